What follows belongs to an exercise in optimizing a design on an open flow for small area, a short achievable clock period and few clock cycles per item; a production flow would make more cautious choices.
Where RTL was checked, it was by simulation tests only, not by an equivalence proof against the original.
The runs stand in the order in which they began. Some may have run side by side, so a run need not build on the results above it, and the first need not be the original design.
The series may have gaps, and a smaller design here may also do less where the tests do not look.
The RTL of run 3 was laid out without a check of its function.
Power figures rest on the tool's default switching activity, not on a simulated workload.

<file path="flow/design.v">
module pipe_ex_mdu #(
  parameter int XLEN           = 64,
  parameter int LANES          = 2,
  parameter int BITS_PER_CYCLE = 1
) (
  input  logic                        clk_i,
  input  logic                        rst_ni,
  input  logic                        flush_i,
  input  logic [LANES-1:0]            req_valid_i,
  input  logic [LANES-1:0][2:0]       req_op_i,
  input  logic [LANES-1:0]            req_word32_i,
  input  logic [LANES-1:0][XLEN-1:0]  req_a_i,
  input  logic [LANES-1:0][XLEN-1:0]  req_b_i,
  output logic                        mdu_stall_o,
  output logic                        done_o,
  output logic [LANES-1:0][XLEN-1:0]  res_o
);
  localparam int LW = (LANES > 1) ? $clog2(LANES) : 1;
  localparam int CW = $clog2(XLEN) + 1;
  localparam int B  = BITS_PER_CYCLE;
  localparam logic [XLEN-1:0] MIN_VAL = {1'b1, {(XLEN-1){1'b0}}};
  typedef enum logic [1:0] {S_IDLE, S_CALC, S_DONE} state_t;
  function automatic logic [XLEN-1:0] sext32(input logic [31:0] v);
    sext32 = {{(XLEN-32){v[31]}}, v};
  endfunction
  state_t                state_q;
  logic [LANES-1:0]      pend_q;
  logic [LW-1:0]         lane_q;
  logic [CW-1:0]         cnt_q;
  logic [2:0]            op_q;
  logic                  w_q, spec_q, a_neg_q, b_neg_q;
  logic [XLEN-1:0]       spec_res_q;
  logic [2*XLEN-1:0]     acc_q, mcand_q;
  logic [XLEN-1:0]       mplier_q, quo_q, dvsr_q;
  logic [XLEN:0]         rem_q;
  logic [LANES-1:0]      pend_nxt;
  logic [LW-1:0]         sel;
  logic [2:0]            ld_op;
  logic                  ld_w, ld_sa, ld_sb, ld_a_neg, ld_b_neg, ld_ovf, ld_spec, ld_en;
  logic [XLEN-1:0]       ax, bx, ld_mag_a, ld_mag_b, ld_dvd, ld_spec_res;
  logic [CW-1:0]         ld_cnt;
  logic [2*XLEN-1:0]     acc_d, mcand_d, prod;
  logic [XLEN-1:0]       mplier_d, quo_d, quo_s, rem_s, res_val;
  logic [XLEN:0]         rem_d;
  always_comb begin
    pend_nxt = (state_q == S_IDLE) ? req_valid_i : pend_q;
    if (state_q == S_CALC) pend_nxt[lane_q] = 1'b0;
    sel = '0;
    for (int i = LANES-1; i >= 0; i--) begin
      if (pend_nxt[i]) sel = LW'(i);
    end
    ld_op    = req_op_i[sel];
    ld_w     = req_word32_i[sel] & ((ld_op == 3'b000) | ld_op[2]);
    ld_sa    = (ld_op == 3'b001) | (ld_op == 3'b010) | (ld_op == 3'b100) | (ld_op == 3'b110);
    ld_sb    = (ld_op == 3'b001) | (ld_op == 3'b100) | (ld_op == 3'b110);
    ax       = ld_w ? (ld_sa ? sext32(req_a_i[sel][31:0]) : XLEN'(req_a_i[sel][31:0])) : req_a_i[sel];
    bx       = ld_w ? (ld_sb ? sext32(req_b_i[sel][31:0]) : XLEN'(req_b_i[sel][31:0])) : req_b_i[sel];
    ld_a_neg = ld_sa & ax[XLEN-1];
    ld_b_neg = ld_sb & bx[XLEN-1];
    ld_mag_a = ld_a_neg ? -ax : ax;
    ld_mag_b = ld_b_neg ? -bx : bx;
    ld_dvd   = ld_w ? sext32(req_a_i[sel][31:0]) : req_a_i[sel];
    ld_ovf   = ld_sa & (ld_w ? ((req_a_i[sel][31:0] == 32'h8000_0000) & (req_b_i[sel][31:0] == 32'hFFFF_FFFF))
                             : ((req_a_i[sel] == MIN_VAL) & (req_b_i[sel] == '1)));
    ld_spec  = ld_op[2] & ((bx == '0) | ld_ovf);
    if (bx == '0) ld_spec_res = ld_op[1] ? ld_dvd : '1;
    else          ld_spec_res = ld_op[1] ? '0 : ld_dvd;
    ld_cnt   = ld_spec ? '0 : (ld_w ? CW'(32/B - 1) : CW'(XLEN/B - 1));
    ld_en    = ~flush_i & (((state_q == S_IDLE) & (|req_valid_i)) |
                           ((state_q == S_CALC) & (cnt_q == '0) & (|pend_nxt)));
  end
  always_comb begin
    acc_d    = acc_q;
    mcand_d  = mcand_q;
    mplier_d = mplier_q;
    rem_d    = rem_q;
    quo_d    = quo_q;
    for (int j = 0; j < B; j++) begin
      if (mplier_d[0]) acc_d = acc_d + mcand_d;
      mcand_d  = mcand_d << 1;
      mplier_d = mplier_d >> 1;
      rem_d    = {rem_d[XLEN-1:0], quo_d[XLEN-1]};
      quo_d    = quo_d << 1;
      if (rem_d >= {1'b0, dvsr_q}) begin
        rem_d    = rem_d - {1'b0, dvsr_q};
        quo_d[0] = 1'b1;
      end
    end
  end
  always_comb begin
    prod  = (a_neg_q ^ b_neg_q) ? -acc_d : acc_d;
    quo_s = (a_neg_q ^ b_neg_q) ? -quo_d : quo_d;
    rem_s = a_neg_q ? -rem_d[XLEN-1:0] : rem_d[XLEN-1:0];
    case (op_q)
      3'b000:                 res_val = prod[XLEN-1:0];
      3'b001, 3'b010, 3'b011: res_val = prod[2*XLEN-1:XLEN];
      3'b100, 3'b101:         res_val = quo_s;
      default:                res_val = rem_s;
    endcase
    if (w_q)    res_val = sext32(res_val[31:0]);
    if (spec_q) res_val = spec_res_q;
  end
  assign mdu_stall_o = (|req_valid_i) & ~done_o;
  always_ff @(posedge clk_i or negedge rst_ni) begin
    if (!rst_ni) begin
      state_q    <= S_IDLE;
      pend_q     <= '0;
      lane_q     <= '0;
      cnt_q      <= '0;
      op_q       <= '0;
      w_q        <= 1'b0;
      spec_q     <= 1'b0;
      a_neg_q    <= 1'b0;
      b_neg_q    <= 1'b0;
      spec_res_q <= '0;
      acc_q      <= '0;
      mcand_q    <= '0;
      mplier_q   <= '0;
      quo_q      <= '0;
      dvsr_q     <= '0;
      rem_q      <= '0;
      done_o     <= 1'b0;
      res_o      <= '0;
    end else begin
      done_o <= 1'b0;
      if (flush_i) begin
        state_q <= S_IDLE;
        pend_q  <= '0;
      end else begin
        case (state_q)
          S_IDLE: if (|req_valid_i) begin
            pend_q  <= req_valid_i;
            state_q <= S_CALC;
          end
          S_CALC: if (cnt_q == '0) begin
            res_o[lane_q] <= res_val;
            pend_q        <= pend_nxt;
            if (~|pend_nxt) begin
              state_q <= S_DONE;
              done_o  <= 1'b1;
            end
          end
          S_DONE:  state_q <= S_IDLE;
          default: state_q <= S_IDLE;
        endcase
      end
      if (ld_en) begin
        lane_q     <= sel;
        op_q       <= ld_op;
        w_q        <= ld_w;
        spec_q     <= ld_spec;
        spec_res_q <= ld_spec_res;
        a_neg_q    <= ld_a_neg;
        b_neg_q    <= ld_b_neg;
        cnt_q      <= ld_cnt;
        acc_q      <= '0;
        mcand_q    <= {{XLEN{1'b0}}, ld_mag_a};
        mplier_q   <= ld_mag_b;
        rem_q      <= '0;
        quo_q      <= ld_w ? (ld_mag_a << (XLEN-32)) : ld_mag_a;
        dvsr_q     <= ld_mag_b;
      end else if (!flush_i && state_q == S_CALC && cnt_q != '0) begin
        acc_q    <= acc_d;
        mcand_q  <= mcand_d;
        mplier_q <= mplier_d;
        rem_q    <= rem_d;
        quo_q    <= quo_d;
        cnt_q    <= cnt_q - 1'b1;
      end
    end
  end
endmodule
</file>
<file path="flow/run.sh">
#!/bin/bash
# synth_recipe.tcl (not shown) runs the flow's synth.tcl, then flattens the netlist and writes it again
# the make line also repeats each setting of config.mk as NAME=value (left out here)
make -C /OpenROAD-flow-scripts/flow DESIGN_CONFIG=/design/flow/config.mk WORK_HOME=/design/flow/orfs CLKGATE_MAP_FILE= SYNTH_SCRIPT=/design/flow/synth_recipe.tcl finish
</file>
<file path="flow/config.mk">
export PLATFORM = sky130hd
export DESIGN_NAME = pipe_ex_mdu
export DESIGN_NICKNAME = pipe_ex_mdu
export VERILOG_FILES = /design/flow/design.v
export SDC_FILE = /design/flow/constraint.sdc
export NUM_CORES = 4
export LEC_CHECK = 0
export CAP_MARGIN = 20
export CORE_MARGIN = 2
export CORE_UTILIZATION = 40
export SLEW_MARGIN = 20
</file>
<file path="flow/constraint.sdc">
create_clock -name core_clock -period 10.0 [get_ports {clk_i}]
set_input_delay 2.0000 -clock core_clock [delete_from_list [all_inputs] [get_ports {clk_i}]]
set_output_delay 2.0000 -clock core_clock [all_outputs]
set_load 0.01 [all_outputs]
</file>
==> results.json, run 1 <==
{
  "synthToLayoutAreaGrowth_pct": 14.7,
  "setup_slack_after_layout_ns": 1.67,
  "route.detailed.wl_per_inst_um": 36.1,
  "final.period_utilization": 0.833,
  "clock_sinks": 724,
  "top_level_ports": 399,
  "postCtsResizedCells": 0,
  "drive_gt1_frac": 0.0734,
  "max-clock-path-buffers": 3,
  "post_drt_via_cell_ratio": 6.85,
  "synth_warnings": 1,
  "worstSetupEndpointType": "flip-flop",
  "final.setup_skew_ns": 0.0524,
  "antenna_found_initial": 42,
  "irDropWorstVdd_v": 0.000458,
  "grt_util_all_layers": 0.455,
  "worst_hold_check_path_type": "flip-flop to flip-flop",
  "initial_utilization": 0.402,
  "final_net_count": 8940,
  "max_freq_ghz": 0.120,
  "place_congestion": 1.11,
  "grt_first_pass_wirelength_mm": 530,
  "async_flop_share": 1.00,
  "post_cts_hold_buffer_count": 0,
  "ctsRootBufferMaster": "clkbuf_16",
  "met3RoutedLength_mm": 34.6,
  "postSynthAreaPerCell_um2": 7.61,
  "placement.io_buffers": 398,
  "row_count": 146,
  "grt_max_degree": 189,
  "mappedNetlistArea_um2": 63600,
  "synth_edf_count": 0,
  "hold-worst-slack_ns": 0.480,
  "crit_type": "flip-flop to flip-flop",
  "worst_r2r_startpoint": "mcand_q[41]",
  "run_status": "timing/DRC/antenna clean",
  "synth_fp_nets": 8826,
  "die_y_um": 403,
  "numCtsBuffers": 93,
  "ys_dominant_reg_cell": "dfrtp_1",
  "syn_inst": 8356,
  "worst_pin_slew_ns": 1.31,
  "cp_data_arrival_time_ns": 8.97,
  "postLayoutCellArea_um2": 73000,
  "globalRouteOverflowTotal": 0,
  "regToRegSetupSlack_ns": 1.67,
  "max_cap_viols": 0,
  "detail-route-antenna-nets": 0,
  "ff2ff_path_depth": 19,
  "clk-insertion-delay-late_ns": 0.80,
  "die-width_um": 403,
  "numPlacedInstances": 10400,
  "detail_route.wirelength.met1_mm": 136,
  "report.final.hold_viol_count": 0,
  "layout_min_cycle_time_ns": 8.33,
  "finalSetupTns_ns": 0,
  "post-route-drc-count": 0,
  "total_wire_length_mm": 384,
  "floorplan.die_area_um2": 162000,
  "drt-pass1-iter-count": 9,
  "placedInstanceArea_um2": 69600,
  "cts_tree": "built",
  "coreArea_um2": 158000,
  "h-tree-depth": 3,
  "placement.setup.worst_slack_ns": 1.77,
  "stdcell_count": 10600,
  "top_layer_used": "met5",
  "synth.ff_latch_count": 724,
  "cp_data_required_time_ns": 10.64,
  "drv_slew": 0,
  "powerDensity_nw_per_um2": 341,
  "dr_wl_met2_mm": 172,
  "dr.first_iter.drc_count": 9590,
  "num_vias": 72800,
  "postCtsSetupRepairBufs": 0,
  "final_setup_vio_count": 0,
  "power_leakage_nw": 29.4,
  "worst_setup_path_start_kind": "flip-flop",
  "rsz0062_at_grt": "no",
  "largest_driver_fanout_on_the_critical_path": 9,
  "dp_hpwl_mm": 308,
  "grt_pass1_vias": 68200,
  "sequential_element_share_of_the_synthesized_area": 0.285,
  "synth.lib_cells_used.distinct": 121,
  "crit_start": "mcand_q[41]",
  "clk_pin_slew_worst_paths_ns": 0.06,
  "timing.slew.headroom": 0.120
}
==> cell usage in the layout, fill, tap and decap left out, drive strengths merged, types with 51 or more instances in the layout <==
master            n
a22oi           151
mux2             75
and2             53
nor2            694
nand2          1160
xor2            186
and3             77
nor3            231
clkbuf          118
o21ai           911
o31ai            99
nor4            129
dfrtp           724
ha              199
inv             150
a21o            105
a31oi           127
nand2b           64
o211ai           80
a21oi           642
nand4           200
nand3           251
xnor2           177
or3             110
buf             182
nor2b            51
clkdlybuf4s50   397
a211oi          105
o22ai            51
mux2i           248
==> power by group <==
part	leakage [nW]	total, W	internal [W]	switching [W]
Sequential	9.53	0.00461	0.00362	0.000991
Combinational	18.3	0.0166	0.00468	0.0119
Clock	1.57	0.00371	0.00212	0.00159
Total	29.4	0.0249	0.0104	0.0145
==> cell usage after synthesis, types with 176 or more instances <==
| master | n | area, µm² |
|---|---|---|
| xnor2_1 | 176 | 1540 |
| nand4_1 | 194 | 1210 |
| nor2_1 | 692 | 2600 |
| ha_1 | 199 | 2490 |
| xor2_1 | 186 | 1630 |
| clkbuf_1 | 373 | 1400 |
| nor3_1 | 225 | 1130 |
| o21ai_0 | 852 | 4260 |
| nand3_1 | 249 | 1250 |
| a21oi_1 | 635 | 3180 |
| mux2i_1 | 248 | 2480 |
| nand2_1 | 1159 | 4350 |
| dfrtp_1 | 724 | 18100 |
==> worst min path at each step <==
stage                     end           start  cells past startpoint
2_1_floorplan  spec_res_q[21]  spec_res_q[21]                      1
4_1_cts             flip-flop       flip-flop                      2
6_report            flip-flop       flip-flop                      2
3_3_place_gp   spec_res_q[15]  spec_res_q[15]                      1
5_1_grt        spec_res_q[19]  spec_res_q[19]                      1
3_5_place_dp        flip-flop       flip-flop                      2
==> layer usage <==
metal  vias up  track usage
li1      31400            -
met1     35600        0.513
met2      4508        0.724
met3      1284        0.107
met4        22        0.399
met5         -            0
==> stage by stage <==
step	util	total power, W
floorplan	-	0.0136
global route	0.461	0.0256
finish	0.461	0.0249
CTS	0.461	0.0241
detailed placement	0.440	0.0203
global placement	0.440	0.0203
==> area by class of cell <==
cell class	instances	area [µm²]
multi-input cells	6926	42900
clock buffers	117	2560
flip-flops and latches	724	18100
well taps	2072	2590
diodes	22	55.1
repair buffers	580	5490
fillers	16000	85200
inverters	145	547
clock inverters	51	724
==> critical path: stages (launching register included) <==
cell and delay [ns]:
dfrtp_1 0.46, ha_1 0.45, a21oi_1 0.38, o21ai_1 0.32, a221oi_2 0.52, a21boi_2 0.90
o2111ai_1 0.48, or3_1 0.51, a21oi_1 0.27, a21oi_1 0.24, or3_1 0.59, nor4_4 0.33
buf_4 0.20, nand2_1 0.23, o21ai_0 0.28, xor2_1 0.25, a2111oi_1 1.04, buf_4 0.30
a21oi_1 0.10, mux2_2 0.33
==> cell families after synthesis <==
| kind of cell | synth area share |
|---|---|
| and+or+nand+nor | 0.244 |
| AOI/OAI and AO/OA | 0.283 |
| DFF | 0.285 |
| buffers and inverters | 0.0452 |
| xor gates and xnor gates | 0.0501 |
| muxes | 0.0523 |
| adders and majority gates | 0.0402 |
Testbench counts, summed over its fixed seeds: cycles 551,456, ops 10,683.
==> inputs of run 2 (changes only) <==
==> flow/design.v (replaced) <==
module pipe_ex_mdu #(
  parameter int XLEN  = 64,
  parameter int LANES = 2
) (
  input  logic                        clk_i,
  input  logic                        rst_ni,
  input  logic                        flush_i,
  input  logic [LANES-1:0]            req_valid_i,
  input  logic [LANES-1:0][2:0]       req_op_i,
  input  logic [LANES-1:0]            req_word32_i,
  input  logic [LANES-1:0][XLEN-1:0]  req_a_i,
  input  logic [LANES-1:0][XLEN-1:0]  req_b_i,
  output logic                        mdu_stall_o,
  output logic                        done_o,
  output logic [LANES-1:0][XLEN-1:0]  res_o
);
  localparam int TW = 74;   
  typedef enum logic [2:0] {ST_MUL, ST_MULH, ST_PREP, ST_DIV, ST_FIN} st_t;
  function automatic logic [63:0] sext32(input logic [31:0] v);
    sext32 = {{32{v[31]}}, v};
  endfunction
  function automatic logic [2:0] booth(input logic [2:0] t);
    booth = {t[2] & ~(t[1] & t[0]),
             (t[2] & ~t[1] & ~t[0]) | (~t[2] & t[1] & t[0]),
             t[1] ^ t[0]};
  endfunction
  function automatic logic [11:0] grp_enc(input logic [63:0] v, input logic [2:0] g);
    logic [64:0] ve;
    logic [8:0]  t;
    ve = {v, 1'b0};
    t  = ve[{g, 3'b000} +: 9];
    grp_enc = {booth(t[8:6]), booth(t[6:4]), booth(t[4:2]), booth(t[2:0])};
  endfunction
  function automatic logic [6:0] bitlen(input logic [63:0] v);
    bitlen = '0;
    for (int i = 0; i < 64; i++) if (v[i]) bitlen = 7'(i + 1);
  endfunction
  logic             busy_q, last_q, lane_q, w_q, isrem_q, neg_q, hic_q;
  st_t              st_q;
  logic [5:0]       cnt_q;
  logic [64:0]      x_q;       
  logic [65:0]      r_q;       
  logic [63:0]      q_q;       
  logic [11:0]      dg_q;      
  logic [LANES-1:0][XLEN-1:0] res_q;
  logic             done_q;
  assign done_o      = done_q;
  assign res_o       = res_q;
  assign mdu_stall_o = (|req_valid_i) & ~done_o;
  logic       start, fin, ld, ld_lane;
  logic [2:0] ld_op;
  logic       ld_w, ld_sa, ld_sb, ld_mul, ld_div, ld_an, ld_bn;
  logic [63:0] la_raw, lb_raw, ax, bx, mag_a, mag_b;
  logic [2:0]  gt;
  always_comb begin
    start   = ~busy_q & ~done_q & (|req_valid_i);
    ld      = ~flush_i & (start | (busy_q & fin & ~last_q));
    ld_lane = busy_q ? 1'b1 : ~req_valid_i[0];
    ld_op   = req_op_i[ld_lane];
    la_raw  = req_a_i[ld_lane];
    lb_raw  = req_b_i[ld_lane];
    ld_mul  = (ld_op == 3'b000);
    ld_div  = ld_op[2];
    ld_w    = req_word32_i[ld_lane] & (ld_mul | ld_div);
    ld_sa   = (ld_op == 3'b001) | (ld_op == 3'b010) | (ld_op == 3'b100) | (ld_op == 3'b110);
    ld_sb   = (ld_op == 3'b001) | (ld_op == 3'b100) | (ld_op == 3'b110);
    ax      = ld_w ? (ld_sa ? sext32(la_raw[31:0]) : {32'd0, la_raw[31:0]}) : la_raw;
    bx      = ld_w ? (ld_sb ? sext32(lb_raw[31:0]) : {32'd0, lb_raw[31:0]}) : lb_raw;
    ld_an   = ld_sa & ax[63];
    ld_bn   = ld_sb & bx[63];
    mag_a   = ld_an ? -ax : ax;
    mag_b   = ld_bn ? -bx : bx;
    gt = '0;
    for (int g = 0; g < 7; g++) begin
      logic all_sign;
      all_sign = 1'b1;
      for (int j = 8*g+7; j < 63; j++) if (bx[j] != bx[63]) all_sign = 1'b0;
      if (!all_sign) gt = 3'(g + 1);
    end
  end
  logic [TW-1:0] base, corr, mt;
  logic [3:0][TW-1:0] pp;
  function automatic logic [2*TW-1:0] csa(input logic [TW-1:0] a, input logic [TW-1:0] b, input logic [TW-1:0] c);
    logic [TW-1:0] s, cy;
    s  = a ^ b ^ c;
    cy = ((a & b) | (a & c) | (b & c));
    csa = {cy[TW-2:0], 1'b0, s};
  endfunction
  always_comb begin
    logic [65:0] xs, mag;
    logic [TW-1:0] s1, c1, s2, c2, s3, c3, s4, c4;
    xs = {x_q[64], x_q};
    for (int j = 0; j < 4; j++) begin
      mag = dg_q[3*j+1] ? {xs[64:0], 1'b0} : (dg_q[3*j] ? xs : '0);
      pp[j] = ({{(TW-66){mag[65]}}, mag} ^ {TW{dg_q[3*j+2]}}) << (2*j);
    end
    corr = '0;
    for (int j = 0; j < 4; j++) corr[2*j] = dg_q[3*j+2];
    if (st_q == ST_MULH && cnt_q[2:0] == 3'd7 && hic_q) corr[TW-1:8] = {x_q[64], x_q};
    case (st_q)
      ST_MUL:  base = {{(TW-64){1'b0}}, r_q[55:0], 8'd0};
      ST_MULH: base = {{(TW-66){r_q[65]}}, r_q};
      default: begin
        base    = {{(TW-64){1'b0}}, ~(isrem_q ? r_q[63:0] : q_q)};
        corr[0] = 1'b1;
      end
    endcase
    {c1, s1} = csa(base, pp[0], pp[1]);
    {c2, s2} = csa(pp[2], pp[3], corr);
    {c3, s3} = csa(s1, c1, s2);
    {c4, s4} = csa(s3, c3, c2);
    mt = s4 + c4;
  end
  logic [63:0] d_r1, d_q1, d_r2, d_q2;
  always_comb begin
    logic [65:0] t1, t2;
    logic [64:0] r1, r2;
    r1   = {r_q[63:0], q_q[63]};
    t1   = {1'b0, r1} - {2'b00, x_q[63:0]};
    d_r1 = t1[65] ? r1[63:0] : t1[63:0];
    d_q1 = {q_q[62:0], ~t1[65]};
    r2   = {d_r1, d_q1[63]};
    t2   = {1'b0, r2} - {2'b00, x_q[63:0]};
    d_r2 = t2[65] ? r2[63:0] : t2[63:0];
    d_q2 = {d_q1[62:0], ~t2[65]};
  end
  logic [6:0]  p_n;
  logic [63:0] p_r, p_q;
  always_comb begin
    logic [6:0]  la, lb;
    logic [7:0]  diff;
    logic [63:0] rot, lowm;
    la   = bitlen(q_q);
    lb   = bitlen(x_q[63:0]);
    diff = {1'b0, la} - {1'b0, lb} + 8'd1;
    if (lb == 0)       p_n = w_q ? 7'd32 : 7'd64;
    else if (diff[7])  p_n = 7'd0;
    else               p_n = diff[6:0] + {6'd0, diff[0]};
    rot  = (q_q >> p_n[5:0]) | (q_q << (7'd64 - {1'b0, p_n[5:0]}));
    lowm = ~64'd0 >> p_n;
    p_r  = rot & lowm;
    p_q  = rot & ~lowm;
  end
  logic        res_we;
  logic [63:0] res_raw;
  always_comb begin
    fin     = 1'b0;
    res_we  = 1'b0;
    res_raw = mt[63:0];
    case (st_q)
      ST_MUL:  begin fin = (cnt_q[2:0] == 3'd0); res_raw = mt[63:0]; end
      ST_MULH: begin fin = (cnt_q[2:0] == 3'd7); res_raw = mt[71:8]; end
      ST_PREP: begin fin = (p_n == 7'd0) & ~neg_q; res_raw = isrem_q ? q_q : 64'd0; end
      ST_DIV:  begin fin = (cnt_q == 6'd1) & ~neg_q; res_raw = isrem_q ? d_r2 : d_q2; end
      default: begin fin = 1'b1; res_raw = mt[63:0]; end
    endcase
    res_we = busy_q & fin;
  end
  always_ff @(posedge clk_i or negedge rst_ni) begin
    if (!rst_ni) begin
      busy_q <= 1'b0;
      done_q <= 1'b0;
    end else begin
      done_q <= 1'b0;
      if (flush_i) begin
        busy_q <= 1'b0;
      end else if (start) begin
        busy_q <= 1'b1;
      end else if (busy_q & fin & last_q) begin
        busy_q <= 1'b0;
        done_q <= 1'b1;
      end
    end
  end
  always_ff @(posedge clk_i) begin
    if (res_we) res_q[lane_q] <= w_q ? sext32(res_raw[31:0]) : res_raw;
    if (ld) begin
      lane_q  <= ld_lane;
      last_q  <= busy_q | ~(req_valid_i[0] & req_valid_i[1]);
      w_q     <= ld_w;
      isrem_q <= ld_op[1];
      if (ld_div) begin
        st_q  <= ST_PREP;
        x_q   <= {1'b0, mag_b};
        q_q   <= mag_a;
        dg_q  <= '0;
        neg_q <= ld_op[1] ? ld_an : ((ld_an ^ ld_bn) & (bx != 64'd0));
      end else if (ld_mul) begin
        st_q  <= ST_MUL;
        x_q   <= {1'b0, ax};
        r_q   <= '0;
        cnt_q <= {3'd0, gt};
        dg_q  <= grp_enc(bx, gt);
        neg_q <= 1'b0;
      end else begin
        st_q  <= ST_MULH;
        x_q   <= {ld_sa & la_raw[63], la_raw};
        r_q   <= '0;
        hic_q <= ~ld_sb & lb_raw[63];
        cnt_q <= '0;
        dg_q  <= grp_enc(lb_raw, 3'd0);
        neg_q <= 1'b0;
      end
    end else if (busy_q) begin
      case (st_q)
        ST_MUL: begin
          r_q   <= {2'b00, mt[63:0]};
          cnt_q <= cnt_q - 6'd1;
          dg_q  <= grp_enc(w_q ? sext32(req_b_i[lane_q][31:0]) : req_b_i[lane_q], cnt_q[2:0] - 3'd1);
        end
        ST_MULH: begin
          r_q   <= mt[TW-1:8];
          cnt_q <= cnt_q + 6'd1;
          dg_q  <= grp_enc(req_b_i[lane_q], cnt_q[2:0] + 3'd1);
        end
        ST_PREP: begin
          r_q   <= {2'b00, p_r};
          q_q   <= p_q;
          cnt_q <= p_n[6:1];
          st_q  <= (p_n == 7'd0) ? ST_FIN : ST_DIV;
        end
        ST_DIV: begin
          r_q   <= {2'b00, d_r2};
          q_q   <= d_q2;
          cnt_q <= cnt_q - 6'd1;
          if (cnt_q == 6'd1) st_q <= ST_FIN;
        end
        default: ;
      endcase
    end
  end
endmodule
==> results.json, run 2 <==
{
  "ys_top_cells_by_count": "nand2_1, nor2_1, a21oi_1, inv_1, o21ai_0",
  "placement.io_buffers": 398,
  "async_flop_share": 0.00568,
  "crit_path_top_delay_cell": "o21ai_0",
  "drive_gt1_frac": 0.105,
  "final_common_cell": "nand2_1",
  "synth_top_cell_by_area": "edfxtp_1",
  "coreArea_um2": 152000,
  "synth.ff_latch_count": 352,
  "worst_pin_slew_ns": 1.51,
  "floorplan.die_area_um2": 156000,
  "synth_top_cells_by_area": "edfxtp_1, fa_1, mux2i_1",
  "grt_util_all_layers": 0.454,
  "crit_type": "flip-flop to flip-flop",
  "post-route-drc-count": 0,
  "initial_utilization": 0.403,
  "clk-insertion-delay-late_ns": 0.67,
  "final_setup_vio_count": 0,
  "sequential_element_share_of_the_synthesized_area": 0.172,
  "mappedNetlistArea_um2": 61300,
  "numCtsBuffers": 47,
  "postCtsSetupRepairBufs": 0,
  "h-tree-depth": 2,
  "dr.first_iter.drc_count": 11600,
  "detail-route-antenna-nets": 0,
  "synthToLayoutAreaGrowth_pct": 15.9,
  "drt-pass1-iter-count": 9,
  "timing.slew.headroom": -0.0145,
  "grt_first_pass_wirelength_mm": 505,
  "rsz0062_at_grt": "no",
  "max_freq_ghz": 0.105,
  "grt_pass1_vias": 63900,
  "final.period_utilization": 0.951,
  "synth_fp_nets": 8381,
  "syn_inst": 7584,
  "largest_driver_fanout_on_the_critical_path": 17,
  "ys_dominant_reg_cell": "edfxtp_1",
  "post_drt_via_cell_ratio": 6.92,
  "ctsRootBufferMaster": "clkbuf_16",
  "synth.lib_cells_used.distinct": 121,
  "die-width_um": 395,
  "die_y_um": 395,
  "globalRouteOverflowTotal": 0,
  "num_vias": 69100,
  "netlist.area_leader.share": 0.172,
  "postCtsResizedCells": 0,
  "most-common-layout-cells": "nand2_1, nor2_1, a21oi_1",
  "top_level_ports": 399,
  "max_cap_viols": 1,
  "total_wire_length_mm": 371,
  "post_cts_hold_buffer_count": 0,
  "antenna_found_initial": 41,
  "placement.setup.worst_slack_ns": 0.828,
  "clk_pin_slew_worst_paths_ns": 0.06,
  "yosys.cell_count.top_type": "nand2_1",
  "grt_max_degree": 117,
  "final_net_count": 8684,
  "cp_data_arrival_time_ns": 9.90,
  "place_congestion": 1.10,
  "layout_min_cycle_time_ns": 9.51,
  "postSynthAreaPerCell_um2": 8.08,
  "run_status": "failed layout checks",
  "route.detailed.wl_per_inst_um": 37.1,
  "max-clock-path-buffers": 3,
  "clock_sinks": 352,
  "failed_checks": "max-capacitance violations, max-slew violations",
  "worst_setup_path_start_kind": "flip-flop",
  "worst_hold_check_path_type": "flip-flop to flip-flop",
  "drv_slew": 3,
  "timing.critical_path.slowest_cell_delay_ns": 0.66,
  "setup_slack_after_layout_ns": 0.490,
  "report.final.hold_viol_count": 0,
  "synth_warnings": 1,
  "cts_tree": "built",
  "finalSetupTns_ns": 0,
  "dp_hpwl_mm": 295,
  "row_count": 143,
  "synth_edf_count": 350,
  "worstSetupEndpointType": "flip-flop",
  "cp_data_required_time_ns": 10.39,
  "final.setup_skew_ns": 0.0533
}
run 2: cell types whose count changed in the layout (fill, tap and decap cells not counted), sizes merged, moves of 276 or more:
| cell | previous run | this run |
|---|---|---|
| buf | 182 | 458 |
| dfrtp | 724 | 2 |
| inv | 150 | 486 |
| o21ai | 911 | 496 |
| nand2 | 1160 | 677 |
| edfxtp | 0 | 350 |
run 2: stage by stage:
stage	cells	cell area, µm²	hold slack (ns)	utilization
after floorplan	7584	61300	0.456	-
after global placement	9865	69200	0.615	0.455
after detailed placement	9867	69200	0.590	0.455
after CTS	9951	70900	0.608	0.466
after global routing	9961	71000	0.633	0.467
final	9992	71000	0.647	0.467
run 2: critical path, delay by kind of cell (launching register included):
family,cells,cell delay [ns]
buffers and inverters,5,1.14
DFF,1,0.60
AOI/OAI and AO/OA,12,3.81
adders and majority gates,2,0.87
and+or+nand+nor,11,2.80
run 2: cell families (layout without fill, tap and decap cells):
kind of cell / after synthesis / in the layout / share of synthesized area
muxes: 624 / 624 / 0.120
other: 0 / 40 / 0
adders and majority gates: 528 / 528 / 0.141
buffers and inverters: 1090 / 1428 / 0.0721
AOI/OAI and AO/OA: 2400 / 2400 / 0.261
and+or+nand+nor: 2046 / 2046 / 0.156
xor gates and xnor gates: 544 / 544 / 0.0780
DFF: 352 / 352 / 0.172
run 2: path summary, 6_finish.rpt:
path	from	end	depth (start not counted)	slack, ns
hold / removal	last_q	busy_q	1	0.65
max in group asynchronous	rst_ni	done_q	1	8.38
hold reg to reg	last_q	busy_q	1	0.65
setup / recovery	x_q[30]	flip-flop	30	0.49
min in group asynchronous	rst_ni	busy_q	1	1.50
setup reg to reg	x_q[30]	flip-flop	30	0.49
run 2: layer usage:
| layer | share of wire | track usage |
|---|---|---|
| met5 | 0.0020 | 0.0252 |
| met2 | 0.40 | 0.643 |
| met3 | 0.14 | 0.163 |
| met4 | 0.094 | 0.347 |
| met1 | 0.36 | 0.556 |
run 2: area by class of cell:
cell class / instances / area (µm²)
Clock buffer: 49 / 1200
Antenna cell: 40 / 100
Clock inverter: 35 / 464
Inverter: 488 / 1850
Sequential cell: 352 / 10600
Tap cell: 2030 / 2540
Fill cell: 15200 / 81000
Timing Repair Buffer: 856 / 7780
Multi-Input combinational cell: 6142 / 46600
Testbench counts for the RTL of run 2, summed over its fixed seeds: cycles 74,405, ops 10,683.
Power of run 2 is left out: the tool's default activity adds up to more than one toggle a clock period on the data nets, which glitch-free logic cannot reach.
==> inputs of run 3 (changes only) <==
--- a/flow/design.v
+++ b/flow/design.v
@@ -52,6 +52,17 @@
   logic       ld_w, ld_sa, ld_sb, ld_mul, ld_div, ld_an, ld_bn;
   logic [63:0] la_raw, lb_raw, ax, bx, mag_a, mag_b;
   logic [2:0]  gt;
+  function automatic logic [63:0] cneg(input logic [63:0] x, input logic neg);
+    logic [63:0] below;
+    below[0] = 1'b0;
+    for (int i = 1; i < 64; i++) below[i] = below[i-1] | x[i-1];
+    cneg = x ^ (below & {64{neg}});
+  endfunction
+  logic        g_lane, g_w;
+  logic [2:0]  g_idx;
+  logic [63:0] g_src;
+  logic [5:0]  ld_n2;
+  logic        ld_bz;
   always_comb begin
     start   = ~busy_q & ~done_q & (|req_valid_i);
     ld      = ~flush_i & (start | (busy_q & fin & ~last_q));
@@ -68,15 +79,33 @@
     bx      = ld_w ? (ld_sb ? sext32(lb_raw[31:0]) : {32'd0, lb_raw[31:0]}) : lb_raw;
     ld_an   = ld_sa & ax[63];
     ld_bn   = ld_sb & bx[63];
-    mag_a   = ld_an ? -ax : ax;
-    mag_b   = ld_bn ? -bx : bx;
+    mag_a   = cneg(ax, ld_an);
+    mag_b   = cneg(bx, ld_bn);
+    ld_bz   = (bx == 64'd0);
+    begin
+      logic [6:0] la, lb;
+      logic [7:0] diff;
+      la = bitlen(ld_an ? ~ax : ax) + {6'd0, ld_an};
+      lb = bitlen(ld_bn ? ~bx : bx);
+      if (ld_bn && lb == 7'd0) lb = 7'd1;
+      diff = {1'b0, la} - {1'b0, lb} + 8'd1;
+      if (ld_bz)        ld_n2 = ld_w ? 6'd16 : 6'd32;
+      else if (diff[7]) ld_n2 = 6'd0;
+      else              ld_n2 = diff[6:1] + {5'd0, diff[0]};
+    end
+    g_lane = ld ? ld_lane : lane_q;
+    g_w    = ld ? ld_w : w_q;
+    g_src  = g_w ? sext32(req_b_i[g_lane][31:0]) : req_b_i[g_lane];
     gt = '0;
     for (int g = 0; g < 7; g++) begin
       logic all_sign;
       all_sign = 1'b1;
-      for (int j = 8*g+7; j < 63; j++) if (bx[j] != bx[63]) all_sign = 1'b0;
+      for (int j = 8*g+7; j < 63; j++) if (g_src[j] != g_src[63]) all_sign = 1'b0;
       if (!all_sign) gt = 3'(g + 1);
     end
+    if (ld)                  g_idx = ld_mul ? gt : 3'd0;
+    else if (st_q == ST_MUL) g_idx = cnt_q[2:0] - 3'd1;
+    else                     g_idx = cnt_q[2:0] + 3'd1;
   end
   logic [TW-1:0] base, corr, mt;
   logic [3:0][TW-1:0] pp;
@@ -124,20 +153,11 @@
     d_r2 = t2[65] ? r2[63:0] : t2[63:0];
     d_q2 = {d_q1[62:0], ~t2[65]};
   end
-  logic [6:0]  p_n;
   logic [63:0] p_r, p_q;
   always_comb begin
-    logic [6:0]  la, lb;
-    logic [7:0]  diff;
     logic [63:0] rot, lowm;
-    la   = bitlen(q_q);
-    lb   = bitlen(x_q[63:0]);
-    diff = {1'b0, la} - {1'b0, lb} + 8'd1;
-    if (lb == 0)       p_n = w_q ? 7'd32 : 7'd64;
-    else if (diff[7])  p_n = 7'd0;
-    else               p_n = diff[6:0] + {6'd0, diff[0]};
-    rot  = (q_q >> p_n[5:0]) | (q_q << (7'd64 - {1'b0, p_n[5:0]}));
-    lowm = ~64'd0 >> p_n;
+    rot  = (q_q >> {cnt_q[4:0], 1'b0}) | (q_q << (7'd64 - {1'b0, cnt_q[4:0], 1'b0}));
+    lowm = ~64'd0 >> {cnt_q, 1'b0};
     p_r  = rot & lowm;
     p_q  = rot & ~lowm;
   end
@@ -150,7 +170,7 @@
     case (st_q)
       ST_MUL:  begin fin = (cnt_q[2:0] == 3'd0); res_raw = mt[63:0]; end
       ST_MULH: begin fin = (cnt_q[2:0] == 3'd7); res_raw = mt[71:8]; end
-      ST_PREP: begin fin = (p_n == 7'd0) & ~neg_q; res_raw = isrem_q ? q_q : 64'd0; end
+      ST_PREP: begin fin = (cnt_q == 6'd0) & ~neg_q; res_raw = isrem_q ? q_q : 64'd0; end
       ST_DIV:  begin fin = (cnt_q == 6'd1) & ~neg_q; res_raw = isrem_q ? d_r2 : d_q2; end
       default: begin fin = 1'b1; res_raw = mt[63:0]; end
     endcase
@@ -184,13 +204,14 @@
         x_q   <= {1'b0, mag_b};
         q_q   <= mag_a;
         dg_q  <= '0;
-        neg_q <= ld_op[1] ? ld_an : ((ld_an ^ ld_bn) & (bx != 64'd0));
+        cnt_q <= ld_n2;
+        neg_q <= ld_op[1] ? ld_an : ((ld_an ^ ld_bn) & ~ld_bz);
       end else if (ld_mul) begin
         st_q  <= ST_MUL;
         x_q   <= {1'b0, ax};
         r_q   <= '0;
         cnt_q <= {3'd0, gt};
-        dg_q  <= grp_enc(bx, gt);
+        dg_q  <= grp_enc(g_src, g_idx);
         neg_q <= 1'b0;
       end else begin
         st_q  <= ST_MULH;
@@ -198,7 +219,7 @@
         r_q   <= '0;
         hic_q <= ~ld_sb & lb_raw[63];
         cnt_q <= '0;
-        dg_q  <= grp_enc(lb_raw, 3'd0);
+        dg_q  <= grp_enc(g_src, g_idx);
         neg_q <= 1'b0;
       end
     end else if (busy_q) begin
@@ -206,18 +227,17 @@
         ST_MUL: begin
           r_q   <= {2'b00, mt[63:0]};
           cnt_q <= cnt_q - 6'd1;
-          dg_q  <= grp_enc(w_q ? sext32(req_b_i[lane_q][31:0]) : req_b_i[lane_q], cnt_q[2:0] - 3'd1);
+          dg_q  <= grp_enc(g_src, g_idx);
         end
         ST_MULH: begin
           r_q   <= mt[TW-1:8];
           cnt_q <= cnt_q + 6'd1;
-          dg_q  <= grp_enc(req_b_i[lane_q], cnt_q[2:0] + 3'd1);
+          dg_q  <= grp_enc(g_src, g_idx);
         end
         ST_PREP: begin
           r_q   <= {2'b00, p_r};
           q_q   <= p_q;
-          cnt_q <= p_n[6:1];
-          st_q  <= (p_n == 7'd0) ? ST_FIN : ST_DIV;
+          st_q  <= (cnt_q == 6'd0) ? ST_FIN : ST_DIV;
         end
         ST_DIV: begin
           r_q   <= {2'b00, d_r2};
--- a/flow/config.mk
+++ b/flow/config.mk
@@ -5,7 +5,9 @@
 export SDC_FILE = /design/flow/constraint.sdc
 export NUM_CORES = 4
 export LEC_CHECK = 0
+export ABC_CLOCK_PERIOD_IN_PS = 5500
 export CAP_MARGIN = 20
 export CORE_MARGIN = 2
 export CORE_UTILIZATION = 40
+export SETUP_SLACK_MARGIN = 4
 export SLEW_MARGIN = 20
==> results.json, run 3 <==
{
  "drt-pass1-iter-count": 7,
  "detail-route-antenna-nets": 0,
  "async_flop_share": 0.00568,
  "min_to": "busy_q",
  "post_cts_hold_buffer_count": 0,
  "final_net_count": 9133,
  "max_cap_viols": 0,
  "ff2ff_path_depth": 45,
  "drv_slew": 0,
  "post-route-drc-count": 0,
  "numCtsBuffers": 48,
  "synth_top_cell_by_area": "edfxtp_1",
  "die-width_um": 392,
  "route.detailed.wl_per_inst_um": 34.4,
  "critical_path.most_common_cell": "buf_4",
  "final_common_cell": "nand2_1",
  "h-tree-depth": 2,
  "dr.first_iter.drc_count": 9456,
  "final_setup_vio_count": 0,
  "post_drt_via_cell_ratio": 6.58,
  "layout_min_cycle_time_ns": 8.46,
  "synth.lib_cells_used.distinct": 117,
  "worst_hold_check_path_type": "flip-flop to flip-flop",
  "crit_path_top_delay_cell": "edfxtp_1",
  "rsz0062_at_grt": "yes",
  "total_buffers_and_inverters_traversed_by_the_critical_path": 18,
  "largest_driver_fanout_on_the_critical_path": 7,
  "grt_util_all_layers": 0.447,
  "grt_first_pass_wirelength_mm": 492,
  "netlist.area_leader.share": 0.174,
  "grt_max_degree": 82,
  "worst_pin_slew_ns": 1.28,
  "ys_dominant_reg_cell": "edfxtp_1",
  "synth_top_cells_by_area": "edfxtp_1, fa_1, mux2i_1",
  "ctsRootBufferMaster": "clkbuf_16",
  "timing.critical_path.slowest_cell_delay_ns": 0.57,
  "synth_warnings": 1,
  "synth.ff_latch_count": 352,
  "cp_data_arrival_time_ns": 8.92,
  "drive_gt1_frac": 0.202,
  "total_wire_length_mm": 359,
  "clock_sinks": 352,
  "clk-insertion-delay-late_ns": 0.71,
  "placement.io_buffers": 398,
  "mappedNetlistArea_um2": 60100,
  "final.period_utilization": 0.846,
  "top_level_ports": 399,
  "worstSetupEndpointType": "flip-flop",
  "postSynthAreaPerCell_um2": 7.85,
  "num-fill-cells": 14300,
  "dp_hpwl_mm": 274,
  "holdPathStages": 1,
  "run_status": "timing/DRC/antenna clean",
  "syn_inst": 7651,
  "synthToLayoutAreaGrowth_pct": 29.4,
  "most-common-layout-cells": "nand2_1, buf_4, nor2_1",
  "footprint_of_the_multi_input_gates_um2": 49000,
  "cp_data_required_time_ns": 10.46,
  "worst_r2r_startpoint": "x_q[25]",
  "synth_fp_nets": 8434,
  "regToRegSetupSlack_ns": 1.54,
  "finalSetupTns_ns": 0,
  "num_vias": 68600,
  "die_y_um": 392,
  "coreArea_um2": 149000,
  "final.setup_skew_ns": 0.0521,
  "layout.area.seq_um2": 10500,
  "grt_pass1_vias": 63900,
  "antenna_found_initial": 31,
  "cts_tree": "built",
  "yosys.cell_count.top_type": "nand2_1",
  "report.final.hold_viol_count": 0,
  "globalRouteOverflowTotal": 0,
  "crit_type": "flip-flop to flip-flop",
  "holdCritStartpoint": "last_q",
  "timing.slew.headroom": 0.145,
  "sequential_element_share_of_the_synthesized_area": 0.175,
  "row_count": 142,
  "worst_setup_path_start_kind": "flip-flop",
  "max_freq_ghz": 0.118,
  "synth_edf_count": 348,
  "ys_top_cells_by_count": "nand2_1, a21oi_1, nor2_1, inv_1, o21ai_0",
  "initial_utilization": 0.402,
  "place_congestion": 1.08,
  "floorplan.die_area_um2": 153000,
  "crit_family": "compound AO/OA/AOI/OAI gates",
  "clk_pin_slew_worst_paths_ns": 0.06,
  "max-clock-path-buffers": 3
}
==> run 3: cell count changes after synthesis, moves of 44 or more <==
| cell | before | now |
|---|---|---|
| nor2_1 | 556 | 600 |
| o22ai_1 | 101 | 39 |
| buf_2 | 80 | 31 |
| buf_1 | 56 | 100 |
| nand2_1 | 676 | 778 |
| a21oi_1 | 516 | 623 |
==> run 3: logic make-up after synthesis <==
family | synth area share
AO/OA/AOI/OAI | 0.261
AND/OR/NAND/NOR | 0.167
buffers and inverters | 0.0726
XOR/XNOR | 0.0803
multiplexers | 0.103
adder cells (fa/ha/maj) | 0.141
flip-flops | 0.175
==> run 3: per-layer routing <==
metal | wire [µm] | part of all wire | global-route usage
met1 | 138000 | 0.38 | 0.575
met2 | 148000 | 0.41 | 0.654
met3 | 41600 | 0.12 | 0.117
met4 | 31700 | 0.088 | 0.307
met5 | 181 | 0.00050 | 0.000638
==> run 3: cell type report <==
class / count / area share
timing repair buffer: 1233 / 0.154
sequential: 352 / 0.136
clock buffer: 54 / 0.0157
clock inverter: 34 / 0.00534
multi-input combinational: 6193 / 0.630
antenna: 16 / 0.000515
tap: 2016 / 0.0324
inverter: 522 / 0.0260
==> run 3: worst max-delay path by stage <==
stage              startpoint        end  slack, ns  cells past startpoint
2_1_floorplan  req_valid_i[0]   cnt_q[5]       1.59                     44
3_3_place_gp   req_valid_i[0]   cnt_q[5]       0.52                     37
3_5_place_dp   req_valid_i[0]   cnt_q[5]       0.55                     37
4_1_cts               x_q[18]  flip-flop       1.61                     41
5_1_grt               x_q[41]  flip-flop       1.40                     43
6_report              x_q[25]  flip-flop       1.54                     45
==> run 3: timing repair <==
action,in CTS,in global routing
setup endpoints to repair,286,241
setup buffers,196,80
endpoints found under the hold margin,0,0
gates cloned,22,9
gates resized for setup,498,286
pin swaps,109,147
==> run 3: through the flow <==
step | util | instance area (µm²) | setup slack [ns] | hold slack (ns) | std cells
global placement | 0.465 | 69500 | 0.523 | 0.511 | 10000
global route | 0.520 | 77700 | 1.40 | 0.544 | 10400
floorplan | - | 61400 | 1.59 | 0.479 | 7651
CTS | 0.506 | 75600 | 1.61 | 0.529 | 10300
detailed placement | 0.465 | 69500 | 0.553 | 0.524 | 10000
finish | 0.520 | 77800 | 1.54 | 0.526 | 10400
Power of run 3 is left out for the same reason.
==> inputs of run 4 (changes only) <==
--- a/flow/design.v
+++ b/flow/design.v
@@ -51,17 +51,30 @@
   logic [2:0] ld_op;
   logic       ld_w, ld_sa, ld_sb, ld_mul, ld_div, ld_an, ld_bn;
   logic [63:0] la_raw, lb_raw, ax, bx, mag_a, mag_b;
-  logic [2:0]  gt;
   function automatic logic [63:0] cneg(input logic [63:0] x, input logic neg);
     logic [63:0] below;
     below[0] = 1'b0;
     for (int i = 1; i < 64; i++) below[i] = below[i-1] | x[i-1];
     cneg = x ^ (below & {64{neg}});
   endfunction
-  logic        g_lane, g_w;
-  logic [2:0]  g_idx;
-  logic [63:0] g_src;
-  logic [5:0]  ld_n2;
+  logic        ld_swp, swp_q;
+  logic [11:0] ld_grp, it_grp;
+  logic [2:0]  ld_idx;
+  logic [63:0] it_src;
+  logic [2:0]  gt_a, gt_b;
+  logic [63:0] m_a, m_b;
+  function automatic logic [2:0] top_grp(input logic [63:0] v);
+    top_grp = '0;
+    for (int g = 0; g < 7; g++) begin
+      logic all_sign;
+      all_sign = 1'b1;
+      for (int j = 8*g+7; j < 63; j++) if (v[j] != v[63]) all_sign = 1'b0;
+      if (!all_sign) top_grp = 3'(g + 1);
+    end
+  endfunction
+  logic [6:0]  ld_la, ld_lb;
+  logic [6:0]  la_q, lb_q;
+  logic [65:0] x3_q;      
   logic        ld_bz;
   always_comb begin
     start   = ~busy_q & ~done_q & (|req_valid_i);
@@ -83,29 +96,21 @@
     mag_b   = cneg(bx, ld_bn);
     ld_bz   = (bx == 64'd0);
     begin
-      logic [6:0] la, lb;
-      logic [7:0] diff;
-      la = bitlen(ld_an ? ~ax : ax) + {6'd0, ld_an};
-      lb = bitlen(ld_bn ? ~bx : bx);
-      if (ld_bn && lb == 7'd0) lb = 7'd1;
-      diff = {1'b0, la} - {1'b0, lb} + 8'd1;
-      if (ld_bz)        ld_n2 = ld_w ? 6'd16 : 6'd32;
-      else if (diff[7]) ld_n2 = 6'd0;
-      else              ld_n2 = diff[6:1] + {5'd0, diff[0]};
-    end
-    g_lane = ld ? ld_lane : lane_q;
-    g_w    = ld ? ld_w : w_q;
-    g_src  = g_w ? sext32(req_b_i[g_lane][31:0]) : req_b_i[g_lane];
-    gt = '0;
-    for (int g = 0; g < 7; g++) begin
-      logic all_sign;
-      all_sign = 1'b1;
-      for (int j = 8*g+7; j < 63; j++) if (g_src[j] != g_src[63]) all_sign = 1'b0;
-      if (!all_sign) gt = 3'(g + 1);
-    end
-    if (ld)                  g_idx = ld_mul ? gt : 3'd0;
-    else if (st_q == ST_MUL) g_idx = cnt_q[2:0] - 3'd1;
-    else                     g_idx = cnt_q[2:0] + 3'd1;
+      ld_la = bitlen(ld_an ? ~ax : ax) + {6'd0, ld_an};
+      ld_lb = bitlen(ld_bn ? ~bx : bx);
+      if (ld_bn && ld_lb == 7'd0) ld_lb = 7'd1;
+      if (ld_bz) ld_la = ld_w ? 7'd31 : 7'd63;
+    end
+    m_a    = ld_w ? sext32(la_raw[31:0]) : la_raw;
+    m_b    = ld_w ? sext32(lb_raw[31:0]) : lb_raw;
+    gt_a   = top_grp(m_a);
+    gt_b   = top_grp(m_b);
+    ld_swp = ld_mul & (gt_a < gt_b);
+    ld_idx = ld_swp ? gt_a : gt_b;
+    ld_grp = ld_swp ? grp_enc(m_a, gt_a) : grp_enc(m_b, ld_mul ? gt_b : 3'd0);
+    it_src = swp_q ? req_a_i[lane_q] : req_b_i[lane_q];
+    if (w_q) it_src = sext32(it_src[31:0]);
+    it_grp = grp_enc(it_src, (st_q == ST_MUL) ? cnt_q[2:0] - 3'd1 : cnt_q[2:0] + 3'd1);
   end
   logic [TW-1:0] base, corr, mt;
   logic [3:0][TW-1:0] pp;
@@ -129,6 +134,7 @@
     case (st_q)
       ST_MUL:  base = {{(TW-64){1'b0}}, r_q[55:0], 8'd0};
       ST_MULH: base = {{(TW-66){r_q[65]}}, r_q};
+      ST_PREP: base = '0;
       default: begin
         base    = {{(TW-64){1'b0}}, ~(isrem_q ? r_q[63:0] : q_q)};
         corr[0] = 1'b1;
@@ -140,24 +146,30 @@
     {c4, s4} = csa(s3, c3, c2);
     mt = s4 + c4;
   end
-  logic [63:0] d_r1, d_q1, d_r2, d_q2;
-  always_comb begin
-    logic [65:0] t1, t2;
-    logic [64:0] r1, r2;
-    r1   = {r_q[63:0], q_q[63]};
-    t1   = {1'b0, r1} - {2'b00, x_q[63:0]};
-    d_r1 = t1[65] ? r1[63:0] : t1[63:0];
-    d_q1 = {q_q[62:0], ~t1[65]};
-    r2   = {d_r1, d_q1[63]};
-    t2   = {1'b0, r2} - {2'b00, x_q[63:0]};
-    d_r2 = t2[65] ? r2[63:0] : t2[63:0];
-    d_q2 = {d_q1[62:0], ~t2[65]};
+  logic [63:0] d_r2, d_q2;
+  always_comb begin
+    logic [66:0] r4, t1, t2, t3;
+    logic [1:0]  qd;
+    r4 = {1'b0, r_q[63:0], q_q[63:62]};
+    t1 = r4 - {3'b000, x_q[63:0]};
+    t2 = r4 - {2'b00, x_q[63:0], 1'b0};
+    t3 = r4 - {1'b0, x3_q};
+    if (!t3[66])      begin d_r2 = t3[63:0]; qd = 2'd3; end
+    else if (!t2[66]) begin d_r2 = t2[63:0]; qd = 2'd2; end
+    else if (!t1[66]) begin d_r2 = t1[63:0]; qd = 2'd1; end
+    else              begin d_r2 = r4[63:0]; qd = 2'd0; end
+    d_q2 = {q_q[61:0], qd};
   end
   logic [63:0] p_r, p_q;
+  logic [5:0]  p_c;       
   always_comb begin
     logic [63:0] rot, lowm;
-    rot  = (q_q >> {cnt_q[4:0], 1'b0}) | (q_q << (7'd64 - {1'b0, cnt_q[4:0], 1'b0}));
-    lowm = ~64'd0 >> {cnt_q, 1'b0};
+    logic [7:0]  diff;
+    diff = {1'b0, la_q} - {1'b0, lb_q} + 8'd1;
+    if (diff[7]) p_c = 6'd0;
+    else         p_c = diff[6:1] + {5'd0, diff[0]};
+    rot  = (q_q >> {p_c[4:0], 1'b0}) | (q_q << (7'd64 - {1'b0, p_c[4:0], 1'b0}));
+    lowm = ~64'd0 >> {p_c, 1'b0};
     p_r  = rot & lowm;
     p_q  = rot & ~lowm;
   end
@@ -170,7 +182,7 @@
     case (st_q)
       ST_MUL:  begin fin = (cnt_q[2:0] == 3'd0); res_raw = mt[63:0]; end
       ST_MULH: begin fin = (cnt_q[2:0] == 3'd7); res_raw = mt[71:8]; end
-      ST_PREP: begin fin = (cnt_q == 6'd0) & ~neg_q; res_raw = isrem_q ? q_q : 64'd0; end
+      ST_PREP: begin fin = (p_c == 6'd0) & ~neg_q; res_raw = isrem_q ? q_q : 64'd0; end
       ST_DIV:  begin fin = (cnt_q == 6'd1) & ~neg_q; res_raw = isrem_q ? d_r2 : d_q2; end
       default: begin fin = 1'b1; res_raw = mt[63:0]; end
     endcase
@@ -199,54 +211,35 @@
       last_q  <= busy_q | ~(req_valid_i[0] & req_valid_i[1]);
       w_q     <= ld_w;
       isrem_q <= ld_op[1];
-      if (ld_div) begin
-        st_q  <= ST_PREP;
-        x_q   <= {1'b0, mag_b};
-        q_q   <= mag_a;
-        dg_q  <= '0;
-        cnt_q <= ld_n2;
-        neg_q <= ld_op[1] ? ld_an : ((ld_an ^ ld_bn) & ~ld_bz);
-      end else if (ld_mul) begin
-        st_q  <= ST_MUL;
-        x_q   <= {1'b0, ax};
-        r_q   <= '0;
-        cnt_q <= {3'd0, gt};
-        dg_q  <= grp_enc(g_src, g_idx);
-        neg_q <= 1'b0;
-      end else begin
-        st_q  <= ST_MULH;
-        x_q   <= {ld_sa & la_raw[63], la_raw};
-        r_q   <= '0;
-        hic_q <= ~ld_sb & lb_raw[63];
-        cnt_q <= '0;
-        dg_q  <= grp_enc(g_src, g_idx);
-        neg_q <= 1'b0;
-      end
-    end else if (busy_q) begin
-      case (st_q)
-        ST_MUL: begin
-          r_q   <= {2'b00, mt[63:0]};
-          cnt_q <= cnt_q - 6'd1;
-          dg_q  <= grp_enc(g_src, g_idx);
-        end
-        ST_MULH: begin
-          r_q   <= mt[TW-1:8];
-          cnt_q <= cnt_q + 6'd1;
-          dg_q  <= grp_enc(g_src, g_idx);
-        end
-        ST_PREP: begin
-          r_q   <= {2'b00, p_r};
-          q_q   <= p_q;
-          st_q  <= (cnt_q == 6'd0) ? ST_FIN : ST_DIV;
-        end
-        ST_DIV: begin
-          r_q   <= {2'b00, d_r2};
-          q_q   <= d_q2;
-          cnt_q <= cnt_q - 6'd1;
-          if (cnt_q == 6'd1) st_q <= ST_FIN;
-        end
-        default: ;
-      endcase
-    end
+      swp_q   <= ld_swp;
+      hic_q   <= ~ld_sb & lb_raw[63];
+      la_q    <= ld_la;
+      lb_q    <= ld_lb;
+      neg_q   <= ld_div & (ld_op[1] ? ld_an : ((ld_an ^ ld_bn) & ~ld_bz));
+      st_q    <= ld_div ? ST_PREP : (ld_mul ? ST_MUL : ST_MULH);
+      x_q     <= ld_div ? {1'b0, mag_b} : (ld_mul ? {1'b0, ld_swp ? m_b : m_a} : {ld_sa & la_raw[63], la_raw});
+    end else if (st_q == ST_PREP) begin
+      st_q    <= (p_c == 6'd0) ? ST_FIN : ST_DIV;
+    end else if (st_q == ST_DIV && cnt_q == 6'd1) begin
+      st_q    <= ST_FIN;
+    end
+    if (st_q == ST_PREP) x3_q <= mt[65:0];
+  end
+  always_ff @(posedge clk_i) begin
+    if (ld)                  r_q <= '0;
+    else if (st_q == ST_MUL) r_q <= {2'b00, mt[63:0]};
+    else if (st_q == ST_MULH) r_q <= mt[TW-1:8];
+    else if (st_q == ST_PREP) r_q <= {2'b00, p_r};
+    else                     r_q <= {2'b00, d_r2};
+    if (ld)                   q_q <= mag_a;
+    else if (st_q == ST_PREP) q_q <= p_q;
+    else                      q_q <= d_q2;
+    if (ld)                   cnt_q <= ld_mul ? {3'd0, ld_idx} : 6'd0;
+    else if (st_q == ST_PREP) cnt_q <= p_c;
+    else if (st_q == ST_MULH) cnt_q <= cnt_q + 6'd1;
+    else                      cnt_q <= cnt_q - 6'd1;
+    if (ld)                                     dg_q <= ld_div ? 12'b000_000_001_101 : ld_grp;
+    else if (st_q == ST_MUL | st_q == ST_MULH)  dg_q <= it_grp;
+    else                                        dg_q <= '0;
   end
 endmodule
--- a/flow/config.mk
+++ b/flow/config.mk
@@ -5,7 +5,7 @@
 export SDC_FILE = /design/flow/constraint.sdc
 export NUM_CORES = 4
 export LEC_CHECK = 0
-export ABC_CLOCK_PERIOD_IN_PS = 5500
+export ABC_CLOCK_PERIOD_IN_PS = 5000
 export CAP_MARGIN = 20
 export CORE_MARGIN = 2
 export CORE_UTILIZATION = 40
==> results.json, run 4 <==
{
  "coreArea_um2": 176000,
  "clk_pin_slew_worst_paths_ns": 0.07,
  "grt_util_all_layers": 0.526,
  "dp_hpwl_mm": 360,
  "ys_top_cells_by_count": "nand2_1, nor2_1, a21oi_1, inv_1, o21ai_0",
  "drt-pass1-iter-count": 8,
  "max-clock-path-buffers": 3,
  "top_layer_used": "met5",
  "die-width_um": 424,
  "ctsRootBufferMaster": "clkbuf_16",
  "total_buffers_and_inverters_traversed_by_the_critical_path": 4,
  "dr.first_iter.drc_count": 13500,
  "drive_gt1_frac": 0.212,
  "initial_utilization": 0.402,
  "worstSetupEndpointType": "flip-flop",
  "h-tree-depth": 2,
  "worst_pin_slew_ns": 1.33,
  "num-fill-cells": 16500,
  "async_flop_share": 0.00462,
  "largest_driver_fanout_on_the_critical_path": 68,
  "num_vias": 85700,
  "numCtsBuffers": 58,
  "post-route-drc-count": 0,
  "crit_path_top_delay_cell": "o22ai_2",
  "top_level_ports": 399,
  "synth_fp_nets": 9755,
  "sequential_element_share_of_the_synthesized_area": 0.163,
  "postLayoutCellArea_um2": 92200,
  "numPlacedInstances": 11300,
  "hold-worst-slack_ns": 0.646,
  "synth.lib_cells_used.distinct": 126,
  "report.final.hold_viol_count": 0,
  "yosys.cell_count.top_type": "nand2_1",
  "drv_slew": 0,
  "detail-route-antenna-nets": 0,
  "place_congestion": 1.13,
  "crit_type": "flip-flop to flip-flop",
  "final.period_utilization": 0.705,
  "placedInstanceArea_um2": 78700,
  "route.detailed.wl_per_inst_um": 41.3,
  "die_y_um": 424,
  "final_common_cell": "nand2_1",
  "grt_pass1_vias": 79000,
  "antenna_found_initial": 46,
  "timing.critical_path.slowest_cell_delay_ns": 0.53,
  "grt_max_degree": 104,
  "final_net_count": 10400,
  "post_drt_via_cell_ratio": 7.13,
  "cts_tree": "built",
  "critical_path.most_common_cell": "fa_1",
  "cp_data_arrival_time_ns": 7.51,
  "timing.slew.headroom": 0.0963,
  "grt_first_pass_wirelength_mm": 662,
  "crit_family": "compound AO/OA/AOI/OAI gates",
  "synth_edf_count": 283,
  "postSynthAreaPerCell_um2": 7.95,
  "finalSetupTns_ns": 0,
  "synth.ff_latch_count": 433,
  "detail_route.wirelength.met1_mm": 174,
  "syn_inst": 8894,
  "crit_path_cell_trace": "or2_4 > buf_16 > o22ai_2 > fa_1 > inv_1 > fa_1 > inv_1 > fa_1 > ha_4 > a21o_1 > a21o_1 > a2111oi_4 > nor2_2 > a211o_1 > and2_4 > o2111a_1 > buf_8 > or2_4 > a21oi_4 > xnor2_4 > a221oi_2 > a211oi_1 > a311o_1",
  "mappedNetlistArea_um2": 70700,
  "worst_hold_check_path_type": "flip-flop to flip-flop",
  "row_count": 154,
  "clock_sinks": 433,
  "placement.io_buffers": 398,
  "netlist.area_leader.share": 0.120,
  "ys_dominant_reg_cell": "edfxtp_1",
  "max_cap_viols": 0,
  "final_setup_vio_count": 0,
  "cp_data_required_time_ns": 10.46,
  "final.setup_skew_ns": 0.0313,
  "globalRouteOverflowTotal": 0,
  "run_status": "timing/DRC/antenna clean",
  "most-common-layout-cells": "nand2_1, nor2_1, a21oi_1",
  "worst_setup_path_start_kind": "flip-flop",
  "stdcell_count": 12000,
  "layout_min_cycle_time_ns": 7.05,
  "rsz0062_at_grt": "yes",
  "dr_wl_met2_mm": 194,
  "synth_warnings": 1,
  "synth_top_cell_by_area": "edfxtp_1",
  "max_freq_ghz": 0.142,
  "met3RoutedLength_mm": 69.8,
  "clk-insertion-delay-late_ns": 0.77,
  "total_wire_length_mm": 496,
  "synth_top_cells_by_area": "edfxtp_1, fa_1, mux2i_1",
  "synthToLayoutAreaGrowth_pct": 30.4,
  "floorplan.die_area_um2": 180000
}
## run 4: timing repair
| action | CTS | global route |
|---|---|---|
| cloned | 48 | 10 |
| pin swaps | 183 | 151 |
| setup buffers | 278 | 209 |
| hold buffers | 0 | 0 |
| endpoints found under the setup margin | 488 | 532 |
| resized for setup | 738 | 424 |
## run 4: cell type report
type	count	area, µm²	share of cell area
inverters	601	2420	0.0263
repair buffers	1302	14100	0.153
flip-flops and latches	433	11600	0.125
clock buffers	62	1470	0.0159
repair inverters	5	53.8	0.000584
diodes	42	105	0.00114
clock inverters	44	499	0.00542
well taps	2340	2930	0.0318
multi-input cells	7186	59000	0.641
## run 4: path summary, 6_finish.rpt
path                            depth (start not counted)  slack (ns)         to  startpoint
worst max-delay path                                   23        2.95  flip-flop     st_q[2]
worst min-delay path                                    2        0.65     done_q      last_q
worst max register to register                         23        2.95  flip-flop     st_q[2]
worst min register to register                          2        0.65     done_q      last_q
max in group asynchronous                               1        8.47     done_q      rst_ni
min in group asynchronous                               1        1.41     busy_q      rst_ni
## run 4: metrics by stage
step                      setup WS (ns)   util
after floorplan                    3.58      -
after global placement            0.917  0.447
after detailed placement          0.960  0.447
after CTS                          3.16  0.501
after global routing               2.99  0.523
final                              2.95  0.524
## run 4: kinds of logic (layout without fill, tap and decap cells)
| group | Yosys count | in the layout | synth area share |
|---|---|---|---|
| AO/OA/AOI/OAI | 2866 | 2866 | 0.272 |
| AND/OR/NAND/NOR | 2431 | 2439 | 0.162 |
| buffers and inverters | 1285 | 2014 | 0.0731 |
| multiplexers | 673 | 675 | 0.120 |
| XOR/XNOR | 614 | 614 | 0.0767 |
| adder cells (fa/ha/maj) | 592 | 592 | 0.134 |
| flip-flops | 433 | 433 | 0.163 |
| other | 0 | 42 | 0 |
## run 4: routing by layer
layer | track usage | up-vias
met5 | 0 | -
met4 | 0.472 | 24
met3 | 0.206 | 2117
met2 | 0.730 | 7541
met1 | 0.622 | 41700
li1 | - | 34300
## run 4: tightest hold or removal path, cell delays in order (launching register included)
cell and delay [ns]:
edfxtp_1 0.42, inv_1 0.12, nor3_1 0.07
Testbench counts for the RTL of run 4, summed over its fixed seeds: cycles 69,709, ops 10,683.
Power of run 4 is left out for the same reason.
==> inputs of run 5 (changes only) <==
--- a/flow/design.v
+++ b/flow/design.v
@@ -15,7 +15,7 @@
   output logic [LANES-1:0][XLEN-1:0]  res_o
 );
   localparam int TW = 74;   
-  typedef enum logic [2:0] {ST_MUL, ST_MULH, ST_PREP, ST_DIV, ST_FIN} st_t;
+  typedef enum logic [2:0] {ST_MUL, ST_MULH, ST_PREP, ST_DIV, ST_FIN, ST_ALIGN, ST_FIN1} st_t;
   function automatic logic [63:0] sext32(input logic [31:0] v);
     sext32 = {{32{v[31]}}, v};
   endfunction
@@ -35,17 +35,19 @@
     bitlen = '0;
     for (int i = 0; i < 64; i++) if (v[i]) bitlen = 7'(i + 1);
   endfunction
-  logic             busy_q, last_q, lane_q, w_q, isrem_q, neg_q, hic_q;
+  logic             busy_q, last_q, lane_q, w_q, isrem_q, neg_q, hic_q, hicn_q;
+  logic [2:0]       lastg_q;   
   st_t              st_q;
   logic [5:0]       cnt_q;
   logic [64:0]      x_q;       
   logic [65:0]      r_q;       
   logic [63:0]      q_q;       
   logic [11:0]      dg_q;      
+  logic [11:0]      dgn_q;     
   logic [LANES-1:0][XLEN-1:0] res_q;
   logic             done_q;
   assign done_o      = done_q;
-  assign res_o       = res_q;
+  always_comb for (int i = 0; i < LANES; i++) res_o[i] = resw_q[i] ? sext32(res_q[i][31:0]) : res_q[i];
   assign mdu_stall_o = (|req_valid_i) & ~done_o;
   logic       start, fin, ld, ld_lane;
   logic [2:0] ld_op;
@@ -59,7 +61,8 @@
   endfunction
   logic        ld_swp, swp_q;
   logic [11:0] ld_grp, it_grp;
-  logic [2:0]  ld_idx;
+  logic [2:0]  ld_idx, ld_lastg;
+  logic [3:0]  ka, kb;
   logic [63:0] it_src;
   logic [2:0]  gt_a, gt_b;
   logic [63:0] m_a, m_b;
@@ -73,7 +76,10 @@
     end
   endfunction
   logic [6:0]  ld_la, ld_lb;
-  logic [6:0]  la_q, lb_q;
+  logic [6:0]  la_q, lb_q;    
+  logic        q0;            
+  logic        ld_neg, fin_q;
+  logic [LANES-1:0] resw_q;
   logic [65:0] x3_q;      
   logic        ld_bz;
   always_comb begin
@@ -95,6 +101,7 @@
     mag_a   = cneg(ax, ld_an);
     mag_b   = cneg(bx, ld_bn);
     ld_bz   = (bx == 64'd0);
+    ld_neg  = ld_div & (ld_op[1] ? ld_an : ((ld_an ^ ld_bn) & ~ld_bz));
     begin
       ld_la = bitlen(ld_an ? ~ax : ax) + {6'd0, ld_an};
       ld_lb = bitlen(ld_bn ? ~bx : bx);
@@ -105,9 +112,12 @@
     m_b    = ld_w ? sext32(lb_raw[31:0]) : lb_raw;
     gt_a   = top_grp(m_a);
     gt_b   = top_grp(m_b);
-    ld_swp = ld_mul & (gt_a < gt_b);
+    ka     = (~ld_sa & la_raw[63]) ? 4'd8 : {1'b0, gt_a} + 4'd1;
+    kb     = (~ld_sb & lb_raw[63]) ? 4'd8 : {1'b0, gt_b} + 4'd1;
+    ld_swp = ld_mul ? (gt_a < gt_b) : (~ld_div & (ka < kb));
     ld_idx = ld_swp ? gt_a : gt_b;
-    ld_grp = ld_swp ? grp_enc(m_a, gt_a) : grp_enc(m_b, ld_mul ? gt_b : 3'd0);
+    ld_lastg = ld_swp ? gt_a : ((~ld_sb & lb_raw[63]) ? 3'd7 : gt_b);
+    ld_grp = ld_swp ? grp_enc(m_a, ld_mul ? gt_a : 3'd0) : grp_enc(m_b, ld_mul ? gt_b : 3'd0);
     it_src = swp_q ? req_a_i[lane_q] : req_b_i[lane_q];
     if (w_q) it_src = sext32(it_src[31:0]);
     it_grp = grp_enc(it_src, (st_q == ST_MUL) ? cnt_q[2:0] - 3'd1 : cnt_q[2:0] + 3'd1);
@@ -125,21 +135,18 @@
     logic [TW-1:0] s1, c1, s2, c2, s3, c3, s4, c4;
     xs = {x_q[64], x_q};
     for (int j = 0; j < 4; j++) begin
+      logic [TW-1:0] lo, hi;
       mag = dg_q[3*j+1] ? {xs[64:0], 1'b0} : (dg_q[3*j] ? xs : '0);
-      pp[j] = ({{(TW-66){mag[65]}}, mag} ^ {TW{dg_q[3*j+2]}}) << (2*j);
+      lo  = ({{(TW-66){mag[65]}}, mag} ^ {TW{dg_q[3*j+2]}}) << (2*j);
+      mag = ~dgn_q[3*j+1] ? {xs[64:0], 1'b0} : (~dgn_q[3*j] ? xs : '0);
+      hi  = ({{(TW-66){mag[65]}}, mag} ^ {TW{~dgn_q[3*j+2]}}) << (2*j);
+      pp[j] = {hi[TW-1:37], lo[36:0]};
     end
     corr = '0;
     for (int j = 0; j < 4; j++) corr[2*j] = dg_q[3*j+2];
-    if (st_q == ST_MULH && cnt_q[2:0] == 3'd7 && hic_q) corr[TW-1:8] = {x_q[64], x_q};
-    case (st_q)
-      ST_MUL:  base = {{(TW-64){1'b0}}, r_q[55:0], 8'd0};
-      ST_MULH: base = {{(TW-66){r_q[65]}}, r_q};
-      ST_PREP: base = '0;
-      default: begin
-        base    = {{(TW-64){1'b0}}, ~(isrem_q ? r_q[63:0] : q_q)};
-        corr[0] = 1'b1;
-      end
-    endcase
+    if (hicn_q) corr[TW-1:8] = {x_q[64], x_q};
+    if (st_q == ST_FIN) corr[0] = 1'b1;
+    base = {{(TW-66){r_q[65]}}, r_q};
     {c1, s1} = csa(base, pp[0], pp[1]);
     {c2, s2} = csa(pp[2], pp[3], corr);
     {c3, s3} = csa(s1, c1, s2);
@@ -161,31 +168,45 @@
     d_q2 = {q_q[61:0], qd};
   end
   logic [63:0] p_r, p_q;
-  logic [5:0]  p_c;       
+  logic [5:0]  p_c;
   always_comb begin
     logic [63:0] rot, lowm;
-    logic [7:0]  diff;
+    logic [7:0] diff;
     diff = {1'b0, la_q} - {1'b0, lb_q} + 8'd1;
     if (diff[7]) p_c = 6'd0;
     else         p_c = diff[6:1] + {5'd0, diff[0]};
-    rot  = (q_q >> {p_c[4:0], 1'b0}) | (q_q << (7'd64 - {1'b0, p_c[4:0], 1'b0}));
-    lowm = ~64'd0 >> {p_c, 1'b0};
+    q0   = (la_q < lb_q);
+    rot = q_q;
+    if (p_c[0]) rot = {rot[1:0],  rot[63:2]};
+    if (p_c[1]) rot = {rot[3:0],  rot[63:4]};
+    if (p_c[2]) rot = {rot[7:0],  rot[63:8]};
+    if (p_c[3]) rot = {rot[15:0], rot[63:16]};
+    if (p_c[4]) rot = {rot[31:0], rot[63:32]};
+    for (int i = 0; i < 64; i++) lowm[i] = ({1'b0, p_c, 1'b0} < 8'(64 - i));
     p_r  = rot & lowm;
     p_q  = rot & ~lowm;
   end
   logic        res_we;
+  logic [63:0] al_res;
+  always_comb begin
+    logic signed [65:0] hs;
+    hs     = r_q;
+    al_res = 64'(hs >>> {3'd7 - lastg_q, 3'b000});
+  end
   logic [63:0] res_raw;
   always_comb begin
     fin     = 1'b0;
     res_we  = 1'b0;
     res_raw = mt[63:0];
     case (st_q)
-      ST_MUL:  begin fin = (cnt_q[2:0] == 3'd0); res_raw = mt[63:0]; end
-      ST_MULH: begin fin = (cnt_q[2:0] == 3'd7); res_raw = mt[71:8]; end
-      ST_PREP: begin fin = (p_c == 6'd0) & ~neg_q; res_raw = isrem_q ? q_q : 64'd0; end
-      ST_DIV:  begin fin = (cnt_q == 6'd1) & ~neg_q; res_raw = isrem_q ? d_r2 : d_q2; end
-      default: begin fin = 1'b1; res_raw = mt[63:0]; end
+      ST_MUL:   res_raw = mt[63:0];
+      ST_MULH:  res_raw = mt[71:8];
+      ST_PREP:  res_raw = isrem_q ? q_q : 64'd0;
+      ST_DIV:   res_raw = isrem_q ? d_r2 : d_q2;
+      ST_ALIGN: res_raw = al_res;
+      default:  res_raw = mt[63:0];
     endcase
+    fin = fin_q | ((st_q == ST_PREP) & q0 & ~neg_q);
     res_we = busy_q & fin;
   end
   always_ff @(posedge clk_i or negedge rst_ni) begin
@@ -205,32 +226,49 @@
     end
   end
   always_ff @(posedge clk_i) begin
-    if (res_we) res_q[lane_q] <= w_q ? sext32(res_raw[31:0]) : res_raw;
+    if (res_we) begin
+      res_q[lane_q]  <= res_raw;
+      resw_q[lane_q] <= w_q;
+    end
     if (ld) begin
       lane_q  <= ld_lane;
       last_q  <= busy_q | ~(req_valid_i[0] & req_valid_i[1]);
       w_q     <= ld_w;
       isrem_q <= ld_op[1];
       swp_q   <= ld_swp;
-      hic_q   <= ~ld_sb & lb_raw[63];
+      hic_q   <= ~ld_swp & ~ld_sb & lb_raw[63];
+      lastg_q <= ld_lastg;
       la_q    <= ld_la;
       lb_q    <= ld_lb;
-      neg_q   <= ld_div & (ld_op[1] ? ld_an : ((ld_an ^ ld_bn) & ~ld_bz));
+      neg_q   <= ld_neg;
       st_q    <= ld_div ? ST_PREP : (ld_mul ? ST_MUL : ST_MULH);
-      x_q     <= ld_div ? {1'b0, mag_b} : (ld_mul ? {1'b0, ld_swp ? m_b : m_a} : {ld_sa & la_raw[63], la_raw});
+      x_q     <= ld_div ? {1'b0, mag_b} : (ld_mul ? {1'b0, ld_swp ? m_b : m_a} :
+                 (ld_swp ? {ld_sb & lb_raw[63], lb_raw} : {ld_sa & la_raw[63], la_raw}));
     end else if (st_q == ST_PREP) begin
-      st_q    <= (p_c == 6'd0) ? ST_FIN : ST_DIV;
+      st_q    <= q0 ? ST_FIN : ST_DIV;
     end else if (st_q == ST_DIV && cnt_q == 6'd1) begin
+      st_q    <= ST_FIN1;
+    end else if (st_q == ST_FIN1) begin
       st_q    <= ST_FIN;
+    end else if (st_q == ST_MULH && cnt_q[2:0] == lastg_q) begin
+      st_q    <= ST_ALIGN;
     end
     if (st_q == ST_PREP) x3_q <= mt[65:0];
   end
   always_ff @(posedge clk_i) begin
-    if (ld)                  r_q <= '0;
-    else if (st_q == ST_MUL) r_q <= {2'b00, mt[63:0]};
+    if (ld)                   r_q <= '0;
+    else if (st_q == ST_MUL)  r_q <= {2'b00, mt[55:0], 8'd0};
     else if (st_q == ST_MULH) r_q <= mt[TW-1:8];
-    else if (st_q == ST_PREP) r_q <= {2'b00, p_r};
-    else                     r_q <= {2'b00, d_r2};
+    else if (st_q == ST_PREP) r_q <= q0 ? {2'b00, ~(isrem_q ? q_q : 64'd0)} : {2'b00, p_r};
+    else if (st_q == ST_FIN1) r_q <= {2'b00, ~(isrem_q ? r_q[63:0] : q_q)};
+    else                      r_q <= {2'b00, d_r2};
+    hicn_q <= ~ld & (st_q == ST_MULH) & (cnt_q[2:0] == 3'd6) & hic_q;
+    if (ld)                   fin_q <= ld_mul & (ld_idx == 3'd0);
+    else if (st_q == ST_MUL)  fin_q <= (cnt_q[2:0] == 3'd1);
+    else if (st_q == ST_MULH) fin_q <= (lastg_q == 3'd7) ? (cnt_q[2:0] == 3'd6) : (cnt_q[2:0] == lastg_q);
+    else if (st_q == ST_PREP) fin_q <= q0 | ((p_c == 6'd1) & ~neg_q);
+    else if (st_q == ST_DIV)  fin_q <= (cnt_q == 6'd2) & ~neg_q;
+    else                      fin_q <= 1'b1;   
     if (ld)                   q_q <= mag_a;
     else if (st_q == ST_PREP) q_q <= p_q;
     else                      q_q <= d_q2;
@@ -241,5 +279,8 @@
     if (ld)                                     dg_q <= ld_div ? 12'b000_000_001_101 : ld_grp;
     else if (st_q == ST_MUL | st_q == ST_MULH)  dg_q <= it_grp;
     else                                        dg_q <= '0;
+    if (ld)                                     dgn_q <= ~(ld_div ? 12'b000_000_001_101 : ld_grp);
+    else if (st_q == ST_MUL | st_q == ST_MULH)  dgn_q <= ~it_grp;
+    else                                        dgn_q <= '1;
   end
 endmodule
==> flow/config.mk (replaced) <==
export PLATFORM = sky130hd
export DESIGN_NAME = pipe_ex_mdu
export DESIGN_NICKNAME = pipe_ex_mdu
export VERILOG_FILES = /design/flow/design.v
export SDC_FILE = /design/flow/constraint.sdc
export NUM_CORES = 4
export LEC_CHECK = 0
export CAP_MARGIN = 30
export CORE_MARGIN = 2
export CORE_UTILIZATION = 40
export SETUP_SLACK_MARGIN = 4
export SLEW_MARGIN = 30
export TNS_END_PERCENT = 5
==> results.json, run 5 <==
{
  "grt_max_degree": 94,
  "floorplan.die_area_um2": 184000,
  "largest_family_of_logic_cells_by_synthesized_area": "compound AO/OA/AOI/OAI gates",
  "max_cap_viols": 0,
  "coreArea_um2": 180000,
  "grt_pass1_vias": 82700,
  "layout_min_cycle_time_ns": 6.63,
  "worst_pin_slew_ns": 1.23,
  "netlist.area_leader.share": 0.119,
  "top_level_ports": 399,
  "synth_fp_nets": 10200,
  "synth.lib_cells_used.distinct": 139,
  "clock_sinks": 452,
  "die_y_um": 429,
  "sequential_element_share_of_the_synthesized_area": 0.165,
  "largest_driver_fanout_on_the_critical_path": 34,
  "finalSetupTns_ns": 0,
  "mux_contribution_to_synthesized_area": 0.113,
  "synth-simple-area-share": 0.161,
  "clk_pin_slew_worst_paths_ns": 0.07,
  "grt_util_all_layers": 0.535,
  "report.final.hold_viol_count": 0,
  "detail-route-antenna-nets": 0,
  "row_count": 156,
  "num-fill-cells": 17600,
  "postSynthAreaPerCell_um2": 7.78,
  "worst_setup_path_start_kind": "flip-flop",
  "crit_type": "flip-flop to flip-flop",
  "final_setup_vio_count": 0,
  "antenna_found_initial": 42,
  "synth_warnings": 1,
  "worst_hold_check_path_type": "flip-flop to flip-flop",
  "synth_compound_area_frac": 0.281,
  "synth_xor_area_frac": 0.0738,
  "num_vias": 87600,
  "clk-insertion-delay-late_ns": 0.77,
  "syn_inst": 9308,
  "final_net_count": 10600,
  "ys_top_cells_by_count": "nand2_1, a21oi_1, o21ai_0, inv_1, nor2_1",
  "yosys.cell_count.top_type": "nand2_1",
  "footprint_of_the_multi_input_gates_um2": 58000,
  "max-clock-path-buffers": 3,
  "layout.area.seq_um2": 12000,
  "mappedNetlistArea_um2": 72400,
  "drv_slew": 0,
  "synth_top_cells_by_area": "edfxtp_1, fa_1, mux2i_1",
  "cp_data_arrival_time_ns": 7.13,
  "synth_fa_ha_area_frac": 0.131,
  "dp_hpwl_mm": 388,
  "final_common_cell": "nand2_1",
  "worstSetupEndpointType": "flip-flop",
  "synth_edf_count": 288,
  "drive_gt1_frac": 0.155,
  "ctsRootBufferMaster": "clkbuf_16",
  "timing.slew.headroom": 0.166,
  "place_congestion": 1.12,
  "ys_dominant_reg_cell": "edfxtp_1",
  "numCtsBuffers": 57,
  "final.setup_skew_ns": 0.0911,
  "die-width_um": 429,
  "synth.ff_latch_count": 452,
  "synth_top_cell_by_area": "edfxtp_1",
  "grt_first_pass_wirelength_mm": 692,
  "async_flop_share": 0.00442,
  "most-common-layout-cells": "nand2_1, a21oi_1, o21ai_0",
  "cts_tree": "built",
  "rsz0062_at_grt": "yes",
  "run_status": "timing/DRC/antenna clean",
  "route.detailed.wl_per_inst_um": 42.2,
  "total_wire_length_mm": 516,
  "synthToLayoutAreaGrowth_pct": 21.8,
  "final.period_utilization": 0.663,
  "initial_utilization": 0.402,
  "drt-pass1-iter-count": 11,
  "post_drt_via_cell_ratio": 7.16,
  "dr.first_iter.drc_count": 15300,
  "cp_data_required_time_ns": 10.49,
  "h-tree-depth": 2,
  "post-route-drc-count": 0,
  "placement.io_buffers": 398,
  "globalRouteOverflowTotal": 0,
  "max_freq_ghz": 0.151
}
[run 5: layout make-up]
| class | count | area share |
|---|---|---|
| inverter | 600 | 0.0275 |
| timing repair inverter | 3 | 0.000553 |
| multi-input combinational | 7563 | 0.657 |
| tap | 2370 | 0.0336 |
| antenna | 43 | 0.00122 |
| sequential | 452 | 0.136 |
| clock inverter | 39 | 0.00509 |
| timing repair buffer | 1092 | 0.122 |
| clock buffer | 66 | 0.0168 |
[run 5: cell families after synthesis]
| logic type | Yosys count |
|---|---|
| adder cells (fa/ha/maj) | 595 |
| buffers and inverters | 1296 |
| AND/OR/NAND/NOR | 2566 |
| flip-flops | 452 |
| multiplexers | 683 |
| AO/OA/AOI/OAI | 3107 |
| XOR/XNOR | 609 |
[run 5: final timing paths]
| check | end | depth (start not counted) | slack [ns] | startpoint |
|---|---|---|---|---|
| setup / recovery | r_q[27] | 16 | 3.37 | la_q[3] |
| hold / removal | busy_q | 1 | 0.50 | last_q |
| setup reg to reg | r_q[27] | 16 | 3.37 | la_q[3] |
| hold reg to reg | busy_q | 1 | 0.50 | last_q |
| max in group asynchronous | done_q | 1 | 8.44 | rst_ni |
| min in group asynchronous | busy_q | 1 | 1.44 | rst_ni |
[run 5: what timing repair did]
action,4_1_cts,5_1_grt
gates cloned,32,4
gates resized for setup,500,150
hold buffers,0,0
pin swaps,117,93
endpoints found under the setup margin,404,363
setup buffers,228,62
[run 5: metal layers]
| metal | global-route usage | wire length, µm |
|---|---|---|
| met4 | 0.558 | 70200 |
| met3 | 0.227 | 69100 |
| met5 | 0.00677 | 205 |
| met1 | 0.561 | 166000 |
| met2 | 0.781 | 211000 |
[run 5: critical path: stages, from the launching register on]
cell and delay [ns]:
edfxtp_1 0.73, ha_1 0.28, inv_1 0.06, fa_1 0.50
o21bai_1 0.29, a2111oi_0 0.22, nor3_2 0.57, buf_4 0.65
mux2i_1 0.63, mux2i_1 0.19, nand2_1 0.11, nand2_1 0.09
mux2i_1 0.59, mux2i_1 0.32, a221oi_1 0.75, a221o_1 0.26
a31oi_1 0.08
[run 5: through the flow]
stage	hold slack [ns]	setup WS, ns	cell area (µm²)	util	cells
global route	0.521	3.57	88100	0.489	12200
CTS	0.502	3.76	86600	0.480	12100
finish	0.502	3.37	88200	0.489	12200
floorplan	0.443	3.57	72700	-	9308
detailed placement	0.493	1.07	79700	0.442	11700
global placement	0.477	1.08	79600	0.441	11700
Testbench counts for the RTL of run 5, summed over its fixed seeds: cycles 66,581, ops 10,683.
Power of run 5 is left out for the same reason.
==> inputs of run 6 (changes only) <==
--- a/flow/config.mk
+++ b/flow/config.mk
@@ -8,6 +8,6 @@
 export CAP_MARGIN = 30
 export CORE_MARGIN = 2
 export CORE_UTILIZATION = 40
-export SETUP_SLACK_MARGIN = 4
+export SETUP_SLACK_MARGIN = 5
 export SLEW_MARGIN = 30
 export TNS_END_PERCENT = 5
==> results.json, run 6 <==
{
  "run_status": "timing/DRC/antenna clean",
  "grt_util_all_layers": 0.546,
  "worstSetupEndpointType": "flip-flop",
  "finish.utilization": 0.503,
  "cts_tree": "built",
  "most-common-layout-cells": "nand2_1, a21oi_1, o21ai_0",
  "dp_hpwl_mm": 393,
  "worst_setup_path_start_kind": "flip-flop",
  "synth_top_cell_by_area": "edfxtp_1",
  "sequential_element_share_of_the_synthesized_area": 0.165,
  "final_net_count": 10800,
  "synth.lib_cells_used.distinct": 139,
  "cp_data_required_time_ns": 10.38,
  "initial_utilization": 0.402,
  "grt_first_pass_wirelength_mm": 703,
  "clock_sinks": 452,
  "placement.io_buffers": 398,
  "clk-insertion-delay-late_ns": 0.73,
  "yosys.cell_count.top_type": "nand2_1",
  "ctsRootBufferMaster": "clkbuf_16",
  "worst_hold_check_path_type": "flip-flop to flip-flop",
  "drt-pass1-iter-count": 11,
  "post_drt_via_cell_ratio": 7.19,
  "synth.ff_latch_count": 452,
  "h-tree-depth": 2,
  "netlist.area_leader.share": 0.119,
  "detail-route-antenna-nets": 0,
  "num_vias": 89000,
  "row_count": 156,
  "drv_slew": 0,
  "placedInstanceArea_um2": 79800,
  "crit_type": "flip-flop to flip-flop",
  "synth_fp_nets": 10200,
  "synth_edf_count": 288,
  "max-clock-path-buffers": 3,
  "dr.first_iter.drc_count": 15900,
  "route.detailed.wl_per_inst_um": 42.4,
  "synth_top_cells_by_area": "edfxtp_1, fa_1, mux2i_1",
  "report.final.hold_viol_count": 0,
  "antenna_found_initial": 60,
  "die_y_um": 429,
  "worst_pin_slew_ns": 1.19,
  "synthToLayoutAreaGrowth_pct": 25.3,
  "final.setup_skew_ns": 0.0648,
  "max_freq_ghz": 0.155,
  "footprint_of_the_multi_input_gates_um2": 58700,
  "timing.slew.headroom": 0.187,
  "coreArea_um2": 180000,
  "hold-worst-slack_ns": 0.482,
  "clk_pin_slew_worst_paths_ns": 0.07,
  "rsz0062_at_grt": "yes",
  "mappedNetlistArea_um2": 72400,
  "post_cts_hold_buffer_count": 0,
  "layout_min_cycle_time_ns": 6.44,
  "post-route-drc-count": 0,
  "numCtsBuffers": 56,
  "final_setup_vio_count": 0,
  "final.period_utilization": 0.644,
  "synth_warnings": 1,
  "max_cap_viols": 0,
  "postSynthAreaPerCell_um2": 7.78,
  "place_congestion": 1.16,
  "num-fill-cells": 17400,
  "grt_max_degree": 128,
  "total_wire_length_mm": 525,
  "top_level_ports": 399,
  "async_flop_share": 0.00442,
  "final_common_cell": "nand2_1",
  "syn_inst": 9308,
  "floorplan.die_area_um2": 184000,
  "ys_dominant_reg_cell": "edfxtp_1",
  "cp_data_arrival_time_ns": 6.82,
  "drive_gt1_frac": 0.179,
  "grt_pass1_vias": 83600,
  "layout.area.seq_um2": 12000,
  "largest_driver_fanout_on_the_critical_path": 44,
  "globalRouteOverflowTotal": 0,
  "ys_top_cells_by_count": "nand2_1, a21oi_1, o21ai_0, inv_1, nor2_1",
  "finalSetupTns_ns": 0,
  "postLayoutCellArea_um2": 90700,
  "die-width_um": 429
}
run 6: cell counts after synthesis:
No cell type changed its count.
run 6: area by class of cell:
type | count | area share
Sequential cell | 452 | 0.132
Inverter | 600 | 0.0264
Timing Repair inverter | 5 | 0.000882
Timing Repair Buffer | 1225 | 0.137
Clock inverter | 36 | 0.00531
Antenna cell | 58 | 0.00160
Clock buffer | 70 | 0.0164
Multi-Input combinational cell | 7561 | 0.647
Tap cell | 2370 | 0.0327
run 6: per-stage QoR:
step           setup slack [ns]  cells
2_1_floorplan              3.57   9308
3_3_place_gp               1.45  11800
3_5_place_dp               1.38  11800
4_1_cts                    3.77  12200
5_1_grt                    3.29  12300
6_report                   3.56  12400
run 6: kinds of logic after synthesis:
kind of cell,after synthesis,share of synthesized area
adders and majority gates,595,0.131
muxes,683,0.113
and+or+nand+nor,2566,0.161
xor gates and xnor gates,609,0.0738
buffers and inverters,1296,0.0749
AOI/OAI and AO/OA,3107,0.281
DFF,452,0.165
run 6: path summary, 6_finish.rpt:
path | from | endpoint | slack (ns) | cells past startpoint
min in group asynchronous | rst_ni | busy_q | 1.43 | 1
min reg2reg | last_q | busy_q | 0.48 | 1
max reg2reg | x_q[21] | flip-flop | 3.56 | 18
max in group asynchronous | rst_ni | done_q | 8.44 | 1
max | x_q[21] | flip-flop | 3.56 | 18
min | last_q | busy_q | 0.48 | 1
run 6: what timing repair did:
action	CTS	global route
endpoints found under the setup margin	633	614
resized for setup	630	255
pin swaps	183	148
endpoints found under the hold margin	0	0
gates cloned	41	9
setup buffers	260	132
run 6: per-layer routing:
layer / wire length (µm) / vias to the layer above / GRT usage
met4: 74100 / 24 / 0.593
met2: 213000 / 8196 / 0.789
li1: - / 35300 / -
met1: 163000 / 42500 / 0.557
met3: 74100 / 3044 / 0.250
met5: 378 / - / 0.0101
run 6: worst max-delay path, cell delays in order (launching register included):
cell and delay (ns):
edfxtp_1 0.82, inv_1 0.25, ha_1 0.46, nand3_1 0.10
o211ai_1 0.26, a2111oi_0 0.18, or3_1 0.52, a21o_1 0.32
a311oi_4 0.47, nand4b_1 0.17, buf_4 0.23, buf_4 0.25
nand2_4 0.20, buf_12 0.24, nor2_1 0.21, a21oi_1 0.10
a211oi_4 0.51, o2bb2ai_1 0.22, a221o_1 0.54
Power of run 6 is left out for the same reason.
==> inputs of run 7 (changes only) <==
--- a/flow/design.v
+++ b/flow/design.v
@@ -66,6 +66,9 @@
   logic [63:0] it_src;
   logic [2:0]  gt_a, gt_b;
   logic [63:0] m_a, m_b;
+  logic [LANES-1:0][63:0] lm_a, lm_b;
+  logic [LANES-1:0][2:0]  l_ga, l_gb, l_lastg;
+  logic [LANES-1:0]       l_swp;
   function automatic logic [2:0] top_grp(input logic [63:0] v);
     top_grp = '0;
     for (int g = 0; g < 7; g++) begin
@@ -108,15 +111,31 @@
       if (ld_bn && ld_lb == 7'd0) ld_lb = 7'd1;
       if (ld_bz) ld_la = ld_w ? 7'd31 : 7'd63;
     end
-    m_a    = ld_w ? sext32(la_raw[31:0]) : la_raw;
-    m_b    = ld_w ? sext32(lb_raw[31:0]) : lb_raw;
-    gt_a   = top_grp(m_a);
-    gt_b   = top_grp(m_b);
-    ka     = (~ld_sa & la_raw[63]) ? 4'd8 : {1'b0, gt_a} + 4'd1;
-    kb     = (~ld_sb & lb_raw[63]) ? 4'd8 : {1'b0, gt_b} + 4'd1;
-    ld_swp = ld_mul ? (gt_a < gt_b) : (~ld_div & (ka < kb));
+    for (int l = 0; l < LANES; l++) begin
+      logic [2:0] lop;
+      logic       lmu, ldv, lw, lsa, lsb;
+      lop = req_op_i[l];
+      lmu = (lop == 3'b000);
+      ldv = lop[2];
+      lw  = req_word32_i[l] & (lmu | ldv);
+      lsa = (lop == 3'b001) | (lop == 3'b010) | (lop == 3'b100) | (lop == 3'b110);
+      lsb = (lop == 3'b001) | (lop == 3'b100) | (lop == 3'b110);
+      lm_a[l] = lw ? sext32(req_a_i[l][31:0]) : req_a_i[l];
+      lm_b[l] = lw ? sext32(req_b_i[l][31:0]) : req_b_i[l];
+      l_ga[l] = top_grp(lm_a[l]);
+      l_gb[l] = top_grp(lm_b[l]);
+      ka = (~lsa & req_a_i[l][63]) ? 4'd8 : {1'b0, l_ga[l]} + 4'd1;
+      kb = (~lsb & req_b_i[l][63]) ? 4'd8 : {1'b0, l_gb[l]} + 4'd1;
+      l_swp[l]   = lmu ? (l_ga[l] < l_gb[l]) : (~ldv & (ka < kb));
+      l_lastg[l] = l_swp[l] ? l_ga[l] : ((~lsb & req_b_i[l][63]) ? 3'd7 : l_gb[l]);
+    end
+    m_a    = lm_a[ld_lane];
+    m_b    = lm_b[ld_lane];
+    gt_a   = l_ga[ld_lane];
+    gt_b   = l_gb[ld_lane];
+    ld_swp = l_swp[ld_lane];
     ld_idx = ld_swp ? gt_a : gt_b;
-    ld_lastg = ld_swp ? gt_a : ((~ld_sb & lb_raw[63]) ? 3'd7 : gt_b);
+    ld_lastg = l_lastg[ld_lane];
     ld_grp = ld_swp ? grp_enc(m_a, ld_mul ? gt_a : 3'd0) : grp_enc(m_b, ld_mul ? gt_b : 3'd0);
     it_src = swp_q ? req_a_i[lane_q] : req_b_i[lane_q];
     if (w_q) it_src = sext32(it_src[31:0]);
==> results.json, run 7 <==
{
  "run_status": "timing/DRC/antenna clean",
  "route.detailed.wl_per_inst_um": 37.8,
  "final.setup_skew_ns": 0.0483,
  "ys_dominant_reg_cell": "edfxtp_1",
  "initial_utilization": 0.403,
  "h-tree-depth": 2,
  "yosys.cell_count.top_type": "nand2_1",
  "max_cap_viols": 0,
  "globalRouteOverflowTotal": 0,
  "synth_fp_nets": 10500,
  "synth_compound_area_frac": 0.275,
  "synth_edf_count": 288,
  "antenna_found_initial": 46,
  "crit_type": "flip-flop to flip-flop",
  "place_congestion": 1.10,
  "num_vias": 87000,
  "worst_pin_slew_ns": 1.16,
  "synth_xor_area_frac": 0.0734,
  "grt_util_all_layers": 0.484,
  "clk_pin_slew_worst_paths_ns": 0.07,
  "worst_setup_path_start_kind": "flip-flop",
  "placement.io_buffers": 398,
  "numCtsBuffers": 58,
  "cp_data_required_time_ns": 10.43,
  "worst_hold_check_path_type": "flip-flop to flip-flop",
  "sequential_element_share_of_the_synthesized_area": 0.162,
  "drt-pass1-iter-count": 10,
  "synthToLayoutAreaGrowth_pct": 21.6,
  "dp_hpwl_mm": 362,
  "detail-route-antenna-nets": 0,
  "synth_fa_ha_area_frac": 0.130,
  "final_setup_vio_count": 0,
  "cts_tree": "built",
  "cp_data_arrival_time_ns": 6.89,
  "largest_family_of_logic_cells_by_synthesized_area": "compound AO/OA/AOI/OAI gates",
  "mux_contribution_to_synthesized_area": 0.115,
  "netlist.area_leader.share": 0.117,
  "die-width_um": 434,
  "synth_top_cell_by_area": "edfxtp_1",
  "syn_inst": 9643,
  "layout.area.seq_um2": 12000,
  "post-route-drc-count": 0,
  "top_level_ports": 399,
  "rsz0062_at_grt": "yes",
  "synth-simple-area-share": 0.171,
  "most-common-layout-cells": "nand2_1, a21oi_1, o21ai_0",
  "postSynthAreaPerCell_um2": 7.67,
  "final_net_count": 10900,
  "timing.slew.headroom": 0.220,
  "post_cts_hold_buffer_count": 0,
  "synth_top_cells_by_area": "edfxtp_1, mux2i_1, fa_1",
  "postLayoutCellArea_um2": 89900,
  "ys_top_cells_by_count": "nand2_1, a21oi_1, o21ai_0, nor2_1, inv_1",
  "final.period_utilization": 0.647,
  "finalSetupTns_ns": 0,
  "grt_pass1_vias": 80700,
  "clk-insertion-delay-late_ns": 0.73,
  "report.final.hold_viol_count": 0,
  "placedInstanceArea_um2": 80900,
  "final_common_cell": "nand2_1",
  "grt_max_degree": 111,
  "worstSetupEndpointType": "flip-flop",
  "synth_warnings": 1,
  "post_drt_via_cell_ratio": 6.91,
  "max_freq_ghz": 0.155,
  "coreArea_um2": 183000,
  "async_flop_share": 0.00442,
  "num-fill-cells": 17900,
  "max-clock-path-buffers": 3,
  "grt_first_pass_wirelength_mm": 643,
  "drv_slew": 0,
  "row_count": 157,
  "synth.lib_cells_used.distinct": 115,
  "mappedNetlistArea_um2": 73900,
  "floorplan.die_area_um2": 188000,
  "total_wire_length_mm": 476,
  "clock_sinks": 452,
  "synth.ff_latch_count": 452,
  "die_y_um": 434,
  "footprint_of_the_multi_input_gates_um2": 60300,
  "ctsRootBufferMaster": "clkbuf_16",
  "largest_driver_fanout_on_the_critical_path": 29,
  "dr.first_iter.drc_count": 13500,
  "drive_gt1_frac": 0.163,
  "layout_min_cycle_time_ns": 6.47
}
[run 7: cell count changes in the layout (fill, tap and decap cells not counted), sizes merged, moves of 39 or more]
cell / delta
a21o: -39
buf: -141
clkdlybuf4s50: -126
dlygate4sd2: +78
nand2: -108
nand3b: +45
nand4: +43
nor2: +161
o21ai: +63
o22ai: +52
[run 7: metrics by stage]
step | instances | hold slack [ns] | setup slack, ns | util
floorplan | 9643 | 0.435 | 3.59 | -
global placement | 12100 | 0.450 | 0.608 | 0.440
detailed placement | 12100 | 0.463 | 1.37 | 0.441
CTS | 12400 | 0.472 | 3.62 | 0.478
global route | 12600 | 0.514 | 3.57 | 0.490
finish | 12600 | 0.474 | 3.53 | 0.491
[run 7: final timing paths]
| check | endpoint | depth (start not counted) | start | slack [ns] |
|---|---|---|---|---|
| min in group asynchronous | busy_q | 1 | rst_ni | 1.45 |
| setup / recovery | flip-flop | 17 | x_q[9] | 3.53 |
| hold reg to reg | busy_q | 1 | last_q | 0.47 |
| max in group asynchronous | done_q | 1 | rst_ni | 8.42 |
| setup reg to reg | flip-flop | 17 | x_q[9] | 3.53 |
| hold / removal | busy_q | 1 | last_q | 0.47 |
[run 7: what timing repair did]
action	CTS	global route
pin swaps	119	129
resized for setup	903	283
setup buffers	215	103
cloned	26	9
endpoints found under the setup margin	425	426
[run 7: metal layers]
| metal | share of wire | GRT usage | vias to the layer above | routed length (µm) |
|---|---|---|---|---|
| met4 | 0.11 | 0.412 | 32 | 52000 |
| li1 | - | - | 36100 | - |
| met3 | 0.12 | 0.152 | 1941 | 58400 |
| met2 | 0.41 | 0.710 | 6762 | 195000 |
| met1 | 0.36 | 0.574 | 42100 | 170000 |
| met5 | 0.0011 | 0.00833 | - | 543 |
[run 7: logic make-up after synthesis]
kind of cell / Yosys count
compound gates: 3179
xor+xnor: 618
fa+ha+maj: 602
buf+inv: 1331
flops: 452
mux: 720
simple gates: 2741
[run 7: area by class of cell]
class | count | area share
Antenna cell | 34 | 0.000946
Clock buffer | 70 | 0.0173
Clock inverter | 39 | 0.00431
Inverter | 617 | 0.0272
Multi-Input combinational cell | 7866 | 0.670
Sequential cell | 452 | 0.133
Tap cell | 2464 | 0.0343
Timing Repair Buffer | 1040 | 0.111
Timing Repair inverter | 6 | 0.000988
[run 7: worst max-delay path, stage by stage, from the launching register on]
cell and delay, ns:
edfxtp_1 0.55, inv_1 0.26, ha_1 0.47, nand3_1 0.22, a2111oi_1 0.49, o211ai_1 0.32, a31oi_2 0.42, o32a_2 0.46
o2111ai_1 0.31, a21oi_1 0.24, buf_4 0.37, nor2_4 0.18, buf_12 0.21, nor2_2 0.17, buf_4 0.28, nor2_1 0.17
a221o_1 0.39, a21oi_1 0.55
Testbench counts for the RTL of run 7, summed over its fixed seeds: cycles 66,581, ops 10,683.
Power of run 7 is left out for the same reason.

static timing again, ports no longer ideal:
The flow's constraints put no driver on any port. The routed layouts listed below were extracted and timed again, unchanged, in two steps.
Step 1 sets driving cells, clkbuf_16 on the clock port and buf_2 on the other inputs (assumed; they add their load-dependent delay and slew).
Step 2 also shifts input and output timing later by t, the mid clock arrival at the registers, as if the neighbouring blocks saw the same clock.
Slacks: ideal ports / drivers / drivers and shift; pairs: ideal ports / drivers.
run	shift t [ns]	setup WS [ns]	worst register clock-pin slew, ns	worst slew at a driven data input, ns	pins driven straight from the clock port
run 1	0.853	1.670 / 1.670 / 1.599	0.07 / 0.07	0.12	1
run 2	0.700	0.490 / 0.490 / 0.490	0.07 / 0.07	0.07	1
run 3	0.776	1.541 / 1.541 / 1.541	0.07 / 0.07	0.15	1
run 4	0.863	2.953 / 2.953 / 2.953	0.08 / 0.08	0.19	1
run 5	0.810	3.368 / 3.368 / 2.820	0.08 / 0.08	0.15	1
run 6	0.783	3.560 / 3.560 / 2.926	0.08 / 0.08	0.16	1
run 7	0.799	3.534 / 3.534 / 2.996	0.08 / 0.08	0.12	1
For run 6, which loses most, drivers alone change the setup slack by 0.000 ns; drivers and shift together by -0.634 ns.
